Source: an optimization exercise on an open RTL-to-GDS flow (aim: small area). Production flows keep margins and buffers that such runs may drop.
At most, simulation tests tie the RTL to the original design; equivalence was not proved.
Runs are listed by start time; runs that overlapped did not see each other's results, and the first one shown may already differ from the original design.
Not every run is shown, and edits may drop behaviour that the tests do not exercise.
The RTL of runs 2, 3 and 6 to 9 was laid out without a check of its function.
The flow treats the clock pin as an ideal source, which a real chip does not have.
No activity file was given, so power comes from the tool's default toggle rates.

[flow/run.sh]
#!/bin/bash
# synth_recipe.tcl (not shown) runs the flow's synth.tcl, then flattens the netlist and writes it again
# the make line also repeats each setting of config.mk as NAME=value (left out here)
make -C /OpenROAD-flow-scripts/flow DESIGN_CONFIG=/design/flow/config.mk WORK_HOME=/design/flow/orfs CLKGATE_MAP_FILE= SYNTH_SCRIPT=/design/flow/synth_recipe.tcl finish
[flow/config.mk]
export PLATFORM = sky130hd
export DESIGN_NAME = keccak_nonce_scanner
export DESIGN_NICKNAME = keccak_nonce_scanner
export VERILOG_FILES = /design/flow/design.v
export SDC_FILE = /design/flow/constraint.sdc
export NUM_CORES = 4
export LEC_CHECK = 0
export CAP_MARGIN = 20
export CORE_AREA = 5 5 515 515
export DIE_AREA = 0 0 520 520
export PLACE_DENSITY_LB_ADDON = 0.15
export SLEW_MARGIN = 20
[flow/constraint.sdc]
create_clock -name core_clock -period 6.0 [get_ports {clk}]
set_input_delay 1.2000 -clock core_clock [delete_from_list [all_inputs] [get_ports {clk}]]
set_output_delay 1.2000 -clock core_clock [all_outputs]
set_load 0.01 [all_outputs]
[flow/design.v]
module keccak_nonce_scanner #(
    parameter int CORE_LATENCY = 50,
    parameter int NONCE_WIDTH  = 32,
    parameter int FIFO_DEPTH   = 4
) (
    input  logic                     clk,
    input  logic                     reset,
    input  logic                     work_load,
    input  logic [511-NONCE_WIDTH:0] work_header,
    input  logic [NONCE_WIDTH-1:0]   start_nonce,
    input  logic [NONCE_WIDTH-1:0]   end_nonce,
    input  logic [63:0]              target,
    output logic [511:0]             core_data,
    input  logic [511:0]             core_hash,
    output logic                     busy,
    output logic                     done,
    output logic                     found_valid,
    input  logic                     found_ready,
    output logic [NONCE_WIDTH-1:0]   found_nonce,
    output logic [15:0]              drop_count
);
    localparam int PTR_W = $clog2(FIFO_DEPTH);
    localparam int D_CMP = CORE_LATENCY + 1;
    localparam int D_MAX = CORE_LATENCY + 2;
    localparam int D_W   = $clog2(D_MAX + 1);
    logic [511-NONCE_WIDTH:0] header;
    logic [NONCE_WIDTH-1:0]   end_r;
    logic [NONCE_WIDTH-1:0]   nonce;       
    logic                     first;       
    logic [63:0]              target_r;
    logic [D_W-1:0]           dcnt;        
    logic                     hit;
    logic [NONCE_WIDTH-1:0]   hit_nonce;   
    logic                     last;
    logic                     cmp;
    logic [NONCE_WIDTH-1:0]   fifo_mem [FIFO_DEPTH];
    logic [PTR_W-1:0]         rd_ptr;
    logic [PTR_W-1:0]         wr_ptr;
    logic                     full;
    logic                     pop;
    logic                     push;
    assign core_data = {header, nonce};
    assign last = busy && (dcnt == D_W'(D_MAX)) && (hit_nonce == end_r);
    assign cmp  = busy && ((dcnt == D_W'(D_CMP)) || (dcnt == D_W'(D_MAX))) && !last;
    always_ff @(posedge clk) begin
        if (work_load) begin
            header   <= work_header;
            end_r    <= end_nonce;
            target_r <= target;
            nonce    <= start_nonce;
        end else if (!first) begin
            nonce    <= nonce + NONCE_WIDTH'(1);
        end
        first     <= work_load;
        hit_nonce <= nonce - NONCE_WIDTH'(CORE_LATENCY);
    end
    always_ff @(posedge clk) begin
        if (reset) begin
            busy <= 1'b0;
            done <= 1'b0;
            dcnt <= '0;
            hit  <= 1'b0;
        end else begin
            hit <= cmp && (core_hash[63:0] <= target_r);
            if (work_load) begin
                busy <= 1'b1;
                done <= 1'b0;
                dcnt <= '0;
            end else begin
                if (dcnt != D_W'(D_MAX)) begin
                    dcnt <= dcnt + D_W'(1);
                end
                if (last) begin
                    busy <= 1'b0;
                    done <= 1'b1;
                end
            end
        end
    end
    assign found_valid = full || (rd_ptr != wr_ptr);
    assign found_nonce = fifo_mem[rd_ptr];
    assign pop         = found_valid && found_ready;
    assign push        = hit && (!full || pop);
    always_ff @(posedge clk) begin
        if (push) begin
            fifo_mem[wr_ptr] <= hit_nonce;
        end
    end
    always_ff @(posedge clk) begin
        if (reset) begin
            rd_ptr     <= '0;
            wr_ptr     <= '0;
            full       <= 1'b0;
            drop_count <= '0;
        end else begin
            if (pop) begin
                rd_ptr <= rd_ptr + PTR_W'(1);
            end
            if (push) begin
                wr_ptr <= wr_ptr + PTR_W'(1);
            end
            if (push && !pop) begin
                full <= (wr_ptr + PTR_W'(1)) == rd_ptr;
            end else if (pop && !push) begin
                full <= 1'b0;
            end
            if (hit && !push && (drop_count != '1)) begin
                drop_count <= drop_count + 16'd1;
            end
        end
    end
endmodule
==> results.toml, run 1 <==
[timing]
setup_viol = 0
hold_viol = 0
finalCritPeriodShare = 0.687
finalCriticalPeriod_ps = 4120
slew_violations = 0
max_freq_ghz = 0.243
slew_headroom = 0.229
fin_skew_ps = 42.1
rsz0062_at_grt = "false"
worst_pin_slew_ps = 1150
tns_ps = 0

[finish]
final_cell_mix = "clkdlybuf4s50_1, edfxtp_1, clkbuf_16, xor2_1, inv_1"
nNetsFinal = 4021
area_delta_synth_final_pct = 72.0
nFillCells = 27900
multiInputGateArea_um2 = 4630
final_common_cell = "clkdlybuf4s50_1"
drive_above_1_share = 0.0764
postLayoutCellArea_um2 = 49000
seq_area_um2 = 23400

[worst_setup_path]
path_buf_inv = 1
required_ps = 4800
worstPathArrival_ps = 2920
r2r_start = "nonce[9]"
slowest_delay_ps = 850
endpoint_kind = "primary output"
r2r-end = "hit_nonce[29]"
slowest_stage = "dfxtp_4"
path_class = "flip-flop to primary output"
worst_r2r_path_depth = 6
cp.depth = 2
path_delay_family = "flip-flops"
r2r_slack_ps = 2790
crit_end = "found_nonce[7]"
crit_chain = "mux4_2, clkdlybuf4s50_1"
start_kind = "flip-flop"
crit_fanout = 32

[die]
num_rows = 187
die_w_um = 520
die_area_um2 = 270000
coreArea_um2 = 259000
dieHeight_um = 520
num_io_pins = 1687
initial_utilization = 0.110

[clock_network]
clk_pin_slew_worst_paths_ps = 60
cts_inserted_buffers = 110
cts_resized = 0
cts_setup_buffers = 0
clock_latency_ps = 780
root_buffer = "clkbuf_16"
h-tree-depth = 3
cts_tree = "done"
cts_max_path_buffers = 3
ctsHoldBuffers = 0
cts_sinks = 801

[logic_synthesis]
synth-seq-cells = 801
syn_area_um2 = 28500
async_flop_share = 0
synth_flop_cell = "edfxtp_1"
synth_nets = 2690
syn_inst = 1491
synth_cell_type_count = 55
synth_edf_count = 736
syn_area_per_cell_um2 = 19.1
synth_warnings = 1
synth-seq-area-share = 0.822

[placed_design]
place_congestion = 0.807
dp_hpwl_mm = 249
placed_area_um2 = 45100
port_buffers = 1238

[run_status]
status = "complete, no violations"

[pwr]
peakVddDrop_v = 0.000247
power_density_nw_per_um2 = 321
power.total_mw = 15.7
p_leak_nw = 16.5

[route]
drt_iter0_drc = 1921
drc = 0
vias = 21100
first_pass_iters = 5
vias_per_cell = 3.31
drt_wl_total_mm = 284
wl_per_cell_um = 44.6
ant_nets = 0

[worst_hold_path]
hold_depth = 2
hold_path.class = "flip-flop to flip-flop"

[grt]
grt_pass1_vias = 20200
grt_pass1_wl_mm = 328
grt_max_degree = 117
antenna_found_initial = 358
globalRouteOverflowTotal = 0
track_usage = 0.202

[job]
cap_violations = 0
kinds of logic (layout without fill, tap and decap cells):
logic type,after synthesis,count (layout),share of synthesized area
AO/OA/AOI/OAI,98,98,0.0199
other,0,51,0
XOR/XNOR,113,113,0.0348
AND/OR/NAND/NOR,259,259,0.0479
multiplexers,36,36,0.0268
adder cells (fa/ha/maj),75,75,0.0330
flip-flops,801,801,0.822
buffers and inverters,109,1536,0.0160
flip-flops by register name, summed over array words and instances, names as in the netlist, named ones only:
name	flops
busy	1
dcnt	6
done	1
drop_count	16
end_r	32
fifo_mem	128
first	1
full	1
header	480
hit	1
hit_nonce	32
nonce	32
rd_ptr	2
target_r	64
wr_ptr	2
worst register-to-register path, delay by kind of cell, from the launching register on:
family	cells	cell delay, ps
flops	1	600
xor+xnor	1	530
simple gates	5	1930
metrics by stage:
stage	setup WS (ps)	hold slack, ps	std cells	util
final	1880	484	6371	0.189
after CTS	1690	487	6320	0.188
after floorplan	3150	479	1491	-
after global placement	1790	470	6112	0.174
after detailed placement	1810	473	6112	0.174
after global routing	1660	525	6332	0.189
cell usage after synthesis, types with 2 or more instances:
library cell,count,area share
edfxtp_1,736,0.78
xor2_1,82,0.025
inv_1,76,0.010
ha_1,75,0.033
nand2_1,71,0.0094
dfxtp_1,65,0.046
nor2_1,51,0.0067
o21ai_0,42,0.0074
a21oi_1,32,0.0056
mux4_2,32,0.025
xnor2_1,31,0.0095
nand4_1,26,0.0057
nand3_1,25,0.0044
clkbuf_1,20,0.0026
nor3_1,15,0.0026
and4_1,14,0.0043
nor4_1,11,0.0024
and2_1,8,0.0018
and3_1,6,0.0013
buf_1,6,0.00079
or3_1,6,0.0013
a21o_1,5,0.0013
buf_6,5,0.0020
a221o_1,4,0.0014
nand2b_1,4,0.00088
mux2i_1,3,0.0011
nor2b_1,3,0.00066
o311ai_0,3,0.00092
or4_1,3,0.00079
a211oi_1,2,0.00053
nand3b_1,2,0.00053
nor3_2,2,0.00070
or3_2,2,0.00053
or4_4,2,0.00079
how the worst min path moves through the flow:
stage | startpoint | endpoint | slack, ps
2_1_floorplan | hit_nonce[10] | fifo_mem[0][10] | 480
3_3_place_gp | done | done | 470
3_5_place_dp | done | done | 470
4_1_cts | done | done | 490
5_1_grt | done | done | 520
6_report | done | done | 480
final cells by class:
class / count / share of cell area
multi-input combinational: 581 / 0.0945
antenna: 51 / 0.00261
inverter: 76 / 0.00582
tap: 3402 / 0.0869
sequential: 801 / 0.478
clock inverter: 54 / 0.0134
timing repair buffer: 1252 / 0.256
clock buffer: 154 / 0.0630
routing by layer:
layer,track usage,routed length (um),vias up
met1,0.218,101000,10200
met3,0.181,57200,576
li1,-,-,8466
met5,0,609,-
met2,0.305,120000,1776
met4,0.0235,5470,96
power breakdown:
group / internal (mW) / leakage (nW) / total [mW] / switching (mW)
Clock: 3.99 / 1.80 / 6.92 / 2.93
Sequential: 6.54 / 7.66 / 6.80 / 0.255
Combinational: 0.949 / 7.05 / 2.03 / 1.08
==> run 2: changes to the inputs <==
--- a/flow/design.v
+++ b/flow/design.v
@@ -48,8 +48,6 @@
             end_r    <= end_nonce;
             target_r <= target;
-            nonce    <= start_nonce;
-        end else if (!first) begin
-            nonce    <= nonce + NONCE_WIDTH'(1);
         end
+        nonce     <= work_load ? start_nonce : nonce + NONCE_WIDTH'(!first);
         first     <= work_load;
         hit_nonce <= nonce - NONCE_WIDTH'(CORE_LATENCY);
==> flow/flow/run.sh (new file) <==
#!/bin/bash
# Standard ORFS layout, with two changes:
#  - port buffers are buf_1 instead of the flow's default pick;
#  - CTS inserts no dummy loads.
set -euo pipefail
bash standard.sh \
  "BUFFER_PORTS_ARGS=-buffer_cell sky130_fd_sc_hd__buf_1" \
  "CTS_ARGS=-sink_clustering_enable -repair_clock_nets -dont_use_dummy_load" \
  finish > make_finish.log 2>&1
==> flow/standard.sh (new file) <==
#!/bin/bash
# synth_recipe.tcl (not shown) runs the flow's synth.tcl, then flattens the netlist and writes it again
# the make line also repeats each setting of config.mk as NAME=value (left out here)
make -C /OpenROAD-flow-scripts/flow DESIGN_CONFIG=/design/flow/config.mk WORK_HOME=/design/flow/orfs CLKGATE_MAP_FILE= SYNTH_SCRIPT=/design/flow/synth_recipe.tcl "${@:-finish}"
removed: flow/run.sh
==> run 2 against run 1 <==
  * Flip-flop and latch count unchanged
  * Clock-buffer cell count down 43
  * Die area unchanged
  * Final cell count down 1.1%
  * Register-to-register slack better by 60 ps
  * Core utilization down 3.4 points
  * Non-clock buffer count up 13
  * Critical endpoint is now found_nonce[3]
  * Routed wire length down 2.6%
==> results.toml, run 2 <==
[run_status]
status = "complete, no violations"

[timing]
fin_skew_ps = 76.6
hold_viol = 0
whs_ps = 461
slew_violations = 0
finalCritPeriodShare = 0.688
slew_headroom = 0.219
worst_pin_slew_ps = 1160
finalCriticalPeriod_ps = 4130
tns_ps = 0
rsz0062_at_grt = "false"
max_freq_ghz = 0.242
setup_viol = 0

[clock_network]
cts_resized = 0
cts_setup_buffers = 0
clock_latency_ps = 760
clk_pin_slew_worst_paths_ps = 60
root_buffer = "clkbuf_16"
cts_sinks = 801
ctsHoldBuffers = 0
cts_tree = "done"
cts_inserted_buffers = 111
cts_max_path_buffers = 3
h-tree-depth = 3

[worst_setup_path]
path_delay_family = "flip-flops"
slowest_stage = "dfxtp_2"
crit_fanout = 17
r2r_slack_ps = 2850
required_ps = 4800
worst_r2r_path_depth = 8
worstPathArrival_ps = 2930
r2r_start = "nonce[0]"
crit_chain = "buf_4, mux4_2, buf_1"
path_class = "flip-flop to primary output"
endpoint_kind = "primary output"
r2r-end = "nonce[26]"
start_kind = "flip-flop"
cp.depth = 3
slowest_delay_ps = 790
path_buf_inv = 2

[route]
drc = 0
first_pass_iters = 5
drt_iter0_drc = 2073
wl_per_cell_um = 43.9
ant_nets = 0
vias_per_cell = 3.32
drt_wl_total_mm = 277
vias = 20900

[pwr]
switchingPower_mw = 3.91
power_density_nw_per_um2 = 348
p_seq_frac = 0.486
p_clk_frac = 0.412
p_leak_nw = 12.7
combPwrFrac = 0.102
swShare = 0.280
power.total_mw = 14.0
power.internal_mw = 10.0
peakVddDrop_v = 0.000227

[logic_synthesis]
synth_xor_area_frac = 0.0352
synth_cell_type_count = 53
synth-seq-cells = 801
synth-simple-area-share = 0.0462
syn_area_um2 = 28200
synth_common_cells = "edfxtp_1, dfxtp_1, inv_1"
syn_inst = 1496
synth-seq-area-share = 0.820
ys_top_cells_by_area = "edfxtp_1, dfxtp_1, ha_1"
synth_comb_area_leader = "simple AND/OR/NAND/NOR gates"
synth_mux_area_frac = 0.0271
synth_compound_area_frac = 0.0222
synth_warnings = 1
async_flop_share = 0
synth_flop_cell = "edfxtp_1"
synth_top_area_frac = 0.751
yosysTopAreaCell = "edfxtp_1"
synth_edf_count = 704
syn_area_per_cell_um2 = 18.8
synthAdderAreaFrac = 0.0338
yosysMostFrequentCell = "edfxtp_1"
synth_nets = 2696

[grt]
grt_pass1_vias = 20300
track_usage = 0.197
antenna_found_initial = 349
grt_pass1_wl_mm = 321
globalRouteOverflowTotal = 0
grt_max_degree = 101

[finish]
final_cell_mix = "buf_1, edfxtp_1, clkbuf_16, dfxtp_1, inv_1"
area_delta_synth_final_pct = 42.6
regMostFlops = "header"
fin_cells = 6302
largest_reg_flops = 480
nFillCells = 29000
final_common_cell = "buf_1"
fin_util = 0.155
largestRegisters = "header (480), fifo_mem (128), target_r (64)"
nNetsFinal = 4040
drive_above_1_share = 0.0680

[worst_hold_path]
hold_end = "done"
hold_depth = 2
worstHoldStart = "done"
hold_path.class = "flip-flop to flip-flop"

[placed_design]
place_congestion = 0.849
dp_hpwl_mm = 245
placedCellCount = 6129
port_buffers = 1238

[die]
die_w_um = 520
num_io_pins = 1687
num_rows = 187
dieHeight_um = 520
coreArea_um2 = 259000
initial_utilization = 0.109
die_area_um2 = 270000

[job]
cap_violations = 0
## run 2: worst reg2reg max path, cell delays in order (launching register included)
cell and delay [ps]:
dfxtp_1 510, ha_1 270, ha_1 190, and3_1 250, and4_1 370, nor4b_1 960, nand3_1 200, xor2_1 190
o21ai_0 140
## run 2: power groups by stage
| stage | Sequential [mW] | Clock (mW) | Combinational (mW) |
|---|---|---|---|
| 2_1_floorplan | 6.91 | 0 | 0.233 |
| 3_3_place_gp | 6.89 | 0 | 1.51 |
| 3_5_place_dp | 6.89 | 0 | 1.50 |
| 4_1_cts | 6.79 | 6.05 | 1.51 |
| 5_1_grt | 6.82 | 6.20 | 1.59 |
| 6_report | 6.78 | 5.75 | 1.43 |
## run 2: how the worst max path moves through the flow
stage	startpoint	endpoint	slack, ps
global placement	core_hash[54]	hit	1950
CTS	flip-flop	found_nonce[1]	1670
global route	flip-flop	found_nonce[1]	1650
finish	flip-flop	found_nonce[3]	1870
detailed placement	core_hash[54]	hit	1900
floorplan	flip-flop	found_nonce[10]	3150
## run 2: final cells by class
cell class,count,area (um^2),share of cell area
Antenna cell,62,155,0.00386
Clock buffer,111,2780,0.0692
Inverter,78,293,0.00729
Multi-Input combinational cell,583,4650,0.116
Sequential cell,801,23100,0.575
Tap cell,3402,4260,0.106
Timing Repair Buffer,1265,4940,0.123
## run 2: stage by stage
step	instance area (um^2)	setup WS, ps
after floorplan	28200	3150
after global placement	37200	1950
after detailed placement	37200	1900
after CTS	40000	1670
after global routing	40000	1650
final	40200	1870
## run 2: per-layer routing
metal | part of all wire | vias up | track usage
met2 | 0.40 | 1775 | 0.278
met1 | 0.35 | 10100 | 0.216
li1 | - | 8397 | -
met3 | 0.23 | 564 | 0.193
met5 | 0.0032 | - | 0
met4 | 0.020 | 142 | 0.0246
## run 2: kinds of logic after synthesis
| kind of cell | Yosys count |
|---|---|
| buffers and inverters | 112 |
| muxes | 36 |
| xor gates and xnor gates | 113 |
| adders and majority gates | 76 |
| DFF | 801 |
| and+or+nand+nor | 254 |
| AOI/OAI and AO/OA | 104 |
==> run 3: changes to the inputs <==
==> flow/flow/run.sh (replaced) <==
#!/bin/bash
# Standard ORFS layout, with these changes:
#  - port buffers are buf_1 instead of the flow's default pick;
#  - pins may sit one routing track apart, so a smaller die holds them all;
#  - CTS uses clkbuf_8 with larger sink clusters and no dummy loads.
set -euo pipefail
bash standard.sh \
  "BUFFER_PORTS_ARGS=-buffer_cell sky130_fd_sc_hd__buf_1" \
  "PLACE_PINS_ARGS=-min_distance 1 -min_distance_in_tracks" \
  "CTS_ARGS=-sink_clustering_enable -repair_clock_nets -dont_use_dummy_load -buf_list sky130_fd_sc_hd__clkbuf_8 -sink_clustering_size 20 -sink_clustering_max_diameter 100" \
  finish > make_finish.log 2>&1
--- a/flow/config.mk
+++ b/flow/config.mk
@@ -7,6 +7,6 @@
 export LEC_CHECK = 0
 export CAP_MARGIN = 20
-export CORE_AREA = 5 5 515 515
-export DIE_AREA = 0 0 520 520
+export CORE_AREA = 5 5 295 295
+export DIE_AREA = 0 0 300 300
 export PLACE_DENSITY_LB_ADDON = 0.15
 export SLEW_MARGIN = 20
==> run 3 against run 2 <==
  * The run now fails in global routing
  * Synthesized cell count stayed put
  * Area after synthesis unchanged
==> results.toml, run 3 <==
[logic_synthesis]
syn_inst = 1496
ys_top_cells_by_area = "edfxtp_1, dfxtp_1, ha_1"
synth_common_cells = "edfxtp_1, dfxtp_1, inv_1"
synth_cell_type_count = 53
synth_top_area_frac = 0.751
syn_area_per_cell_um2 = 18.8
synth_edf_count = 704
yosysTopAreaCell = "edfxtp_1"
synth_flop_cell = "edfxtp_1"
synth_warnings = 1
async_flop_share = 0
yosysMostFrequentCell = "edfxtp_1"
synth-seq-area-share = 0.820
synth_nets = 2696
syn_area_um2 = 28200
synth-seq-cells = 801

[grt]
track_usage = 0.360
grt_max_degree = 147
globalRouteOverflowTotal = 4
grt_pass1_wl_mm = 208
grt_pass1_vias = 21500

[clock_network]
cts_setup_buffers = 0
root_buffer = "clkbuf_8"
ctsHoldBuffers = 0
cts_resized = 0
cts_sinks = 801
cts_max_path_buffers = 3
h-tree-depth = 2
cts_inserted_buffers = 46

[die]
num_rows = 106
num_io_pins = 1687
die_w_um = 300
dieHeight_um = 300
initial_utilization = 0.337

[run_status]
outcome.stop_stage = "global routing"
status = "stopped before the end"
error_line = "[ERROR GRT-0116] Global routing finished with congestion. Check the congestion regions in the DRC Viewer."

[placed_design]
dp_hpwl_mm = 141
place_congestion = 1.14
port_buffers = 1238
## run 3: cell counts after synthesis
No cell type changed its count.
## run 3: kinds of logic after synthesis
group,Yosys count,synth area share
buf+inv,112,0.0156
fa+ha+maj,76,0.0338
flops,801,0.820
xor+xnor,113,0.0352
mux,36,0.0271
compound gates,104,0.0222
simple gates,254,0.0462
## run 3: how the worst max path moves through the flow
stage | startpoint | endpoint | slack (ps)
2_1_floorplan | flip-flop | found_nonce[10] | 3150
3_3_place_gp | core_hash[62] | hit | 2600
3_5_place_dp | core_hash[62] | hit | 2750
4_1_cts | flip-flop | found_nonce[23] | 2130
## run 3: through the flow
step           instances  setup WS (ps)  hold WS [ps]  instance area, um^2
2_1_floorplan       1496           3150           397                28200
3_5_place_dp        3794           2750           426                34200
3_3_place_gp        3794           2600           417                34200
4_1_cts             3840           2130           446                34800
## run 3: metal layers
layer,GRT usage,GRT overflow
met1,0.364,0
met2,0.476,4
met3,0.257,0
met4,0.339,0
met5,0.0184,0
## run 3: power by group through the flow
stage	Sequential, mW	Clock [mW]	Combinational [mW]
after CTS	6.70	2.47	1.12
after detailed placement	6.82	0	1.12
after global placement	6.81	0	1.12
after floorplan	6.91	0	0.233
==> run 4: changes to the inputs <==
--- a/flow/design.v
+++ b/flow/design.v
@@ -34,4 +34,11 @@
     logic                     last;
     logic                     cmp;
+    logic                     hash_le;
+    always_comb begin
+        hash_le = 1'b1;
+        for (int i = 0; i < 64; i++) begin
+            hash_le = (core_hash[i] == target_r[i]) ? hash_le : target_r[i];
+        end
+    end
     logic [NONCE_WIDTH-1:0]   fifo_mem [FIFO_DEPTH];
     logic [PTR_W-1:0]         rd_ptr;
@@ -60,5 +67,5 @@
             hit  <= 1'b0;
         end else begin
-            hit <= cmp && (core_hash[63:0] <= target_r);
+            hit <= cmp && hash_le;
             if (work_load) begin
                 busy <= 1'b1;
==> flow/flow/run.sh (replaced) <==
#!/bin/bash
# Standard ORFS layout, with these changes:
#  - port buffers are buf_1 instead of the flow's default pick;
#  - CTS uses clkbuf_8 with set sink clusters and no dummy loads.
set -euo pipefail
bash standard.sh \
  "BUFFER_PORTS_ARGS=-buffer_cell sky130_fd_sc_hd__buf_1" \
  "CTS_ARGS=-sink_clustering_enable -repair_clock_nets -dont_use_dummy_load -buf_list sky130_fd_sc_hd__clkbuf_8 -sink_clustering_size 10 -sink_clustering_max_diameter 80" \
  finish > make_finish.log 2>&1
--- a/flow/config.mk
+++ b/flow/config.mk
@@ -7,6 +7,6 @@
 export LEC_CHECK = 0
 export CAP_MARGIN = 20
-export CORE_AREA = 5 5 295 295
-export DIE_AREA = 0 0 300 300
+export CORE_AREA = 5 5 515 515
+export DIE_AREA = 0 0 520 520
 export PLACE_DENSITY_LB_ADDON = 0.15
 export SLEW_MARGIN = 20
==> run 4 against run 3 <==
  * The run now finishes clean
  * Synthesized cell count decreased by 2.3%
  * Area after synthesis decreased by 1.5%
==> results.toml, run 4 <==
[run_status]
status = "complete, no violations"

[grt]
globalRouteOverflowTotal = 0
grt_pass1_vias = 19900
grt_pass1_wl_mm = 313
grt_max_degree = 151
antenna_found_initial = 351
track_usage = 0.193

[worst_setup_path]
slowest_stage = "dfxtp_4"
crit_chain = "mux4_2, buf_1"
required_ps = 4800
worstPathArrival_ps = 2530
path_delay_family = "flip-flops"
crit_fanout = 32
slowest_delay_ps = 830
endpoint_kind = "primary output"
path_buf_inv = 1
start_kind = "flip-flop"
path_class = "flip-flop to primary output"

[finish]
final_common_cell = "buf_1"
area_delta_synth_final_pct = 38.6
largest_reg_flops = 480
nNetsFinal = 3931
drive_above_1_share = 0.0652
regMostFlops = "header"
nFillCells = 29100
largestRegisters = "header (480), fifo_mem (128), target_r (64)"
final_cell_mix = "buf_1, edfxtp_1, clkbuf_8, dfxtp_1, xor2_1"

[clock_network]
root_buffer = "clkbuf_8"
cts_inserted_buffers = 110
clk_pin_slew_worst_paths_ps = 80
cts_resized = 0
cts_tree = "done"
cts_setup_buffers = 0
clock_latency_ps = 880
ctsHoldBuffers = 0
cts_sinks = 801
cts_max_path_buffers = 3
h-tree-depth = 3

[logic_synthesis]
yosysMostFrequentCell = "edfxtp_1"
syn_area_um2 = 27700
yosysTopAreaCell = "edfxtp_1"
ys_top_cells_by_area = "edfxtp_1, dfxtp_1, xor2_1"
syn_area_per_cell_um2 = 19.0
synth_warnings = 1
synth_edf_count = 704
synth_top_area_frac = 0.763
synth_nets = 2597
syn_inst = 1461
synth-seq-cells = 801
synth_flop_cell = "edfxtp_1"
async_flop_share = 0
synth_cell_type_count = 66
synth-seq-area-share = 0.833
synth_common_cells = "edfxtp_1, dfxtp_1, xor2_1"

[pwr]
power.total_mw = 12.0
p_clk_frac = 0.323
power_density_nw_per_um2 = 313
p_seq_frac = 0.567
peakVddDrop_v = 0.000157
switchingPower_mw = 3.59
power.internal_mw = 8.43
combPwrFrac = 0.110
swShare = 0.299
p_leak_nw = 11.7

[timing]
setup_viol = 0
rsz0062_at_grt = "false"
max_freq_ghz = 0.268
finalCritPeriodShare = 0.621
fin_skew_ps = 91.9
hold_viol = 0
worst_pin_slew_ps = 1120
finalCriticalPeriod_ps = 3730
slew_headroom = 0.255
tns_ps = 0
slew_violations = 0

[placed_design]
port_buffers = 1238
place_congestion = 0.831
dp_hpwl_mm = 240

[route]
drt_wl_total_mm = 272
vias = 20600
first_pass_iters = 7
drc = 0
ant_nets = 0
wl_per_cell_um = 43.3
drt_iter0_drc = 2166
vias_per_cell = 3.28

[die]
num_io_pins = 1687
die_area_um2 = 270000
coreArea_um2 = 259000
dieHeight_um = 520
initial_utilization = 0.107
die_w_um = 520
num_rows = 187

[worst_hold_path]
hold_path.class = "flip-flop to flip-flop"

[job]
cap_violations = 0
[run 4: changes by cell type after synthesis, sizes merged, moves of 15 or more]
cell    previous run  this run
a21oi             33         9
ha                76        12
nand2b             4        23
nor2              45        60
nor2b              0        21
xnor2             54        29
xor2              59        87
[run 4: cells by family after synthesis]
family | share of synthesized area
flip-flops | 0.833
AND/OR/NAND/NOR | 0.0518
XOR/XNOR | 0.0367
buffers and inverters | 0.0144
AO/OA/AOI/OAI | 0.0263
multiplexers | 0.0279
adder cells (fa/ha/maj) | 0.0101
[run 4: routing by layer]
metal / track usage / vias to the layer above / wire length (um)
li1: - / 8243 / -
met1: 0.217 / 9998 / 97900
met2: 0.282 / 1713 / 111000
met3: 0.155 / 522 / 53400
met4: 0.0443 / 98 / 8190
met5: 0 / - / 635
[run 4: power by group through the flow]
stage	registers [mW]	clock network (mW)	logic, mW
2_1_floorplan	6.92	0	0.204
3_3_place_gp	6.94	0	1.39
3_5_place_dp	6.93	0	1.38
4_1_cts	6.82	4.19	1.39
5_1_grt	6.84	4.32	1.46
6_report	6.81	3.89	1.32
[run 4: area by class of cell]
cell class / count / area, um^2 / share of cell area
diodes: 82 / 205 / 0.00534
clock buffers: 110 / 1510 / 0.0394
inverters: 70 / 263 / 0.00684
multi-input cells: 558 / 4240 / 0.110
flip-flops and latches: 801 / 23100 / 0.601
well taps: 3402 / 4260 / 0.111
repair buffers: 1254 / 4850 / 0.126
[run 4: final timing paths]
path	from	to	slack, ps	depth (start not counted)
min	nonce[0]	hit_nonce[0]	460	0
max reg2reg	nonce[1]	hit_nonce[31]	2670	9
max	flip-flop	found_nonce[19]	2270	2
min reg2reg	nonce[0]	hit_nonce[0]	460	0
[run 4: per-stage QoR]
step,hold slack (ps),setup WS (ps),util,instances,area [um^2]
3_3_place_gp,430,1790,0.142,6085,36700
6_report,458,2270,0.148,6277,38400
5_1_grt,382,2060,0.148,6228,38300
4_1_cts,314,2040,0.147,6195,38200
2_1_floorplan,397,2650,-,1461,27700
3_5_place_dp,433,1760,0.142,6085,36700
==> run 5: changes to the inputs <==
==> flow/flow/run.sh (replaced) <==
#!/bin/bash
# Standard ORFS layout, with these changes:
#  - port buffers are buf_1 instead of the flow's default pick;
#  - CTS uses clkbuf_8 with set sink clusters and no dummy loads;
#  - after CTS, flow/cts_post.tcl shrinks clock buffers that have slew to spare.
set -euo pipefail
bash standard.sh \
  "BUFFER_PORTS_ARGS=-buffer_cell sky130_fd_sc_hd__buf_1" \
  "CTS_ARGS=-sink_clustering_enable -repair_clock_nets -dont_use_dummy_load -buf_list sky130_fd_sc_hd__clkbuf_8 -sink_clustering_size 10 -sink_clustering_max_diameter 80" \
  "POST_CTS_TCL=$PWD/flow/cts_post.tcl" \
  finish > make_finish.log 2>&1
==> flow/flow/cts_post.tcl (new file) <==
# Run after CTS (POST_CTS_TCL): shrink each clock buffer to the smallest
# clkbuf that keeps every flip-flop clock-pin slew under 100 ps and leaves no
# max-slew or max-capacitance violation. Cells keep their place, and a smaller
# cell never overlaps a neighbour, so the placement stays legal.
set_propagated_clock [all_clocks]
estimate_parasitics -placement

proc clk_worst_slew {} {
  set worst 0
  foreach pin [get_pins -hierarchical */CLK] {
    foreach e {rise fall} {
      foreach an {min max} {
        set s [get_property $pin slew_${an}_$e]
        if {$s > $worst} { set worst $s }
      }
    }
  }
  return $worst
}

proc downsize_clock_buffers {limit sizes} {
  set changed 0
  foreach inst [[ord::get_db_block] getInsts] {
    set m [[$inst getMaster] getName]
    if {![regexp {^sky130_fd_sc_hd__clkbuf_(\d+)$} $m -> sz]} continue
    set name [$inst getName]
    foreach try $sizes {
      if {$try >= $sz} continue
      replace_cell [get_cells $name] sky130_fd_sc_hd__clkbuf_$try
      estimate_parasitics -placement
      if {[clk_worst_slew] > $limit
          || [sta::max_slew_violation_count] > 0
          || [sta::max_capacitance_violation_count] > 0} {
        replace_cell [get_cells $name] $m
        estimate_parasitics -placement
      } else {
        incr changed
        break
      }
    }
  }
  return $changed
}

puts "cts_post: worst clock-pin slew before [clk_worst_slew]"
set n [downsize_clock_buffers 0.100 {2 4}]
puts "cts_post: downsized $n clock buffers; worst clock-pin slew after [clk_worst_slew]"
check_placement -verbose
==> run 5 against run 4 <==
  * Combinational power increased by 36%
  * Core utilization grew 2.1 points
  * Critical endpoint unchanged
  * Area after synthesis is the same
  * Highest routed layer unchanged
  * Register-to-register slack got worse by 90 ps
  * Clock skew rose by 310 ps
  * Final cell count increased by 9.7%
  * Critical path type unchanged
  * Worst hold slack got worse by 260 ps
==> results.toml, run 5 <==
[finish]
fin_util = 0.169
final_common_cell = "buf_1"
regMostFlops = "header"
area_delta_synth_final_pct = 57.8
nFillCells = 28800
postLayoutCellArea_um2 = 43700
final_cell_mix = "buf_1, edfxtp_1, dlygate4sd3_1, dfxtp_1, xor2_1"
drive_above_1_share = 0.0546
nNetsFinal = 4469
largest_reg_flops = 480
largestRegisters = "header (480), fifo_mem (128), target_r (64)"

[pwr]
p_leak_nw = 13.9
power_density_nw_per_um2 = 279
power.total_mw = 12.2
peakVddDrop_v = 0.000175

[route]
vias = 22700
ant_nets = 0
wl_per_cell_um = 39.8
drt_iter0_drc = 1850
drt_wl_total_mm = 274
drc = 0
first_pass_iters = 5
vias_per_cell = 3.29

[grt]
grt_pass1_vias = 19900
globalRouteOverflowTotal = 0
grt_max_degree = 151
antenna_found_initial = 406
grt_pass1_wl_mm = 313
met3_usage = 0.155
busiest_layer = "met2"
met1_usage = 0.218
met2_usage = 0.282
track_usage = 0.193

[timing]
max_freq_ghz = 0.224
tns_ps = 0
fin_skew_ps = 403
slew_violations = 0
hold_viol = 0
finalCritPeriodShare = 0.743
rsz0062_at_grt = "false"
worst_pin_slew_ps = 1110
finalCriticalPeriod_ps = 4460
slew_headroom = 0.261
setup_viol = 0

[worst_setup_path]
r2r_start = "nonce[4]"
required_ps = 4800
endpoint_kind = "primary output"
worst_r2r_path_depth = 11
worstPathArrival_ps = 3260
crit_end = "found_nonce[19]"
crit_fanout = 32
start_kind = "flip-flop"
path_class = "flip-flop to primary output"
r2r_slack_ps = 2580
r2r-end = "nonce[29]"

[clock_network]
clk_pin_slew_worst_paths_ps = 90
cts_sinks = 801
clock_latency_ps = 1540
cts_tree = "done"

[logic_synthesis]
synth_common_cells = "edfxtp_1, dfxtp_1, xor2_1"
synth-seq-cells = 801
syn_area_per_cell_um2 = 19.0
synth_flop_cell = "edfxtp_1"
syn_area_um2 = 27700
yosysMostFrequentCell = "edfxtp_1"
synth_cell_type_count = 66
synth_edf_count = 704
synth_nets = 2597
yosysTopAreaCell = "edfxtp_1"
syn_inst = 1461
synth-seq-area-share = 0.833
ys_top_cells_by_area = "edfxtp_1, dfxtp_1, xor2_1"
async_flop_share = 0
synth_top_area_frac = 0.763
synth_warnings = 1

[placed_design]
place_congestion = 0.831
placed_area_um2 = 36700
dp_hpwl_mm = 240
port_buffers = 1238

[die]
coreArea_um2 = 259000
die_w_um = 520
dieHeight_um = 520
initial_utilization = 0.107
die_area_um2 = 270000
num_rows = 187
num_io_pins = 1687

[run_status]
status = "complete, no violations"

[worst_hold_path]
hold_path.class = "primary input to flip-flop"

[job]
cap_violations = 0
-- run 5: cell counts after synthesis --
No cell type changed its count.
-- run 5: worst min-delay path by stage --
stage                           startpoint            to  cells past startpoint
final                      start_nonce[23]     nonce[23]                      3
after global routing      work_header[180]   header[180]                      1
after detailed placement          nonce[0]  hit_nonce[0]                      0
after global placement            nonce[0]  hit_nonce[0]                      0
after floorplan                   nonce[0]  hit_nonce[0]                      0
-- run 5: layout make-up --
type	count	area (um^2)	share of cell area
Timing Repair Buffer	1792	10200	0.234
Clock buffer	110	1270	0.0290
Inverter	70	263	0.00601
Tap cell	3402	4260	0.0973
Antenna cell	156	390	0.00893
Sequential cell	801	23100	0.528
Multi-Input combinational cell	558	4240	0.0970
-- run 5: worst max-delay path, cell delays in order, from the launching register on --
cell and delay [ps]:
dfxtp_4 840, mux4_2 650, buf_1 160
-- run 5: metal layers --
metal,wire length [um],share of wire,vias up
met3,47900,0.17,482
met2,112000,0.41,1727
li1,-,-,9396
met5,616,0.0022,-
met4,8070,0.029,94
met1,105000,0.38,11000
-- run 5: logic make-up (layout without fill, tap and decap cells) --
kind of cell	Yosys count	count (layout)	share of synthesized area
flops	801	801	0.833
simple gates	279	279	0.0518
xor+xnor	116	116	0.0367
buf+inv	102	1972	0.0144
compound gates	101	101	0.0263
mux	37	37	0.0279
fa+ha+maj	25	25	0.0101
other cells	0	156	0
-- run 5: report_power, final --
part,switching [mW],internal [mW]
Sequential,0.310,6.50
Combinational,1.24,0.555
Clock,2.26,1.33
-- run 5: metrics by stage --
step / hold slack (ps) / setup WS (ps) / std cells
6_report: 194 / 1540 / 6889
3_3_place_gp: 430 / 1790 / 6085
5_1_grt: -25.2 / 1200 / 6806
2_1_floorplan: 397 / 2650 / 1461
3_5_place_dp: 433 / 1760 / 6085
==> run 6: changes to the inputs <==
--- a/flow/design.v
+++ b/flow/design.v
@@ -35,8 +35,19 @@
     logic                     cmp;
     logic                     hash_le;
+    logic [NONCE_WIDTH-1:0]   nonce_m;
+    always_comb begin
+        logic b;
+        logic [NONCE_WIDTH-1:0] k;
+        k = NONCE_WIDTH'(CORE_LATENCY);
+        b = 1'b0;
+        for (int i = 0; i < NONCE_WIDTH; i++) begin
+            nonce_m[i] = nonce[i] ^ k[i] ^ b;
+            b = k[i] ? (!nonce[i] || b) : (!nonce[i] && b);
+        end
+    end
     always_comb begin
         hash_le = 1'b1;
         for (int i = 0; i < 64; i++) begin
-            hash_le = (core_hash[i] == target_r[i]) ? hash_le : target_r[i];
+            hash_le = (target_r[i] && !core_hash[i]) || (hash_le && (target_r[i] || !core_hash[i]));
         end
     end
@@ -58,5 +69,5 @@
         nonce     <= work_load ? start_nonce : nonce + NONCE_WIDTH'(!first);
         first     <= work_load;
-        hit_nonce <= nonce - NONCE_WIDTH'(CORE_LATENCY);
+        hit_nonce <= nonce_m;
     end
     always_ff @(posedge clk) begin
==> flow/flow/run.sh (replaced) <==
#!/bin/bash
# Standard ORFS layout, with these changes:
#  - port buffers are buf_1 instead of the flow's default pick;
#  - CTS uses clkbuf_8 with set sink clusters and no dummy loads.
set -euo pipefail
bash standard.sh \
  "BUFFER_PORTS_ARGS=-buffer_cell sky130_fd_sc_hd__buf_1" \
  "CTS_ARGS=-sink_clustering_enable -repair_clock_nets -dont_use_dummy_load -buf_list sky130_fd_sc_hd__clkbuf_8 -sink_clustering_size 10 -sink_clustering_max_diameter 80" \
  finish > make_finish.log 2>&1
removed: flow/flow/cts_post.tcl
==> run 6 against run 5 <==
  * Clock skew decreased by 350 ps
  * Fmax fell by 23%
  * Worst setup slack worse by 1300 ps
  * Largest power group unchanged
  * Combinational power shrank 24%
  * Worst hold slack improved by 250 ps
==> results.toml, run 6 <==
[pwr]
p_seq_frac = 0.570
power.total_mw = 11.8
p_leak_nw = 11.9
power.internal_mw = 8.32
p_clk_frac = 0.315
peakVddDrop_v = 0.000156
power_density_nw_per_um2 = 306
swShare = 0.297
combPwrFrac = 0.115
switchingPower_mw = 3.51

[timing]
finalCritPeriodShare = 0.967
fin_skew_ps = 48.8
hold_viol = 0
max_freq_ghz = 0.172
worst_slack_ps = 196
worst_pin_slew_ps = 1030
slew_violations = 0
rsz0062_at_grt = "false"
setup_viol = 0
slew_headroom = 0.314
finalCriticalPeriod_ps = 5800
whs_ps = 446
tns_ps = 0

[clock_network]
clock_latency_ps = 870
cts_setup_buffers = 0
clk_pin_slew_worst_paths_ps = 80
cts_tree = "done"
ctsHoldBuffers = 0
h-tree-depth = 3
root_buffer = "clkbuf_8"
cts_inserted_buffers = 102
cts_max_path_buffers = 3
cts_sinks = 801

[finish]
fin_cells = 6300
nNetsFinal = 3972
area_delta_synth_final_pct = 39.7
drive_above_1_share = 0.0766
regMostFlops = "header"
final_common_cell = "buf_1"
postLayoutCellArea_um2 = 38600
fin_util = 0.149
largestRegisters = "header (480), fifo_mem (128), target_r (64)"
largest_reg_flops = 480
final_cell_mix = "buf_1, edfxtp_1, inv_1, clkbuf_8, dfxtp_1"

[logic_synthesis]
synth_edf_count = 704
syn_area_um2 = 27700
syn_inst = 1448
synth-seq-area-share = 0.835
syn_area_per_cell_um2 = 19.1
synth_warnings = 1
synth_flop_cell = "edfxtp_1"
synth-seq-cells = 801
async_flop_share = 0
yosysMostFrequentCell = "edfxtp_1"
yosysTopAreaCell = "edfxtp_1"
synth_nets = 2612
synth_common_cells = "edfxtp_1, inv_1, dfxtp_1"
synth_cell_type_count = 58
synth_top_area_frac = 0.764
ys_top_cells_by_area = "edfxtp_1, dfxtp_1, mux4_2"

[grt]
antenna_found_initial = 346
track_usage = 0.187
grt_pass1_vias = 19700
globalRouteOverflowTotal = 0
grt_pass1_wl_mm = 305
grt_max_degree = 90

[die]
num_io_pins = 1687
coreArea_um2 = 259000
num_rows = 187
initial_utilization = 0.107
die_area_um2 = 270000
dieHeight_um = 520
die_w_um = 520

[run_status]
status = "complete, no violations"

[route]
drt_iter0_drc = 1994
drt_wl_total_mm = 263
vias_per_cell = 3.25
first_pass_iters = 5
ant_nets = 0
vias = 20500
drc = 0
wl_per_cell_um = 41.7

[worst_setup_path]
crit_fanout = 2
worstPathArrival_ps = 6510
slowest_delay_ps = 370
r2r_slack_ps = 200
start_kind = "flip-flop"
path_class = "flip-flop to flip-flop"
r2r_start = "nonce[2]"
crit_path_start = "nonce[2]"
endpoint_kind = "flip-flop"
slowest_stage = "dfxtp_1"
required_ps = 6710

[placed_design]
placedCellCount = 6107
place_congestion = 0.876
dp_hpwl_mm = 233
dpl_worst_slack_ps = -415
placed_area_um2 = 36900
port_buffers = 1238

[job]
cap_violations = 0

[worst_hold_path]
hold_path.class = "flip-flop to flip-flop"
worstHoldStart = "nonce[0]"
==> run 6: metal layers <==
layer | up-vias | GRT usage | routed length, um
met4 | 104 | 0.0334 | 6250
li1 | 8220 | - | -
met5 | - | 0 | 628
met2 | 1674 | 0.241 | 96200
met1 | 9991 | 0.211 | 97600
met3 | 462 | 0.199 | 62300
==> run 6: cells by family after synthesis <==
logic type / synth area share
fa+ha+maj: 0.0235
simple gates: 0.0436
compound gates: 0.0231
buf+inv: 0.0193
mux: 0.0283
flops: 0.835
xor+xnor: 0.0276
==> run 6: power by group through the flow <==
stage / registers (mW) / clock network (mW) / logic, mW
finish: 6.75 / 3.72 / 1.36
global route: 6.79 / 4.15 / 1.53
CTS: 6.77 / 3.97 / 1.42
detailed placement: 6.88 / 0 / 1.40
global placement: 6.88 / 0 / 1.42
floorplan: 6.91 / 0 / 0.185
==> run 6: final cells by class <==
type                            count  area (um^2)
Multi-Input combinational cell    506         4160
Fill cell                       29100       221000
Tap cell                         3402         4260
Antenna cell                       92          230
Clock buffer                      102         1400
Sequential cell                   801        23100
Timing Repair Buffer             1277         5040
Inverter                          120          450
==> run 6: worst max-delay path, delay by kind of cell (launching register included) <==
kind / cells / cell delay (ps)
adder cells (fa/ha/maj): 29 / 5010
XOR/XNOR: 1 / 160
flip-flops: 1 / 370
buffers and inverters: 3 / 140
==> run 6: what timing repair did <==
item | in CTS | in global routing
setup endpoints to repair | 3 | 2
gates resized for setup | 16 | 9
cloned | 0 | 0
==> run 6: path summary, 6_finish.rpt <==
path | end | cells after the start
worst max-delay path | hit_nonce[31] | 33
worst min-delay path | hit_nonce[0] | 0
worst max register to register | hit_nonce[31] | 33
worst min register to register | hit_nonce[0] | 0
==> run 7: changes to the inputs <==
==> flow/flow/run.sh (replaced) <==
#!/bin/bash
# Standard ORFS layout, with these changes:
#  - port buffers are buf_1 instead of the flow's default pick;
#  - CTS uses clkbuf_8 with set sink clusters and no dummy loads;
#  - after CTS, flow/cts_post.tcl shrinks clock buffers that have slew to spare.
set -euo pipefail
bash standard.sh \
  "BUFFER_PORTS_ARGS=-buffer_cell sky130_fd_sc_hd__buf_1" \
  "CTS_ARGS=-sink_clustering_enable -repair_clock_nets -dont_use_dummy_load -buf_list sky130_fd_sc_hd__clkbuf_8 -sink_clustering_size 10 -sink_clustering_max_diameter 80" \
  "POST_CTS_TCL=$PWD/flow/cts_post.tcl" \
  finish > make_finish.log 2>&1
==> flow/flow/cts_post.tcl (new file) <==
# Run after CTS (POST_CTS_TCL): shrink each leaf clock buffer to the smallest
# clkbuf that keeps every flip-flop clock-pin slew under 100 ps, leaves no
# max-slew or max-capacitance violation and keeps the worst hold slack at
# 0.25 ns or its value before (whichever is lower). Cells keep their place, and a smaller
# cell never overlaps a neighbour, so the placement stays legal.
set_propagated_clock [all_clocks]
estimate_parasitics -placement

proc clk_worst_slew {} {
  set worst 0
  foreach pin [get_pins -hierarchical */CLK] {
    foreach e {rise fall} {
      foreach an {min max} {
        set s [get_property $pin slew_${an}_$e]
        if {$s > $worst} { set worst $s }
      }
    }
  }
  return $worst
}

proc downsize_clock_buffers {limit sizes} {
  set changed 0
  foreach inst [[ord::get_db_block] getInsts] {
    set m [[$inst getMaster] getName]
    if {![regexp {^sky130_fd_sc_hd__clkbuf_(\d+)$} $m -> sz]} continue
    set name [$inst getName]
    if {![string match "clkbuf_leaf_*" $name]} continue
    foreach try $sizes {
      if {$try >= $sz} continue
      replace_cell [get_cells $name] sky130_fd_sc_hd__clkbuf_$try
      estimate_parasitics -placement
      if {[clk_worst_slew] > $limit
          || [sta::max_slew_violation_count] > 0
          || [sta::max_capacitance_violation_count] > 0
          || [sta::worst_slack -min] < $::hold_floor} {
        replace_cell [get_cells $name] $m
        estimate_parasitics -placement
      } else {
        incr changed
        break
      }
    }
  }
  return $changed
}

set ::hold_floor [expr {min(0.25, [sta::worst_slack -min])}]
puts "cts_post: worst clock-pin slew before [clk_worst_slew], hold slack [sta::worst_slack -min]"
set n [downsize_clock_buffers 0.100 {2 4}]
puts "cts_post: downsized $n clock buffers; worst clock-pin slew after [clk_worst_slew], hold slack [sta::worst_slack -min]"
check_placement -verbose
==> run 7 against run 6 <==
  * Critical path depth is the same
  * Cell area decreased by 0.32%
  * First-iteration DRC count grew 2.9%
  * Worst hold slack got worse by 7.8 ps
  * Flip-flop and latch count stayed put
  * Clock power is 5.4% lower
  * Routed wire length about the same
  * Register-to-register slack about the same
  * Die area stayed put
  * Non-clock buffer count is the same
  * Largest cell class unchanged
==> results.toml, run 7 <==
[finish]
seq_area_um2 = 23100
fin_cells = 6315
largest_reg_flops = 480
postLayoutCellArea_um2 = 38500
nFillCells = 29100
drive_above_1_share = 0.0766
regMostFlops = "header"
area_delta_synth_final_pct = 39.3
fin_util = 0.149
final_common_cell = "buf_1"
largestRegisters = "header (480), fifo_mem (128), target_r (64)"
nNetsFinal = 3972
multiInputGateArea_um2 = 4160
final_cell_mix = "buf_1, edfxtp_1, inv_1, dfxtp_1, clkbuf_8"

[worst_setup_path]
slowest_delay_ps = 370
start_kind = "flip-flop"
worstPathArrival_ps = 6500
required_ps = 6700
endpoint_kind = "flip-flop"
slowest_stage = "dfxtp_1"
path_class = "flip-flop to flip-flop"
crit_fanout = 2

[logic_synthesis]
syn_area_per_cell_um2 = 19.1
synth_warnings = 1
syn_area_um2 = 27700
synth_flop_cell = "edfxtp_1"
synth_cell_type_count = 58
synth-seq-area-share = 0.835
yosysTopAreaCell = "edfxtp_1"
synth_common_cells = "edfxtp_1, inv_1, dfxtp_1"
yosysMostFrequentCell = "edfxtp_1"
synth-seq-cells = 801
syn_inst = 1448
synth_top_area_frac = 0.764
ys_top_cells_by_area = "edfxtp_1, dfxtp_1, mux4_2"
async_flop_share = 0
synth_nets = 2612
synth_edf_count = 704

[timing]
rsz0062_at_grt = "false"
whs_ps = 438
finalCritPeriodShare = 0.968
slew_headroom = 0.213
slew_violations = 0
worst_pin_slew_ps = 1170
hold_viol = 0
setup_viol = 0
tns_ps = 0
fin_skew_ps = 49.9
max_freq_ghz = 0.172
finalCriticalPeriod_ps = 5810

[grt]
grt_pass1_wl_mm = 305
grt_max_degree = 90
grt_pass1_vias = 19700
track_usage = 0.187
antenna_found_initial = 347
globalRouteOverflowTotal = 0

[die]
initial_utilization = 0.107
die_area_um2 = 270000
die_w_um = 520
num_rows = 187
dieHeight_um = 520
coreArea_um2 = 259000
num_io_pins = 1687

[placed_design]
place_congestion = 0.876
placedCellCount = 6107
port_buffers = 1238
dp_hpwl_mm = 233
placed_area_um2 = 36900

[run_status]
status = "complete, no violations"

[pwr]
switchingPower_mw = 3.48
p_leak_nw = 11.9
swShare = 0.300
p_clk_frac = 0.303
peakVddDrop_v = 0.000156
p_seq_frac = 0.580
power.internal_mw = 8.14
combPwrFrac = 0.117
power_density_nw_per_um2 = 302

[job]
cap_violations = 0

[clock_network]
cts_tree = "done"
clock_latency_ps = 870
clk_pin_slew_worst_paths_ps = 90
cts_sinks = 801

[route]
wl_per_cell_um = 41.6
ant_nets = 0
vias = 20400
drt_wl_total_mm = 263
drc = 0
vias_per_cell = 3.23
drt_iter0_drc = 2051
first_pass_iters = 7

[worst_hold_path]
hold_path.class = "flip-flop to flip-flop"
## run 7: power groups by stage
stage	clock [mW]	combinational (mW)	sequential (mW)
floorplan	0	0.185	6.91
global placement	0	1.42	6.88
detailed placement	0	1.40	6.88
global route	3.94	1.53	6.79
finish	3.52	1.36	6.75
## run 7: per-stage QoR
| stage | worst slack, ps | power (mW) |
|---|---|---|
| global route | 10.8 | 12.3 |
| global placement | -417 | 8.31 |
| detailed placement | -415 | 8.28 |
| finish | 194 | 11.6 |
| floorplan | 271 | 7.09 |
## run 7: final cells by class
cell class | instances | share of cell area
antenna | 107 | 0.00695
tap | 3402 | 0.111
clock buffer | 102 | 0.0323
timing repair buffer | 1277 | 0.131
inverter | 120 | 0.0117
multi-input combinational | 506 | 0.108
sequential | 801 | 0.600
## run 7: per-layer routing
layer	part of all wire	wire length, um	vias up	track usage
li1	-	-	8242	-
met4	0.024	6210	106	0.0334
met1	0.36	95800	9922	0.211
met5	0.0025	647	-	0
met2	0.37	96200	1668	0.241
met3	0.24	64100	460	0.199
## run 7: worst paths after layout
| check | from | end | slack [ps] | depth (start not counted) |
|---|---|---|---|---|
| worst max-delay path | nonce[2] | hit_nonce[31] | 190 | 33 |
| worst min-delay path | nonce[0] | hit_nonce[0] | 440 | 0 |
| worst max register to register | nonce[2] | hit_nonce[31] | 190 | 33 |
| worst min register to register | nonce[0] | hit_nonce[0] | 440 | 0 |
## run 7: logic make-up after synthesis
group | after synthesis | share of synthesized area
AOI/OAI and AO/OA | 97 | 0.0231
DFF | 801 | 0.835
adders and majority gates | 55 | 0.0235
and+or+nand+nor | 229 | 0.0436
xor gates and xnor gates | 87 | 0.0276
muxes | 38 | 0.0283
buffers and inverters | 141 | 0.0193
## run 7: critical path, delay by kind of cell (launching register included)
family	cells	cell delay, ps
adder cells (fa/ha/maj)	29	5000
flip-flops	1	370
XOR/XNOR	1	160
buffers and inverters	3	140
==> run 8: changes to the inputs <==
--- a/flow/design.v
+++ b/flow/design.v
@@ -49,5 +49,5 @@
         hash_le = 1'b1;
         for (int i = 0; i < 64; i++) begin
-            hash_le = (target_r[i] && !core_hash[i]) || (hash_le && (target_r[i] || !core_hash[i]));
+            hash_le = (core_hash[i] == target_r[i]) ? hash_le : target_r[i];
         end
     end
==> run 8 against run 7 <==
  * Die area unchanged
  * Core utilization about the same
  * Final cell count decreased by 0.36%
  * Clock skew increased by 44 ps
  * Area after synthesis increased by 0.12%
  * Critical path type unchanged
==> results.toml, run 8 <==
[finish]
drive_above_1_share = 0.0748
fin_cells = 6292
regMostFlops = "header"
postLayoutCellArea_um2 = 38400
largest_reg_flops = 480
largestRegisters = "header (480), fifo_mem (128), target_r (64)"
final_cell_mix = "buf_1, edfxtp_1, inv_1, dfxtp_1, clkbuf_8"
nNetsFinal = 3975
multiInputGateArea_um2 = 4150
area_delta_synth_final_pct = 38.8
nFillCells = 29100
final_common_cell = "buf_1"
fin_util = 0.148
seq_area_um2 = 23100

[timing]
worst_pin_slew_ps = 1130
rsz0062_at_grt = "false"
fin_skew_ps = 94.1
tns_ps = 0
slew_violations = 0
setup_viol = 0
worst_slack_ps = 210
hold_viol = 0
finalCritPeriodShare = 0.965
max_freq_ghz = 0.173
whs_ps = 411
slew_headroom = 0.252
finalCriticalPeriod_ps = 5790

[logic_synthesis]
ys_top_cells_by_area = "edfxtp_1, dfxtp_1, mux4_2"
async_flop_share = 0
synth_top_area_frac = 0.764
yosysMostFrequentCell = "edfxtp_1"
syn_area_um2 = 27700
synth_edf_count = 704
synth-seq-cells = 801
synth_warnings = 1
synth_flop_cell = "edfxtp_1"
synth_nets = 2615
synth-seq-area-share = 0.834
syn_area_per_cell_um2 = 19.1
synth_cell_type_count = 59
yosysTopAreaCell = "edfxtp_1"
syn_inst = 1451
synth_common_cells = "edfxtp_1, inv_1, dfxtp_1"

[pwr]
power_density_nw_per_um2 = 307
power.total_mw = 11.8
p_leak_nw = 11.9
peakVddDrop_v = 0.000153

[route]
drt_iter0_drc = 1737
drc = 0
first_pass_iters = 7
wl_per_cell_um = 40.6
vias = 20200
drt_wl_total_mm = 255
ant_nets = 0
vias_per_cell = 3.21

[run_status]
status = "complete, no violations"

[worst_setup_path]
worstPathArrival_ps = 6570
endpoint_kind = "flip-flop"
start_kind = "flip-flop"
slowest_delay_ps = 350
r2r_slack_ps = 210
crit_fanout = 2
path_class = "flip-flop to flip-flop"
cp_common_cell = "ha_1"
required_ps = 6780
slowest_stage = "dfxtp_2"

[grt]
grt_max_degree = 85
grt_pass1_wl_mm = 297
grt_pass1_vias = 19800
track_usage = 0.181
globalRouteOverflowTotal = 0
antenna_found_initial = 317

[clock_network]
cts_sinks = 801
clk_pin_slew_worst_paths_ps = 90
clock_latency_ps = 900
cts_tree = "done"

[placed_design]
dp_hpwl_mm = 224
placedCellCount = 6102
placed_area_um2 = 36900
place_congestion = 0.900
dpl_worst_slack_ps = -142
port_buffers = 1238

[die]
num_io_pins = 1687
coreArea_um2 = 259000
num_rows = 187
die_area_um2 = 270000
initial_utilization = 0.107
die_w_um = 520
dieHeight_um = 520

[job]
cap_violations = 0

[worst_hold_path]
hold_path.class = "flip-flop to flip-flop"
==> run 8: cell type report <==
type                            instances  share of cell area
Inverter                              116              0.0113
Antenna cell                           81             0.00528
Sequential cell                       801               0.601
Clock buffer                          109              0.0340
Multi-Input combinational cell        514               0.108
Timing Repair Buffer                 1269               0.130
Tap cell                             3402               0.111
==> run 8: logic make-up after synthesis <==
group | count (synthesis) | share of synthesized area
simple gates | 225 | 0.0409
xor+xnor | 87 | 0.0275
buf+inv | 136 | 0.0186
flops | 801 | 0.834
mux | 38 | 0.0283
fa+ha+maj | 59 | 0.0250
compound gates | 105 | 0.0260
==> run 8: routing by layer <==
metal | vias to the layer above | global-route usage | routed length, um | share of wire
li1 | 8212 | - | - | -
met1 | 9761 | 0.189 | 88300 | 0.35
met2 | 1605 | 0.252 | 101000 | 0.39
met3 | 501 | 0.192 | 60100 | 0.24
met4 | 96 | 0.0328 | 5660 | 0.022
met5 | - | 0 | 599 | 0.0023
==> run 8: worst paths after layout <==
| path | from | endpoint | cells past startpoint |
|---|---|---|---|
| max | nonce[1] | hit_nonce[30] | 33 |
| min reg2reg | nonce[0] | hit_nonce[0] | 0 |
| min | nonce[0] | hit_nonce[0] | 0 |
| max reg2reg | nonce[1] | hit_nonce[30] | 33 |
==> run 8: power by group <==
part,total (mW),switching [mW],internal (mW)
Clock,3.65,2.27,1.38
Sequential,6.72,0.232,6.49
Combinational,1.41,1.07,0.334
Total,11.8,3.58,8.20
==> run 8: worst max-delay path: cells and delay by family (launching register included) <==
| kind | cells | cell delay (ps) |
|---|---|---|
| fa+ha+maj | 29 | 5190 |
| flops | 1 | 350 |
| buf+inv | 4 | 170 |
==> run 9: changes to the inputs <==
--- a/flow/config.mk
+++ b/flow/config.mk
@@ -9,4 +9,4 @@
 export CORE_AREA = 5 5 515 515
 export DIE_AREA = 0 0 520 520
-export PLACE_DENSITY_LB_ADDON = 0.15
+export PLACE_DENSITY = 0.85
 export SLEW_MARGIN = 20
==> run 9 against run 8 <==
  * Still clean on timing, DRC and antenna
  * Routed wire length about the same
  * Fmax decreased by 0.70%
  * Synthesized cell count did not move
  * Register-to-register slack got worse by 40 ps
  * Largest cell class unchanged
  * Highest routed layer unchanged
==> results.toml, run 9 <==
[run_status]
status = "complete, no violations"

[logic_synthesis]
synth-seq-area-share = 0.834
synth_top_area_frac = 0.764
synth_cell_type_count = 59
synth_edf_count = 704
yosysMostFrequentCell = "edfxtp_1"
syn_inst = 1451
async_flop_share = 0
synth_nets = 2615
synth_flop_cell = "edfxtp_1"
ys_top_cells_by_area = "edfxtp_1, dfxtp_1, mux4_2"
synth-seq-cells = 801
syn_area_um2 = 27700
yosysTopAreaCell = "edfxtp_1"
synth_warnings = 1
synth_common_cells = "edfxtp_1, inv_1, dfxtp_1"
syn_area_per_cell_um2 = 19.1

[placed_design]
dp_hpwl_mm = 231
port_buffers = 1238
placed_area_um2 = 36800
place_congestion = 1.03

[grt]
track_usage = 0.180
globalRouteOverflowTotal = 0
grt_pass1_vias = 18900
grt_max_degree = 110
antenna_found_initial = 393
grt_pass1_wl_mm = 292

[timing]
finalCriticalPeriod_ps = 5830
hold_viol = 0
max_freq_ghz = 0.171
finalCritPeriodShare = 0.972
slew_violations = 0
whs_ps = 475
worst_pin_slew_ps = 1100
slew_headroom = 0.266
fin_skew_ps = 64.0
rsz0062_at_grt = "false"
setup_viol = 0

[clock_network]
cts_sinks = 801
clock_latency_ps = 800
cts_tree = "done"
clk_pin_slew_worst_paths_ps = 100

[finish]
nNetsFinal = 3966
final_cell_mix = "buf_1, edfxtp_1, inv_1, dfxtp_1, clkbuf_8"
postLayoutCellArea_um2 = 38400
regMostFlops = "header"
largestRegisters = "header (480), fifo_mem (128), target_r (64)"
largest_reg_flops = 480
final_common_cell = "buf_1"
area_delta_synth_final_pct = 38.6
drive_above_1_share = 0.0689

[worst_setup_path]
path_buf_inv = 3
endpoint_kind = "flip-flop"
cp_common_cell = "ha_1"
path_delay_family = "adder cells"
path_class = "flip-flop to flip-flop"
slowest_stage = "dfxtp_2"
required_ps = 6680
crit_fanout = 2
slowest_delay_ps = 330
worstPathArrival_ps = 6520
start_kind = "flip-flop"

[job]
cap_violations = 0

[route]
wl_met3_mm = 56.9
drc = 0
drt-met1-wl_mm = 85.2
ant_nets = 0
route.met2.wl_mm = 104
vias_per_cell = 3.28
drt_wl_total_mm = 255
vias = 20700
first_pass_iters = 5
wl_per_cell_um = 40.3
drt_iter0_drc = 2390
routed.top_layer = "met5"

[pwr]
peakVddDrop_v = 0.000175
power_density_nw_per_um2 = 294
p_leak_nw = 11.8
power.total_mw = 11.3

[die]
coreArea_um2 = 259000
dieHeight_um = 520
initial_utilization = 0.107
die_w_um = 520
num_io_pins = 1687
num_rows = 187
die_area_um2 = 270000

[worst_hold_path]
hold_path.class = "flip-flop to flip-flop"
run 9: stage by stage:
| stage | utilization | worst slack [ps] | std cells | TNS (ps) |
|---|---|---|---|---|
| global placement | 0.142 | -125 | 6100 | -245 |
| global route | 0.147 | 9.63 | 6240 | 0 |
| detailed placement | 0.142 | -209 | 6100 | -402 |
| finish | 0.148 | 169 | 6324 | 0 |
| floorplan | - | 252 | 1451 | 0 |
run 9: cell families after synthesis:
| logic type | share of synthesized area |
|---|---|
| flops | 0.834 |
| simple gates | 0.0409 |
| buf+inv | 0.0186 |
| compound gates | 0.0260 |
| xor+xnor | 0.0275 |
| fa+ha+maj | 0.0250 |
| mux | 0.0283 |
run 9: path summary, 6_finish.rpt:
check / startpoint / end / slack (ps) / cells after the start
hold reg to reg: nonce[1] / hit_nonce[1] / 480 / 1
hold / removal: nonce[1] / hit_nonce[1] / 480 / 1
setup / recovery: nonce[1] / hit_nonce[31] / 170 / 33
setup reg to reg: nonce[1] / hit_nonce[31] / 170 / 33
run 9: final cells by class:
type / count / area [um^2]
timing repair buffer: 1268 / 4950
sequential: 801 / 23100
fill: 28800 / 221000
multi-input combinational: 514 / 4160
inverter: 116 / 435
antenna: 122 / 305
tap: 3402 / 4260
clock buffer: 101 / 1160
run 9: routing by layer:
metal / global-route usage / vias up
li1: - / 8256
met1: 0.190 / 9665
met2: 0.261 / 1960
met3: 0.171 / 601
met4: 0.0360 / 248
met5: 0.0118 / -
run 9: power breakdown:
group	leakage, nW	switching (mW)	internal, mW
Sequential	7.60	0.219	6.49
Combinational	3.55	1.01	0.331
Clock	0.639	2.02	1.22
Total	11.8	3.25	8.05
==> run 10: changes to the inputs <==
--- a/flow/design.v
+++ b/flow/design.v
@@ -35,15 +35,4 @@
     logic                     cmp;
     logic                     hash_le;
-    logic [NONCE_WIDTH-1:0]   nonce_m;
-    always_comb begin
-        logic b;
-        logic [NONCE_WIDTH-1:0] k;
-        k = NONCE_WIDTH'(CORE_LATENCY);
-        b = 1'b0;
-        for (int i = 0; i < NONCE_WIDTH; i++) begin
-            nonce_m[i] = nonce[i] ^ k[i] ^ b;
-            b = k[i] ? (!nonce[i] || b) : (!nonce[i] && b);
-        end
-    end
     always_comb begin
         hash_le = 1'b1;
@@ -69,5 +58,5 @@
         nonce     <= work_load ? start_nonce : nonce + NONCE_WIDTH'(!first);
         first     <= work_load;
-        hit_nonce <= nonce_m;
+        hit_nonce <= nonce - NONCE_WIDTH'(CORE_LATENCY);
     end
     always_ff @(posedge clk) begin
--- a/flow/config.mk
+++ b/flow/config.mk
@@ -9,4 +9,4 @@
 export CORE_AREA = 5 5 515 515
 export DIE_AREA = 0 0 520 520
-export PLACE_DENSITY = 0.85
+export PLACE_DENSITY_LB_ADDON = 0.15
 export SLEW_MARGIN = 20
==> run 10 against run 9 <==
  * First-iteration DRC count fell by 7.2%
  * Worst setup slack better by 2100 ps
  * Flip-flop and latch count stayed put
  * Die area stayed put
  * Routed wire length up 6.5%
  * Register-to-register slack gained 2500 ps
  * Critical path depth is 31 lower
  * Final cell count is 0.52% lower
  * Area after synthesis up 0.11%
  * Largest cell class unchanged
  * Largest power group unchanged
==> results.toml, run 10 <==
[route]
wl_per_cell_um = 43.2
vias = 20600
first_pass_iters = 5
vias_per_cell = 3.27
drt_wl_total_mm = 272
ant_nets = 0
drc = 0
drt_iter0_drc = 2218

[die]
dieHeight_um = 520
coreArea_um2 = 259000
die_area_um2 = 270000
initial_utilization = 0.107
die_w_um = 520
num_rows = 187
num_io_pins = 1687

[timing]
slew_violations = 0
setup_viol = 0
rsz0062_at_grt = "false"
tns_ps = 0
hold_viol = 0
worst_slack_ps = 2270
worst_pin_slew_ps = 1120
slew_headroom = 0.256
max_freq_ghz = 0.268
finalCritPeriodShare = 0.621
fin_skew_ps = 99.1
finalCriticalPeriod_ps = 3730

[placed_design]
port_buffers = 1238
placed_area_um2 = 36700
dp_hpwl_mm = 240
dpl_worst_slack_ps = 1760
place_congestion = 0.831

[pwr]
p_leak_nw = 11.6
power_density_nw_per_um2 = 307
peakVddDrop_v = 0.000157

[worst_setup_path]
start_kind = "flip-flop"
required_ps = 4800
r2r-end = "hit_nonce[31]"
worst_r2r_path_depth = 9
worstPathArrival_ps = 2530
endpoint_kind = "primary output"
crit_end = "found_nonce[19]"
crit_fanout = 32
path_class = "flip-flop to primary output"
r2r_start = "nonce[1]"
r2r_slack_ps = 2700

[grt]
grt_pass1_vias = 19900
track_usage = 0.193
grt_pass1_wl_mm = 313
antenna_found_initial = 353
globalRouteOverflowTotal = 0
grt_max_degree = 151

[job]
cap_violations = 0

[logic_synthesis]
syn_area_per_cell_um2 = 19.0
ys_top_cells_by_area = "edfxtp_1, dfxtp_1, xor2_1"
synth_common_cells = "edfxtp_1, dfxtp_1, xor2_1"
synth_flop_cell = "edfxtp_1"
yosysMostFrequentCell = "edfxtp_1"
syn_area_um2 = 27700
async_flop_share = 0
synth_edf_count = 704
synth_warnings = 1
synth-seq-area-share = 0.833
synth_nets = 2597
synth_cell_type_count = 66
synth-seq-cells = 801
synth_top_area_frac = 0.763
yosysTopAreaCell = "edfxtp_1"
syn_inst = 1461

[finish]
final_common_cell = "buf_1"
drive_above_1_share = 0.0652
nNetsFinal = 3931
area_delta_synth_final_pct = 38.0
largestRegisters = "header (480), fifo_mem (128), target_r (64)"
regMostFlops = "header"
largest_reg_flops = 480
postLayoutCellArea_um2 = 38200
final_cell_mix = "buf_1, edfxtp_1, dfxtp_1, xor2_1, clkbuf_8"

[run_status]
status = "complete, no violations"

[clock_network]
cts_tree = "done"
cts_sinks = 801
clk_pin_slew_worst_paths_ps = 80
clock_latency_ps = 870

[worst_hold_path]
hold_path.class = "flip-flop to flip-flop"
run 10: cell types whose count changed after synthesis, sizes merged, moves of 6 or more:
cell | previous run | this run
nor2 | 51 | 60
inv | 116 | 70
xnor2 | 40 | 29
nor3 | 8 | 15
xor2 | 47 | 87
nand2 | 54 | 62
ha | 40 | 12
maj3 | 19 | 13
nand3 | 14 | 31
o21ai | 40 | 33
clkbuf | 15 | 23
run 10: power breakdown:
part	internal (mW)	switching (mW)	leakage, nW
registers	6.50	0.310	7.60
logic	0.323	0.996	3.31
clock network	1.37	2.26	0.711
total	8.19	3.56	11.6
run 10: through the flow:
stage	power (mW)	hold WS (ps)	instances	utilization
after floorplan	7.12	397	1461	-
after global placement	8.33	430	6085	0.142
after detailed placement	8.31	433	6085	0.142
after global routing	12.4	363	6231	0.147
final	11.8	453	6291	0.148
run 10: worst min-delay path by stage:
stage	start	to	slack [ps]	depth (start not counted)
2_1_floorplan	nonce[0]	hit_nonce[0]	400	0
3_3_place_gp	nonce[0]	hit_nonce[0]	430	0
3_5_place_dp	nonce[0]	hit_nonce[0]	430	0
5_1_grt	work_header[179]	header[179]	360	1
6_report	nonce[0]	hit_nonce[0]	450	0
run 10: logic make-up after synthesis:
logic type,Yosys count,synth area share
xor+xnor,116,0.0367
flops,801,0.833
mux,37,0.0279
simple gates,279,0.0518
buf+inv,102,0.0144
fa+ha+maj,25,0.0101
compound gates,101,0.0263
run 10: cell type report:
type / instances / area (um^2)
repair buffers: 1254 / 4850
multi-input cells: 558 / 4240
clock buffers: 110 / 1310
fillers: 29100 / 221000
flip-flops and latches: 801 / 23100
diodes: 96 / 240
well taps: 3402 / 4260
inverters: 70 / 263
run 10: per-layer routing:
layer,global-route usage,vias up,wire (um)
met5,0,-,632
met4,0.0441,96,7900
met1,0.218,9922,98000
met3,0.155,521,53300
li1,-,8281,-
met2,0.282,1735,112000
run 10: worst max-delay path: stages (launching register included):
cell and delay [ps]:
dfxtp_4 820, mux4_2 650, buf_1 170
==> run 11: changes to the inputs <==
==> flow/flow/run.sh (replaced) <==
#!/bin/bash
# Standard ORFS layout, with these changes:
#  - port buffers are buf_1 instead of the flow's default pick;
#  - flow/io.tcl groups the pins so that each register's input and output
#    ports sit side by side (work_header[k] next to core_data[k+32], ...);
#  - CTS uses clkbuf_8 with set sink clusters and no dummy loads;
#  - after CTS, flow/cts_post.tcl shrinks leaf clock buffers that have slew
#    and hold slack to spare.
set -euo pipefail
bash standard.sh \
  "IO_CONSTRAINTS=$PWD/flow/io.tcl" \
  "BUFFER_PORTS_ARGS=-buffer_cell sky130_fd_sc_hd__buf_1" \
  "CTS_ARGS=-sink_clustering_enable -repair_clock_nets -dont_use_dummy_load -buf_list sky130_fd_sc_hd__clkbuf_8 -sink_clustering_size 10 -sink_clustering_max_diameter 80" \
  "POST_CTS_TCL=$PWD/flow/cts_post.tcl" \
  finish > make_finish.log 2>&1
==> flow/flow/io.tcl (new file) <==
# Pin groups: each group's pins sit side by side in the order given, so each
# register lands next to the ports it connects to.
for {set j 0} {$j < 480} {incr j 8} {
  set g {}
  for {set k $j} {$k < $j + 8} {incr k} {
    lappend g "work_header\[$k\]" "core_data\[[expr {$k + 32}]\]"
  }
  set_io_pin_constraint -group -order -pin_names $g
}
for {set j 0} {$j < 32} {incr j 4} {
  set g {}
  for {set k $j} {$k < $j + 4} {incr k} {
    lappend g "start_nonce\[$k\]" "core_data\[$k\]" "end_nonce\[$k\]"
  }
  set_io_pin_constraint -group -order -pin_names $g
}
for {set j 0} {$j < 64} {incr j 8} {
  set g {}
  for {set k $j} {$k < $j + 8} {incr k} {
    lappend g "core_hash\[$k\]" "target\[$k\]"
  }
  set_io_pin_constraint -group -order -pin_names $g
}
for {set j 0} {$j < 32} {incr j 8} {
  set g {}
  for {set k $j} {$k < $j + 8} {incr k} { lappend g "found_nonce\[$k\]" }
  set_io_pin_constraint -group -order -pin_names $g
}
--- a/flow/config.mk
+++ b/flow/config.mk
@@ -9,4 +9,4 @@
 export CORE_AREA = 5 5 515 515
 export DIE_AREA = 0 0 520 520
-export PLACE_DENSITY_LB_ADDON = 0.15
+export PLACE_DENSITY = 0.85
 export SLEW_MARGIN = 20
==> run 11 against run 10 <==
  * Worst setup slack worse by 19 ps
  * Core utilization down 0.15 points
  * Clock-buffer cell count down 15
  * Clock skew down 9.7 ps
  * Combinational power down 35%
  * Largest cell class unchanged
==> results.toml, run 11 <==
[logic_synthesis]
async_flop_share = 0
synth_nets = 2597
synth_cell_type_count = 66
synth_common_cells = "edfxtp_1, dfxtp_1, xor2_1"
syn_area_per_cell_um2 = 19.0
synth-seq-area-share = 0.833
yosysMostFrequentCell = "edfxtp_1"
synth_flop_cell = "edfxtp_1"
synth-seq-cells = 801
synth_edf_count = 704
yosysTopAreaCell = "edfxtp_1"
syn_inst = 1461
syn_area_um2 = 27700
ys_top_cells_by_area = "edfxtp_1, dfxtp_1, xor2_1"
synth_top_area_frac = 0.763
synth_warnings = 1

[finish]
largestRegisters = "header (480), fifo_mem (128), target_r (64)"
postLayoutCellArea_um2 = 37900
fin_cells = 6193
nFillCells = 28700
fin_util = 0.146
largest_reg_flops = 480
final_common_cell = "buf_1"
final_cell_mix = "buf_1, edfxtp_1, dfxtp_1, xor2_1, inv_1"
area_delta_synth_final_pct = 36.6
nNetsFinal = 3928
drive_above_1_share = 0.0638
regMostFlops = "header"

[clock_network]
clk_pin_slew_worst_paths_ps = 70
cts_sinks = 801
clock_latency_ps = 880
cts_tree = "done"

[timing]
finalCriticalPeriod_ps = 3750
slew_violations = 0
setup_viol = 0
max_freq_ghz = 0.267
finalCritPeriodShare = 0.624
hold_viol = 0
slew_headroom = 0.300
tns_ps = 0
worst_pin_slew_ps = 1050
whs_ps = 424
rsz0062_at_grt = "false"
worst_slack_ps = 2250
fin_skew_ps = 89.4

[placed_design]
dpl_worst_slack_ps = 2010
port_buffers = 1238
placedCellCount = 6097
place_congestion = 0.842
placed_area_um2 = 36700
dp_hpwl_mm = 54.0

[grt]
antenna_found_initial = 3
globalRouteOverflowTotal = 0
track_usage = 0.0486
grt_pass1_vias = 18300
grt_pass1_wl_mm = 104
grt_max_degree = 131

[worst_setup_path]
required_ps = 4800
start_kind = "flip-flop"
path_class = "flip-flop to primary output"
worstPathArrival_ps = 2550
crit_fanout = 32
endpoint_kind = "primary output"

[die]
num_rows = 187
dieHeight_um = 520
coreArea_um2 = 259000
num_io_pins = 1687
initial_utilization = 0.107
die_w_um = 520
die_area_um2 = 270000

[route]
ant_nets = 0
drt_wl_total_mm = 71.5
vias_per_cell = 2.81
wl_per_cell_um = 11.6
drt_iter0_drc = 954
drc = 0
first_pass_iters = 7
vias = 17400

[worst_hold_path]
hold_path.class = "flip-flop to flip-flop"

[pwr]
power_density_nw_per_um2 = 277
peakVddDrop_v = 0.000162
power.total_mw = 10.5
p_leak_nw = 11.5

[run_status]
status = "complete, no violations"

[job]
cap_violations = 0
## run 11: cell families after synthesis
family          after synthesis  share of synthesized area
flops                       801                      0.833
fa+ha+maj                    25                     0.0101
buf+inv                     102                     0.0144
simple gates                279                     0.0518
xor+xnor                    116                     0.0367
compound gates              101                     0.0263
mux                          37                     0.0279
## run 11: worst paths after layout
kind | startpoint | end | slack [ps] | depth (start not counted)
min reg2reg | nonce[0] | hit_nonce[0] | 420 | 0
max reg2reg | target_r[50] | hit | 2940 | 9
min | nonce[0] | hit_nonce[0] | 420 | 0
max | flip-flop | found_nonce[4] | 2250 | 3
## run 11: critical path, cell delays in order, from the launching register on
cell	delay, ps
dfxtp_2	310
buf_4	520
mux4_2	590
buf_1	280
## run 11: per-layer routing
metal / GRT usage / share of wire / vias to the layer above
met5: 0 / 0 / -
met4: 0.0251 / 0.040 / 0
met3: 0.0182 / 0.11 / 132
met2: 0.0862 / 0.50 / 919
met1: 0.0500 / 0.35 / 8217
li1: - / - / 8126
## run 11: final cells by class
type	count	area, um^2	share of cell area
Antenna cell	1	2.50	0.0000661
Inverter	70	263	0.00694
Multi-Input combinational cell	558	4240	0.112
Tap cell	3402	4260	0.112
Sequential cell	801	23100	0.610
Clock buffer	95	1110	0.0293
Timing Repair Buffer	1266	4900	0.129
## run 11: power by group
part	total, mW	switching [mW]	internal [mW]
sequential	6.70	0.213	6.49
combinational	0.857	0.531	0.326
clock	2.92	1.74	1.18
total	10.5	2.48	8.00
==> run 12: changes to the inputs <==
--- a/flow/flow/run.sh
+++ b/flow/flow/run.sh
@@ -11,5 +11,5 @@
   "IO_CONSTRAINTS=$PWD/flow/io.tcl" \
   "BUFFER_PORTS_ARGS=-buffer_cell sky130_fd_sc_hd__buf_1" \
-  "CTS_ARGS=-sink_clustering_enable -repair_clock_nets -dont_use_dummy_load -buf_list sky130_fd_sc_hd__clkbuf_8 -sink_clustering_size 10 -sink_clustering_max_diameter 80" \
+  "CTS_ARGS=-sink_clustering_enable -repair_clock_nets -dont_use_dummy_load -buf_list sky130_fd_sc_hd__clkbuf_8 -sink_clustering_size 8 -sink_clustering_max_diameter 80" \
   "POST_CTS_TCL=$PWD/flow/cts_post.tcl" \
   finish > make_finish.log 2>&1
--- a/flow/config.mk
+++ b/flow/config.mk
@@ -9,4 +9,4 @@
 export CORE_AREA = 5 5 515 515
 export DIE_AREA = 0 0 520 520
-export PLACE_DENSITY = 0.85
+export PLACE_DENSITY = 0.95
 export SLEW_MARGIN = 20
==> run 12 against run 11 <==
  * Critical path type unchanged
  * Still clean
  * Routed wire length up 0.91%
  * Fmax down 0.55%
  * Worst setup slack worse by 21 ps
  * Clock power down 7.9%
  * Non-clock buffer count down 3
  * Worst hold slack worse by 3.7 ps
  * Final cell count up 0.27%
==> results.toml, run 12 <==
[timing]
whs_ps = 420
worst_pin_slew_ps = 927
finalCriticalPeriod_ps = 3770
setup_viol = 0
slew_headroom = 0.382
max_freq_ghz = 0.265
slew_violations = 0
tns_ps = 0
rsz0062_at_grt = "false"
finalCritPeriodShare = 0.628
fin_skew_ps = 62.1
hold_viol = 0

[finish]
largestRegisters = "header (480), fifo_mem (128), target_r (64)"
nNetsFinal = 3944
fin_util = 0.145
area_delta_synth_final_pct = 35.9
regMostFlops = "header"
drive_above_1_share = 0.0702
fin_cells = 6210
final_cell_mix = "buf_1, edfxtp_1, clkbuf_4, dfxtp_1, xor2_1"
largest_reg_flops = 480
nFillCells = 28600
final_common_cell = "buf_1"

[worst_setup_path]
worstPathArrival_ps = 2570
endpoint_kind = "primary output"
path_class = "flip-flop to primary output"
r2r-end = "hit"
worst_r2r_path_depth = 10
path_delay_family = "buffers and inverters"
r2r_slack_ps = 2600
start_kind = "flip-flop"
slowest_stage = "mux4_2"
slowest_delay_ps = 590
path_buf_inv = 2
r2r_start = "target_r[52]"
crit_chain = "buf_4, mux4_2, buf_1"
required_ps = 4800
crit_fanout = 32

[grt]
antenna_found_initial = 3
track_usage = 0.0491
globalRouteOverflowTotal = 0
grt_max_degree = 123
grt_pass1_wl_mm = 105
grt_pass1_vias = 18600

[logic_synthesis]
syn_area_um2 = 27700
syn_area_per_cell_um2 = 19.0
synth_top_area_frac = 0.763
synth_common_cells = "edfxtp_1, dfxtp_1, xor2_1"
synth-seq-cells = 801
ys_top_cells_by_area = "edfxtp_1, dfxtp_1, xor2_1"
synth-seq-area-share = 0.833
synth_edf_count = 704
synth_nets = 2597
syn_inst = 1461
synth_cell_type_count = 66
synth_warnings = 1
synth_flop_cell = "edfxtp_1"
yosysMostFrequentCell = "edfxtp_1"
async_flop_share = 0
yosysTopAreaCell = "edfxtp_1"

[clock_network]
cts_sinks = 801
clk_pin_slew_worst_paths_ps = 100
cts_tree = "done"
clock_latency_ps = 830

[route]
drt_iter0_drc = 914
vias_per_cell = 2.84
ant_nets = 0
first_pass_iters = 5
drc = 0
drt_wl_total_mm = 72.2
wl_per_cell_um = 11.6
vias = 17700

[die]
die_area_um2 = 270000
die_w_um = 520
initial_utilization = 0.107
coreArea_um2 = 259000
num_io_pins = 1687
dieHeight_um = 520
num_rows = 187

[worst_hold_path]
hold_depth = 0
hold_end = "hit_nonce[0]"
hold_path.class = "flip-flop to flip-flop"
worstHoldStart = "nonce[0]"

[pwr]
peakVddDrop_v = 0.000176
power_density_nw_per_um2 = 272
power.total_mw = 10.3
p_leak_nw = 11.5

[placed_design]
place_congestion = 0.892
placedCellCount = 6094
dp_hpwl_mm = 54.0
port_buffers = 1238

[job]
cap_violations = 0

[run_status]
status = "complete, no violations"
==> run 12: final cells by class <==
| type | instances | area, um^2 | area share |
|---|---|---|---|
| inverters | 70 | 263 | 0.00697 |
| clock buffers | 114 | 941 | 0.0250 |
| repair buffers | 1263 | 4880 | 0.130 |
| diodes | 2 | 5.00 | 0.000133 |
| multi-input cells | 558 | 4240 | 0.113 |
| flip-flops and latches | 801 | 23100 | 0.613 |
| well taps | 3402 | 4260 | 0.113 |
==> run 12: worst max-delay path by stage <==
stage                   from  cells after the start  slack (ps)              to
6_report           flip-flop                      3        2230  found_nonce[1]
5_1_grt            flip-flop                      3        2000  found_nonce[2]
3_5_place_dp   core_hash[52]                     10        1860             hit
3_3_place_gp   core_hash[12]                     11        1940             hit
2_1_floorplan  core_hash[52]                      9        2650             hit
==> run 12: through the flow <==
stage / cell area, um^2 / setup slack (ps)
global placement: 36700 / 1940
global route: 37700 / 2000
floorplan: 27700 / 2650
finish: 37700 / 2230
detailed placement: 36700 / 1860
==> run 12: cell families (layout without fill, tap and decap cells) <==
group	after synthesis	after routing	synth area share
compound gates	101	101	0.0263
mux	37	37	0.0279
other cells	0	2	0
fa+ha+maj	25	25	0.0101
simple gates	279	279	0.0518
buf+inv	102	1447	0.0144
xor+xnor	116	116	0.0367
flops	801	801	0.833
==> run 12: routing by layer <==
metal  vias up  wire length, um  share of wire  global-route usage
met5         -               13        0.00018                   0
met4         2             3450          0.048              0.0276
met3       177             8700           0.12              0.0202
met2      1032            35800           0.50              0.0857
met1      8269            24200           0.34              0.0495
li1       8187                -              -                   -
==> run 12: power breakdown <==
part / total [mW] / switching [mW] / internal (mW)
clock: 2.69 / 1.71 / 0.978
combinational: 0.863 / 0.537 / 0.326
sequential: 6.71 / 0.219 / 6.49
total: 10.3 / 2.47 / 7.79
==> run 13: changes to the inputs <==
--- a/flow/flow/run.sh
+++ b/flow/flow/run.sh
@@ -6,5 +6,5 @@
 #  - CTS uses clkbuf_8 with set sink clusters and no dummy loads;
 #  - after CTS, flow/cts_post.tcl shrinks leaf clock buffers that have slew
-#    and hold slack to spare.
+#    and hold slack to spare, then other cells that can take a smaller size.
 set -euo pipefail
 bash standard.sh \
--- a/flow/flow/cts_post.tcl
+++ b/flow/flow/cts_post.tcl
@@ -2,5 +2,7 @@
 # clkbuf that keeps every flip-flop clock-pin slew under 100 ps, leaves no
 # max-slew or max-capacitance violation and keeps the worst hold slack at
-# 0.25 ns or its value before (whichever is lower). Cells keep their place, and a smaller
+# 0.25 ns or its value before (whichever is lower). Then shrink other logic
+# cells to a smaller drive strength of the same function wherever slews stay
+# under 0.9 ns and setup and hold slack stay above set floors. Cells keep their place, and a smaller
 # cell never overlaps a neighbour, so the placement stays legal.
 set_propagated_clock [all_clocks]
@@ -50,3 +52,66 @@
 set n [downsize_clock_buffers 0.100 {2 4}]
 puts "cts_post: downsized $n clock buffers; worst clock-pin slew after [clk_worst_slew], hold slack [sta::worst_slack -min]"
+proc master_area {name} {
+  set m [[ord::get_db] findMaster $name]
+  if {$m == "NULL"} { return -1 }
+  return [expr {[$m getWidth] * [$m getHeight]}]
+}
+proc out_nets_max_slew {name} {
+  set worst 0
+  foreach opin [get_pins -of_objects [get_cells $name] -filter "direction == output"] {
+    set net [get_nets -quiet -of_objects $opin]
+    if {$net == ""} continue
+    foreach pin [get_pins -of_objects $net] {
+      foreach e {rise fall} {
+        set s [get_property $pin slew_max_$e]
+        if {$s > $worst} { set worst $s }
+      }
+    }
+  }
+  return $worst
+}
+# Swap each logic cell for a smaller drive strength of the same function
+# while slews, capacitances, setup and hold all stay within the given floors.
+proc downsize_cells {slew_limit setup_floor hold_floor} {
+  set changed 0
+  set dont_use $::env(DONT_USE_CELLS)
+  foreach inst [[ord::get_db_block] getInsts] {
+    set m [[$inst getMaster] getName]
+    set name [$inst getName]
+    if {[$inst isFixed]} continue
+    if {![regexp {^(sky130_fd_sc_hd__[a-z0-9]+)_(\d+)$} $m -> base sz]} continue
+    if {[regexp {^sky130_fd_sc_hd__(clkbuf|clkinv|clkdly|dlygate|dlymetal|tap|fill|decap|diode|conb)} $base]} continue
+    if {[regexp {^(input|output)\d+$} $name]} continue
+    set area [master_area $m]
+    set cands {}
+    foreach s {0 1 2 3 4 6 8 12 16} {
+      set c ${base}_$s
+      if {$c eq $m || [lsearch -exact $dont_use $c] >= 0} continue
+      set a [master_area $c]
+      if {$a > 0 && $a < $area} { lappend cands [list $a $c] }
+    }
+    foreach cand [lsort -real -index 0 $cands] {
+      set c [lindex $cand 1]
+      replace_cell [get_cells $name] $c
+      estimate_parasitics -placement
+      if {[out_nets_max_slew $name] > $slew_limit
+          || [sta::max_slew_violation_count] > 0
+          || [sta::max_capacitance_violation_count] > 0
+          || [sta::worst_slack -max] < $setup_floor
+          || [sta::worst_slack -min] < $hold_floor} {
+        replace_cell [get_cells $name] $m
+        estimate_parasitics -placement
+      } else {
+        incr changed
+        break
+      }
+    }
+  }
+  return $changed
+}
+
+set s0 [sta::worst_slack -max]
+set h0 [sta::worst_slack -min]
+set n [downsize_cells 0.9 [expr {min(1.0, $s0)}] [expr {min(0.25, $h0)}]]
+puts "cts_post: downsized $n logic cells; setup slack $s0 -> [sta::worst_slack -max], hold slack $h0 -> [sta::worst_slack -min]"
 check_placement -verbose
==> run 13 against run 12 <==
  * Register-to-register slack got worse by 280 ps
  * First-iteration DRC count decreased by 3.6%
  * Clock skew hardly changed
  * Synthesized cell count did not move
  * Largest power group unchanged
  * Highest routed layer unchanged
==> results.toml, run 13 <==
[grt]
antenna_found_initial = 3
track_usage = 0.0491
grt_max_degree = 123
grt_pass1_vias = 18600
globalRouteOverflowTotal = 0
grt_pass1_wl_mm = 105

[job]
cap_violations = 0

[timing]
worst_pin_slew_ps = 949
setup_viol = 0
slew_headroom = 0.351
rsz0062_at_grt = "false"
fin_skew_ps = 62.0
hold_viol = 0
max_freq_ghz = 0.265
finalCriticalPeriod_ps = 3770
tns_ps = 0
slew_violations = 0
finalCritPeriodShare = 0.628

[die]
coreArea_um2 = 259000
die_w_um = 520
initial_utilization = 0.107
num_rows = 187
num_io_pins = 1687
die_area_um2 = 270000
dieHeight_um = 520

[placed_design]
place_congestion = 0.892
placed_area_um2 = 36700
port_buffers = 1238
dp_hpwl_mm = 54.0

[clock_network]
clock_latency_ps = 830
cts_tree = "done"
cts_sinks = 801
clk_pin_slew_worst_paths_ps = 100

[pwr]
swShare = 0.241
switchingPower_mw = 2.46
power.total_mw = 10.2
power_density_nw_per_um2 = 273
peakVddDrop_v = 0.000176
power.internal_mw = 7.78
combPwrFrac = 0.083
p_leak_nw = 11.4
p_seq_frac = 0.654
p_clk_frac = 0.263

[route]
drt_wl_total_mm = 72.3
first_pass_iters = 7
drc = 0
drt_iter0_drc = 881
vias = 17700
wl_per_cell_um = 11.6
ant_nets = 0
vias_per_cell = 2.85

[logic_synthesis]
syn_area_per_cell_um2 = 19.0
synth_top_area_frac = 0.763
synth_warnings = 1
ys_top_cells_by_area = "edfxtp_1, dfxtp_1, xor2_1"
synth_cell_type_count = 66
synth_edf_count = 704
synth_flop_cell = "edfxtp_1"
yosysMostFrequentCell = "edfxtp_1"
synth_nets = 2597
synth-seq-cells = 801
async_flop_share = 0
synth_common_cells = "edfxtp_1, dfxtp_1, xor2_1"
syn_area_um2 = 27700
synth-seq-area-share = 0.833
yosysTopAreaCell = "edfxtp_1"
syn_inst = 1461

[worst_setup_path]
path_class = "flip-flop to primary output"
start_kind = "flip-flop"
endpoint_kind = "primary output"
crit_fanout = 32
worst_r2r_path_depth = 10
required_ps = 4800
worstPathArrival_ps = 2570

[finish]
fin_util = 0.145
area_delta_synth_final_pct = 35.3
final_cell_mix = "buf_1, edfxtp_1, clkbuf_4, dfxtp_1, xor2_1"
regMostFlops = "header"
nFillCells = 28600
drive_above_1_share = 0.0613
largest_reg_flops = 480
largestRegisters = "header (480), fifo_mem (128), target_r (64)"
postLayoutCellArea_um2 = 37500
final_common_cell = "buf_1"
nNetsFinal = 3944

[worst_hold_path]
hold_depth = 0
hold_path.class = "flip-flop to flip-flop"

[run_status]
status = "complete, no violations"
## run 13: power by group through the flow
stage,combinational (mW),sequential (mW),clock [mW]
after floorplan,0.204,6.92,0
after global placement,0.835,6.80,0
after detailed placement,0.869,6.83,0
after global routing,0.937,6.74,3.15
final,0.851,6.70,2.69
## run 13: cell families after synthesis
family                     synth area share
and+or+nand+nor                      0.0518
DFF                                   0.833
AOI/OAI and AO/OA                    0.0263
adders and majority gates            0.0101
muxes                                0.0279
buffers and inverters                0.0144
xor gates and xnor gates             0.0367
## run 13: layout make-up
cell class                 count  area [um^2]  share of cell area
antenna                        2         5.00            0.000133
multi-input combinational    558         4170               0.111
inverter                      70          263             0.00700
clock buffer                 114          941              0.0251
timing repair buffer        1263         4790               0.128
tap                         3402         4260               0.113
sequential                   801        23100               0.615
## run 13: critical path, stage by stage (launching register included)
cell and delay [ps]:
dfxtp_1 320, buf_4 510, mux4_2 590, buf_1 300
## run 13: worst paths after layout
kind                 from              to  slack [ps]
max             flip-flop  found_nonce[1]        2230
min              nonce[0]    hit_nonce[0]         420
max reg2reg  target_r[12]             hit        2320
min reg2reg      nonce[0]    hit_nonce[0]         420
## run 13: per-layer routing
layer | track usage | vias to the layer above | share of wire
met5 | 0 | - | 0.00018
li1 | - | 8183 | -
met1 | 0.0496 | 8293 | 0.33
met4 | 0.0276 | 2 | 0.047
met2 | 0.0857 | 1041 | 0.50
met3 | 0.0202 | 171 | 0.12
## run 13: stage by stage
stage | setup WS (ps) | hold slack [ps] | cells
after floorplan | 2650 | 397 | 1461
after global placement | 1940 | 376 | 6094
after detailed placement | 1860 | 380 | 6094
after global routing | 1960 | 396 | 6209
final | 2230 | 424 | 6210
==> run 14: changes to the inputs <==
--- a/flow/design.v
+++ b/flow/design.v
@@ -64,5 +64,4 @@
             busy <= 1'b0;
             done <= 1'b0;
-            dcnt <= '0;
             hit  <= 1'b0;
         end else begin
==> run 14 against run 13 <==
  * Non-clock buffer count down 12
  * Combinational power up 3.3%
  * Power increased by 0.44%
  * Final cell count shrank 0.26%
  * Sequential share of layout area increased by 0.18 points
  * Register-to-register slack improved by 280 ps
  * Routed wire length up 3.0%
  * Die area stayed put
  * Highest routed layer unchanged
==> results.toml, run 14 <==
[pwr]
switchingPower_mw = 2.48
power_density_nw_per_um2 = 274
p_leak_nw = 11.3
p_clk_frac = 0.263
combPwrFrac = 0.085
power.internal_mw = 7.81
peakVddDrop_v = 0.000161
power.total_mw = 10.3
swShare = 0.241
p_seq_frac = 0.652

[die]
num_rows = 187
die_w_um = 520
dieHeight_um = 520
coreArea_um2 = 259000
die_area_um2 = 270000
initial_utilization = 0.107
num_io_pins = 1687

[route]
first_pass_iters = 5
vias = 17500
ant_nets = 0
vias_per_cell = 2.83
drt_wl_total_mm = 74.4
drt_iter0_drc = 933
drc = 0
wl_per_cell_um = 12.0

[finish]
largest_reg_flops = 480
nNetsFinal = 3926
regMostFlops = "header"
drive_above_1_share = 0.0599
final_common_cell = "buf_1"
fin_cells = 6194
area_delta_synth_final_pct = 35.5
final_cell_mix = "buf_1, edfxtp_1, clkbuf_4, dfxtp_1, nand2_1"
largestRegisters = "header (480), fifo_mem (128), target_r (64)"

[worst_setup_path]
worstPathArrival_ps = 2550
crit_chain = "buf_4, mux4_2, buf_1"
path_class = "flip-flop to primary output"
slowest_stage = "mux4_2"
start_kind = "flip-flop"
worst_r2r_path_depth = 9
r2r_start = "drop_count[8]"
cp.depth = 3
slowest_delay_ps = 680
r2r_slack_ps = 2600
endpoint_kind = "primary output"
r2r-end = "drop_count[11]"
path_buf_inv = 2
required_ps = 4800
path_delay_family = "buffers and inverters"
crit_fanout = 32

[job]
cap_violations = 0

[logic_synthesis]
synth_warnings = 1
yosysTopAreaCell = "edfxtp_1"
synth_flop_cell = "edfxtp_1"
ys_top_cells_by_area = "edfxtp_1, dfxtp_1, mux4_2"
synth-seq-cells = 801
synth_top_area_frac = 0.770
syn_area_um2 = 27700
synth_nets = 2582
yosysMostFrequentCell = "edfxtp_1"
synth-seq-area-share = 0.836
syn_inst = 1446
synth_common_cells = "edfxtp_1, dfxtp_1, nand2_1"
synth_cell_type_count = 66
async_flop_share = 0
syn_area_per_cell_um2 = 19.1
synth_edf_count = 710

[grt]
grt_max_degree = 163
grt_pass1_vias = 18500
antenna_found_initial = 7
globalRouteOverflowTotal = 0
grt_pass1_wl_mm = 107
track_usage = 0.0508

[placed_design]
port_buffers = 1238
placedCellCount = 6074
place_congestion = 0.905
dp_hpwl_mm = 55.8

[timing]
slew_headroom = 0.313
slew_violations = 0
rsz0062_at_grt = "false"
hold_viol = 0
whs_ps = 478
worst_pin_slew_ps = 1030
max_freq_ghz = 0.267
setup_viol = 0
tns_ps = 0
fin_skew_ps = 102
finalCritPeriodShare = 0.625
finalCriticalPeriod_ps = 3750

[run_status]
status = "complete, no violations"

[clock_network]
cts_sinks = 801
clock_latency_ps = 850
clk_pin_slew_worst_paths_ps = 90
cts_tree = "done"

[worst_hold_path]
hold_end = "fifo_mem[0][19]"
worstHoldStart = "hit_nonce[19]"
hold_depth = 0
hold_path.class = "flip-flop to flip-flop"
==> run 14: cells by family (layout without fill, tap and decap cells) <==
group,Yosys count,after routing,synth area share
flops,801,801,0.836
fa+ha+maj,29,29,0.0116
other cells,0,4,0
simple gates,271,271,0.0509
compound gates,108,108,0.0260
mux,35,35,0.0272
xor+xnor,113,113,0.0358
buf+inv,89,1431,0.0124
==> run 14: power by group through the flow <==
| stage | Sequential (mW) | Combinational (mW) | Clock, mW |
|---|---|---|---|
| finish | 6.70 | 0.879 | 2.71 |
| global route | 6.74 | 0.963 | 3.15 |
| detailed placement | 6.83 | 0.898 | 0 |
| global placement | 6.80 | 0.865 | 0 |
| floorplan | 6.93 | 0.205 | 0 |
==> run 14: through the flow <==
| stage | area [um^2] | utilization | worst slack, ps |
|---|---|---|---|
| detailed placement | 36700 | 0.142 | 1440 |
| global route | 37500 | 0.145 | 2020 |
| floorplan | 27700 | - | 3060 |
| global placement | 36700 | 0.142 | 1590 |
| finish | 37500 | 0.145 | 2250 |
==> run 14: how the worst max path moves through the flow <==
stage / from / end
2_1_floorplan: core_hash[41] / hit
3_3_place_gp: found_ready / drop_count[15]
3_5_place_dp: found_ready / drop_count[11]
5_1_grt: flip-flop / found_nonce[9]
6_report: flip-flop / found_nonce[9]
==> run 14: layout make-up <==
type	instances	area, um^2
fillers	28500	222000
flip-flops and latches	801	23100
multi-input cells	556	4130
well taps	3402	4260
repair buffers	1251	4760
clock buffers	116	952
inverters	64	240
diodes	4	10.0
==> run 14: routing by layer <==
layer  routed length [um]  share of wire  track usage  up-vias
li1                     -              -            -     8124
met1                25500           0.34       0.0512     8126
met2                36900           0.50       0.0899     1048
met3                 8080           0.11       0.0186      204
met4                 3910          0.053       0.0300        4
met5                   27        0.00036            0        -
==> run 15: changes to the inputs <==
--- a/flow/config.mk
+++ b/flow/config.mk
@@ -9,4 +9,5 @@
 export CORE_AREA = 5 5 515 515
 export DIE_AREA = 0 0 520 520
+export GPL_TIMING_DRIVEN = 0
 export PLACE_DENSITY = 0.95
 export SLEW_MARGIN = 20
==> run 15 against run 14 <==
  * Power grew 0.13%
  * Highest routed layer unchanged
  * Sequential power is essentially flat
  * Combinational power grew 3.9%
  * Largest power group unchanged
  * First-iteration DRC count grew 6.3%
  * Routed wire length grew 2.4%
==> results.toml, run 15 <==
[grt]
track_usage = 0.0522
globalRouteOverflowTotal = 0
grt_pass1_wl_mm = 111
grt_pass1_vias = 19200
grt_max_degree = 41
antenna_found_initial = 11

[finish]
final_cell_mix = "buf_1, edfxtp_1, clkbuf_4, dfxtp_1, nand2_1"
nFillCells = 28600
largest_reg_flops = 480
drive_above_1_share = 0.0631
final_common_cell = "buf_1"
fin_util = 0.146
seq_area_um2 = 23100
largestRegisters = "header (480), fifo_mem (128), target_r (64)"
regMostFlops = "header"
area_delta_synth_final_pct = 36.4
multiInputGateArea_um2 = 4130
nNetsFinal = 3958

[placed_design]
port_buffers = 1237
place_congestion = 0.928
dp_hpwl_mm = 58.7

[timing]
slew_headroom = 0.237
finalCritPeriodShare = 0.897
max_freq_ghz = 0.186
finalCriticalPeriod_ps = 5380
worst_pin_slew_ps = 1140
rsz0062_at_grt = "false"
fin_skew_ps = 101
slew_violations = 0
setup_viol = 0
hold_viol = 0

[worst_setup_path]
worstPathArrival_ps = 5790
required_ps = 6410
crit_fanout = 40
endpoint_kind = "flip-flop"
path_class = "primary input to flip-flop"
start_kind = "primary input"

[pwr]
p_leak_nw = 11.4
power_density_nw_per_um2 = 273
power.total_mw = 10.3
peakVddDrop_v = 0.000212

[logic_synthesis]
syn_area_um2 = 27700
synth_common_cells = "edfxtp_1, dfxtp_1, nand2_1"
synth-seq-area-share = 0.836
synth_warnings = 1
syn_area_per_cell_um2 = 19.1
yosysMostFrequentCell = "edfxtp_1"
synth_edf_count = 710
syn_inst = 1446
synth_cell_type_count = 66
yosysTopAreaCell = "edfxtp_1"
ys_top_cells_by_area = "edfxtp_1, dfxtp_1, mux4_2"
synth-seq-cells = 801
synth_nets = 2582
async_flop_share = 0
synth_flop_cell = "edfxtp_1"
synth_top_area_frac = 0.770

[clock_network]
clk_pin_slew_worst_paths_ps = 90
cts_tree = "done"
clock_latency_ps = 840
cts_sinks = 801

[route]
first_pass_iters = 6
drt_wl_total_mm = 76.2
vias_per_cell = 2.86
vias = 17800
wl_per_cell_um = 12.2
drc = 0
drt_iter0_drc = 992
ant_nets = 0

[die]
dieHeight_um = 520
num_io_pins = 1687
num_rows = 187
coreArea_um2 = 259000
die_w_um = 520
initial_utilization = 0.107
die_area_um2 = 270000

[worst_hold_path]
hold_path.class = "flip-flop to flip-flop"

[job]
cap_violations = 0

[run_status]
status = "complete, no violations"
run 15: cell types whose count changed in the layout (fill, tap and decap cells not counted), moves of 3 or more:
cell and delta:
and2_2 -4, buf_12 +9, buf_2 +15, buf_4 -3, clkbuf_1 +18, clkbuf_2 -3
run 15: path summary, 6_finish.rpt:
kind                            cells after the start      endpoint          from  slack, ps
worst max-delay path                                7   header[114]     work_load        620
worst min-delay path                                0  hit_nonce[0]      nonce[0]        380
worst max register to register                      9           hit  target_r[39]       2240
worst min register to register                      0  hit_nonce[0]      nonce[0]        380
run 15: cell type report:
cell class / instances / share of cell area
sequential: 801 / 0.613
timing repair buffer: 1259 / 0.130
tap: 3402 / 0.113
multi-input combinational: 556 / 0.109
clock buffer: 115 / 0.0252
inverter: 64 / 0.00637
buffer: 25 / 0.00252
antenna: 3 / 0.000199
run 15: per-stage QoR:
stage	setup slack [ps]	TNS [ps]	instances	instance area [um^2]	hold WS (ps)
floorplan	3060	0	1446	27700	397
global placement	-17930	-	6085	36600	372
global route	396	0	6223	37700	383
detailed placement	-313	-1880	6106	37000	378
finish	621	0	6225	37700	379
run 15: worst max-delay path: stages:
cell and delay [ps]:
buf_2 330, buf_4 460, buf_2 720, buf_2 750
buf_2 730, buf_2 770, buf_2 720
run 15: power by group:
part | switching (mW) | internal [mW]
clock | 1.71 | 0.986
sequential | 0.195 | 6.50
combinational | 0.572 | 0.341
run 15: logic make-up (layout without fill, tap and decap cells):
family / after synthesis / in the layout / share of synthesized area
DFF: 801 / 801 / 0.836
and+or+nand+nor: 271 / 271 / 0.0509
muxes: 35 / 35 / 0.0272
adders and majority gates: 29 / 29 / 0.0116
AOI/OAI and AO/OA: 108 / 108 / 0.0260
other: 0 / 3 / 0
buffers and inverters: 89 / 1463 / 0.0124
xor gates and xnor gates: 113 / 113 / 0.0358
run 15: routing by layer:
metal,vias to the layer above,routed length (um),global-route usage
met2,1087,38700,0.0943
met5,-,46,0
met3,197,7950,0.0190
li1,8181,-,-
met4,6,3920,0.0314
met1,8357,25600,0.0507

## what the ideal ports hide
Ports are ideal in the flow. The routed layouts listed here were re-timed in OpenROAD. Step 1 (the two cells are an assumption about what drives the block):
set clk [get_ports {clk}]
set_driving_cell -lib_cell sky130_fd_sc_hd__clkbuf_16 $clk
set_driving_cell -lib_cell sky130_fd_sc_hd__buf_2 [delete_from_list [all_inputs] $clk]
Step 2, shift: input delay + t, output delay - t, t = (earliest + latest rising clock arrival at the registers) / 2. This alone moves slack from input paths to output paths. Slacks: ideal / step 1 / step 2; pairs: ideal / step 1.
run	shift t [ns]	setup WS [ns]	hold slack, ns	clock arrival spread, ns	cell pins on the clock port's net
run 1	0.842	1.878 / 1.771 / 2.034	0.484 / 0.484 / 0.484	0.107 / 0.107	1
run 2	0.824	1.870 / 1.764 / 2.076	0.461 / 0.461 / 0.461	0.097 / 0.097	1
run 4	0.926	2.273 / 2.170 / 1.812	0.458 / 0.409 / 0.458	0.122 / 0.122	1
run 5	1.437	1.540 / 1.448 / 1.655	0.194 / 0.143 / 0.223	0.410 / 0.410	1
run 6	0.925	0.196 / 0.196 / 0.196	0.446 / 0.418 / 0.446	0.103 / 0.103	1
run 7	0.910	0.194 / 0.194 / 0.194	0.438 / 0.427 / 0.438	0.122 / 0.121	1
run 8	0.925	0.210 / 0.210 / 0.210	0.411 / 0.405 / 0.411	0.135 / 0.135	1
run 9	0.831	0.169 / 0.169 / 0.169	0.475 / 0.475 / 0.475	0.092 / 0.093	1
run 10	0.922	2.273 / 2.170 / 1.830	0.453 / 0.388 / 0.453	0.151 / 0.150	1
run 11	0.880	2.254 / 2.187 / 2.019	0.424 / 0.424 / 0.424	0.140 / 0.140	1
run 12	0.861	2.233 / 2.167 / 1.671	0.420 / 0.420 / 0.420	0.083 / 0.083	1
run 13	0.861	2.230 / 2.164 / 1.464	0.424 / 0.424 / 0.424	0.083 / 0.083	1
run 14	0.860	2.252 / 2.187 / 1.757	0.478 / 0.478 / 0.478	0.118 / 0.118	1
run 15	0.852	0.621 / 0.660 / -0.192	0.379 / 0.379 / 0.379	0.117 / 0.117	1
Clock arrivals are far apart in run 5, so t is only a midpoint there and step 2 fits no single register. With both steps, setup timing fails in run 15, where it was met with ideal ports. For run 15, which loses most, drivers alone change the setup slack by +0.039 ns; drivers and shift together by -0.813 ns.
